This design comes from an exercise in tuning for small area, a short achievable clock period and few clock cycles per item on the open sky130 flow, not from production work.
At most, simulation tests tie the RTL to the original design; equivalence was not proved.
Runs are listed by start time; runs that overlapped did not see each other's results, and the first one shown may already differ from the original design.
The series may have gaps, and a smaller design here may also do less where the tests do not look.
Function not checked in run 3: the RTL went through the layout flow alone.

==> design.v <==
`default_nettype none
package fcwm_pkg;
  localparam int unsigned MEM_WORDS_DEF   = 100;
  localparam int unsigned PRINT_WORDS_DEF = 10;
  localparam int ADDR_W = 7;
  localparam int WORD_W = 32;
  localparam int CNT_W  = 3;
  localparam int KIND_W = 3;
  localparam int CMD_W  = 2;
  localparam logic [WORD_W-1:0] SPACES = 32'h2020_2020;
  localparam logic [7:0] CH_UNDER = 8'h5F;
  localparam logic [7:0] CH_SPACE = 8'h20;
  localparam logic [7:0] CH_ZERO  = 8'h30;
  localparam logic [7:0] CH_NINE  = 8'h39;
  localparam logic [7:0] CH_G     = 8'h47;
  localparam logic [7:0] CH_P     = 8'h50;
  localparam logic [7:0] CH_H     = 8'h48;
  localparam logic [7:0] CH_L     = 8'h4C;
  localparam logic [7:0] CH_S     = 8'h53;
  localparam logic [7:0] CH_C     = 8'h43;
  localparam logic [7:0] CH_B     = 8'h42;
  localparam logic [7:0] CH_T     = 8'h54;
  localparam logic [7:0] CH_R     = 8'h52;
  localparam logic [7:0] CH_D     = 8'h44;
  typedef enum logic [CMD_W-1:0] {
    CMD_WRITE = 2'd0,
    CMD_EXEC  = 2'd1,
    CMD_START = 2'd2,
    CMD_INIT  = 2'd3
  } cmd_e;
  typedef enum logic [KIND_W-1:0] {
    K_DONE  = 3'd0,
    K_REQ   = 3'd1,
    K_PRINT = 3'd2,
    K_HALT  = 3'd3,
    K_ERR   = 3'd4
  } kind_e;
  typedef enum logic [2:0] {
    S_IDLE,
    S_FETCH,
    S_DECODE,
    S_EXEC,
    S_OUT
  } state_e;
  typedef struct packed {
    logic              clr;
    logic              we;
    logic [ADDR_W-1:0] waddr;
    logic [WORD_W-1:0] wdata;
    logic [ADDR_W-1:0] raddr;
  } mem_req_t;
  function automatic logic [CNT_W-1:0] count_chars(input logic [WORD_W-1:0] w);
    logic [CNT_W-1:0] n;
    logic             hit;
    n   = '0;
    hit = 1'b0;
    for (int i = 0; i < 4; i++) begin
      if (!hit && (w[WORD_W-1-8*i -: 8] == CH_UNDER)) begin
        hit = 1'b1;
      end else if (!hit) begin
        n = n + 3'd1;
      end
    end
    count_chars = n;
  endfunction
endpackage
`default_nettype wire
`default_nettype none
module fcwm_mem #(
  parameter int unsigned MEM_WORDS = fcwm_pkg::MEM_WORDS_DEF
) (
  input  wire logic                        clk_i,
  input  wire logic                        rst_ni,
  input  wire fcwm_pkg::mem_req_t          req_i,
  output logic [fcwm_pkg::WORD_W-1:0]      rdata_o
);
  localparam int AW = $clog2(MEM_WORDS);
  logic [fcwm_pkg::WORD_W-1:0] mem [MEM_WORDS];
  logic [MEM_WORDS-1:0]        vld_q;
  logic [fcwm_pkg::WORD_W-1:0] rdata_q;
  logic                        rvld_q;
  always_ff @(posedge clk_i) begin
    if (req_i.we) begin
      mem[req_i.waddr[AW-1:0]] <= req_i.wdata;
    end
    rdata_q <= mem[req_i.raddr[AW-1:0]];
  end
  always_ff @(posedge clk_i or negedge rst_ni) begin
    if (!rst_ni) begin
      vld_q  <= '0;
      rvld_q <= 1'b0;
    end else begin
      rvld_q <= vld_q[req_i.raddr[AW-1:0]];
      if (req_i.clr) begin
        vld_q <= '0;
      end else if (req_i.we) begin
        vld_q[req_i.waddr[AW-1:0]] <= 1'b1;
      end
    end
  end
  assign rdata_o = rvld_q ? rdata_q : fcwm_pkg::SPACES;
endmodule
`default_nettype wire
`default_nettype none
module four_char_word_machine_core_unit #(
  parameter int unsigned MEM_WORDS   = fcwm_pkg::MEM_WORDS_DEF,
  parameter int unsigned PRINT_WORDS = fcwm_pkg::PRINT_WORDS_DEF
) (
  input  wire logic                        clk_i,
  input  wire logic                        rst_ni,
  input  wire logic                        in_valid_i,
  output logic                             in_ready_o,
  input  wire logic [fcwm_pkg::CMD_W-1:0]  in_cmd_i,
  input  wire logic [fcwm_pkg::ADDR_W-1:0] in_address_i,
  input  wire logic [fcwm_pkg::WORD_W-1:0] in_word_i,
  output logic                             out_valid_o,
  input  wire logic                        out_ready_i,
  output logic [fcwm_pkg::KIND_W-1:0]      out_kind_o,
  output logic [fcwm_pkg::ADDR_W-1:0]      out_target_o,
  output logic [fcwm_pkg::WORD_W-1:0]      out_word_o,
  output logic [fcwm_pkg::CNT_W-1:0]       out_char_count_o,
  output logic                             out_toggle_o,
  output logic                             out_last_o
);
  localparam logic [fcwm_pkg::ADDR_W-1:0] MEM_LIM = fcwm_pkg::ADDR_W'(MEM_WORDS);
  localparam logic [fcwm_pkg::ADDR_W-1:0] PRT_N   = fcwm_pkg::ADDR_W'(PRINT_WORDS);
  fcwm_pkg::state_e            state_q;
  fcwm_pkg::state_e            state_d;
  logic [fcwm_pkg::ADDR_W-1:0] pc_q, pc_d;
  logic              tog_q, tog_d;
  logic              halt_q, halt_d;
  logic [fcwm_pkg::WORD_W-1:0] gen_q, gen_d;
  logic [fcwm_pkg::WORD_W-1:0] ir_q, ir_d;
  logic [fcwm_pkg::ADDR_W-1:0] pa_q, pa_d;
  logic [fcwm_pkg::ADDR_W-1:0] pend_q, pend_d;
  fcwm_pkg::kind_e             kind_q;
  fcwm_pkg::kind_e             kind_d;
  logic [fcwm_pkg::ADDR_W-1:0] tgt_q, tgt_d;
  logic [fcwm_pkg::WORD_W-1:0] wout_q, wout_d;
  logic [fcwm_pkg::CNT_W-1:0]  cnt_q, cnt_d;
  logic              last_q, last_d;
  fcwm_pkg::mem_req_t          mreq;
  logic [fcwm_pkg::WORD_W-1:0] rdata;
  logic [7:0]        c0, c1, d2, d3;
  logic [3:0]        d2n, d3n;
  logic [fcwm_pkg::ADDR_W-1:0] addr;
  logic              uses_addr, digits_ok;
  fcwm_mem #(.MEM_WORDS(MEM_WORDS)) u_mem (
    .clk_i   (clk_i),
    .rst_ni  (rst_ni),
    .req_i   (mreq),
    .rdata_o (rdata)
  );
  assign c0  = ir_q[31:24];
  assign c1  = ir_q[23:16];
  assign d2  = ir_q[15:8];
  assign d3  = ir_q[7:0];
  assign d2n = d2[3:0] - fcwm_pkg::CH_ZERO[3:0];
  assign d3n = d3[3:0] - fcwm_pkg::CH_ZERO[3:0];
  assign addr = ({3'b000, d2n} << 3) + ({3'b000, d2n} << 1) + {3'b000, d3n};
  assign digits_ok = (d2 >= fcwm_pkg::CH_ZERO) && (d2 <= fcwm_pkg::CH_NINE) && (d3 >= fcwm_pkg::CH_ZERO) && (d3 <= fcwm_pkg::CH_NINE);
  assign uses_addr = ((c1 == fcwm_pkg::CH_D) && ((c0 == fcwm_pkg::CH_G) || (c0 == fcwm_pkg::CH_P))) ||
                     ((c1 == fcwm_pkg::CH_R) && ((c0 == fcwm_pkg::CH_L) || (c0 == fcwm_pkg::CH_S) || (c0 == fcwm_pkg::CH_C))) ||
                     ((c0 == fcwm_pkg::CH_B) && (c1 == fcwm_pkg::CH_T));
  always_ff @(posedge clk_i or negedge rst_ni) begin
    if (!rst_ni) begin
      state_q <= fcwm_pkg::S_IDLE;
      pc_q    <= '0;
      tog_q   <= 1'b0;
      halt_q  <= 1'b0;
      gen_q   <= fcwm_pkg::SPACES;
      ir_q    <= fcwm_pkg::SPACES;
    end else begin
      state_q <= state_d;
      pc_q    <= pc_d;
      tog_q   <= tog_d;
      halt_q  <= halt_d;
      gen_q   <= gen_d;
      ir_q    <= ir_d;
    end
  end
  always_ff @(posedge clk_i) begin
    pa_q   <= pa_d;
    pend_q <= pend_d;
    kind_q <= kind_d;
    tgt_q  <= tgt_d;
    wout_q <= wout_d;
    cnt_q  <= cnt_d;
    last_q <= last_d;
  end
  always_comb begin
    state_d = state_q;
    pc_d    = pc_q;
    tog_d   = tog_q;
    halt_d  = halt_q;
    gen_d   = gen_q;
    ir_d    = ir_q;
    pa_d    = pa_q;
    pend_d  = pend_q;
    kind_d  = kind_q;
    tgt_d   = tgt_q;
    wout_d  = wout_q;
    cnt_d   = cnt_q;
    last_d  = last_q;
    mreq    = '0;
    case (state_q)
      fcwm_pkg::S_IDLE: begin
        if (in_valid_i) begin
          kind_d  = fcwm_pkg::K_DONE;
          tgt_d   = '0;
          wout_d  = '0;
          cnt_d   = '0;
          last_d  = 1'b1;
          state_d = fcwm_pkg::S_OUT;
          case (in_cmd_i)
            fcwm_pkg::CMD_WRITE: begin
              if (in_address_i >= MEM_LIM) begin
                kind_d = fcwm_pkg::K_ERR;
              end else begin
                mreq.we    = 1'b1;
                mreq.waddr = in_address_i;
                mreq.wdata = in_word_i;
              end
            end
            fcwm_pkg::CMD_EXEC: begin
              if (halt_q) begin
                kind_d = fcwm_pkg::K_HALT;
              end else if (pc_q >= MEM_LIM) begin
                kind_d = fcwm_pkg::K_ERR;
              end else begin
                mreq.raddr = pc_q;
                state_d    = fcwm_pkg::S_FETCH;
              end
            end
            fcwm_pkg::CMD_START: begin
              pc_d   = '0;
              halt_d = 1'b0;
            end
            default: begin
              mreq.clr = 1'b1;
              gen_d    = fcwm_pkg::SPACES;
              ir_d     = fcwm_pkg::SPACES;
              pc_d     = '0;
              tog_d    = 1'b0;
              halt_d   = 1'b0;
            end
          endcase
        end
      end
      fcwm_pkg::S_FETCH: begin
        ir_d    = rdata;
        pc_d    = pc_q + 7'd1;
        state_d = fcwm_pkg::S_DECODE;
      end
      fcwm_pkg::S_DECODE: begin
        state_d = fcwm_pkg::S_OUT;
        if ((c0 == fcwm_pkg::CH_H) && (c1 == fcwm_pkg::CH_SPACE)) begin
          halt_d = 1'b1;
          kind_d = fcwm_pkg::K_HALT;
        end else if (!uses_addr) begin
          kind_d = fcwm_pkg::K_DONE;
        end else if (!digits_ok) begin
          kind_d = fcwm_pkg::K_ERR;
        end else if (c0 == fcwm_pkg::CH_P) begin
          if (({1'b0, addr} + {1'b0, PRT_N}) > {1'b0, MEM_LIM}) begin
            kind_d = fcwm_pkg::K_ERR;
          end else begin
            pa_d       = addr;
            pend_d     = addr + PRT_N - 7'd1;
            mreq.raddr = addr;
            state_d    = fcwm_pkg::S_EXEC;
          end
        end else if (addr >= MEM_LIM) begin
          kind_d = fcwm_pkg::K_ERR;
        end else if (c0 == fcwm_pkg::CH_G) begin
          kind_d = fcwm_pkg::K_REQ;
          tgt_d  = addr;
        end else if ((c0 == fcwm_pkg::CH_L) || (c0 == fcwm_pkg::CH_C)) begin
          mreq.raddr = addr;
          state_d    = fcwm_pkg::S_EXEC;
        end else if (c0 == fcwm_pkg::CH_S) begin
          mreq.we    = 1'b1;
          mreq.waddr = addr;
          mreq.wdata = gen_q;
        end else if (tog_q) begin
          pc_d  = addr;
          tog_d = 1'b0;
        end
      end
      fcwm_pkg::S_EXEC: begin
        state_d = fcwm_pkg::S_OUT;
        if (c0 == fcwm_pkg::CH_L) begin
          gen_d = rdata;
        end else if (c0 == fcwm_pkg::CH_C) begin
          tog_d = (gen_q == rdata);
        end else begin
          kind_d = fcwm_pkg::K_PRINT;
          tgt_d  = pa_q;
          wout_d = rdata;
          cnt_d  = fcwm_pkg::count_chars(rdata);
          last_d = (pa_q == pend_q);
        end
      end
      fcwm_pkg::S_OUT: begin
        if (out_ready_i) begin
          if (!last_q) begin
            pa_d       = pa_q + 7'd1;
            mreq.raddr = pa_q + 7'd1;
            state_d    = fcwm_pkg::S_EXEC;
          end else begin
            state_d = fcwm_pkg::S_IDLE;
          end
        end
      end
      default: state_d = fcwm_pkg::S_IDLE;
    endcase
  end
  assign in_ready_o       = (state_q == fcwm_pkg::S_IDLE);
  assign out_valid_o      = (state_q == fcwm_pkg::S_OUT);
  assign out_kind_o       = kind_q;
  assign out_target_o     = tgt_q;
  assign out_word_o       = wout_q;
  assign out_char_count_o = cnt_q;
  assign out_toggle_o     = tog_q;
  assign out_last_o       = last_q;
endmodule
`default_nettype wire
==> run.sh <==
#!/bin/bash
# synth_recipe.tcl (not shown) runs the flow's synth.tcl, then flattens the netlist and writes it again
# the make line also repeats each setting of config.mk as NAME=value (left out here)
make -C /OpenROAD-flow-scripts/flow DESIGN_CONFIG=/design/flow/config.mk WORK_HOME=/design/flow/orfs CLKGATE_MAP_FILE= SYNTH_SCRIPT=/design/flow/synth_recipe.tcl finish
==> config.mk <==
export PLATFORM = sky130hd
export DESIGN_NAME = four_char_word_machine_core_unit
export DESIGN_NICKNAME = four_char_word_machine_core_unit
export VERILOG_FILES = /design/flow/design.v
export SDC_FILE = /design/flow/constraint.sdc
export NUM_CORES = 4
export LEC_CHECK = 0
export CAP_MARGIN = 20
export CORE_MARGIN = 2
export CORE_UTILIZATION = 40
export SLEW_MARGIN = 20
==> constraint.sdc <==
create_clock -name core_clock -period 8.0 [get_ports {clk_i}]
set_input_delay 1.6000 -clock core_clock [delete_from_list [all_inputs] [get_ports {clk_i}]]
set_output_delay 1.6000 -clock core_clock [all_outputs]
set_load 0.01 [all_outputs]
==> flow_metrics.py, run 1 <==
metrics = {
    "logic_synthesis": {
        "synth.avg_cell_area_um2": 13.32,
        "synth_top_cell_area_share": 0.7014,
        "netlist_instances": 10480,
        "synth_edf_count": 3260,
        "yosysWarnings": 2,
        "yosys_most_used_dff": "edfxtp_1",
        "synthArstFlopShare": 0.05102,
        "synth_area_leader_cell": "edfxtp_1",
        "syn-num-nets": 10540,
        "ys_top_cells_by_area": "edfxtp_1 (70%), nand2_1 (7.0%), nand3_1 (3.6%)",
        "synth.cell_area_um2": 139600,
        "synth-seq-cells": 3469,
        "ys_types": 86,
        "ys_seq_area_frac": 0.7378,
    },
    "route": {
        "drc": 0,
        "wl_per_cell_um": 31.63,
        "antenna_left": 0,
        "vias": 96370,
        "drt-vias-per-instance": 6.169,
        "routed_wl_um": 494200,
        "drtIter0Drc": 15010,
        "dr.pass1.iters": 7,
    },
    "clock_network": {
        "ctsHoldBuffers": 0,
        "cts_tree": "built",
        "cts_resized": 0,
        "post_cts_buffers": 0,
        "cts_buffer_depth": 4,
        "cts_sinks": 3469,
        "cts_buffers": 361,
        "h-tree-depth": 5,
        "clk_latency_ps": 970,
        "root_buffer": "clkbuf_16",
        "cts.clk_slew.worst_paths_ps": 60,
    },
    "critical_path": {
        "cp.arrival_ps": 8310,
        "critPathMaxFanout": 55,
        "start_kind": "register",
        "regToRegSetupSlack_ps": 540,
        "r2r-end": "u_mem.rdata_q[8]$_DFF_P_",
        "crit_required_ps": 8840,
        "end_kind": "register",
        "r2r_cells": 18,
        "path_class": "reg -> reg",
        "rr_startpoint": "ir_q[9]$_DFFE_PN0P_",
    },
    "layout": {
        "final_cell_mix": "edfxtp_1 (3260), nand2_1 (2599), nand3_1 (1016), buf_4 (400), clkbuf_16 (368)",
        "syn2layout_area_growth_pct": 15.78,
        "num-fill-cells": 29930,
        "nets": 10790,
        "layout_commonest_cell": "edfxtp_1",
        "drive_gt1_frac": 0.1156,
    },
    "floorplan": {
        "start_util": 0.4025,
        "core-area_um2": 346700,
        "rows": 216,
        "die_area_um2": 353700,
        "ios": 94,
        "fp.dieH_um": 594.7,
        "die_x_um": 594.7,
    },
    "sta": {
        "timing.fmax_mhz": 134.0,
        "rsz0062_at_grt": "false",
        "worstMarginPinSlew_ps": 1171,
        "relSlewSlack": 0.2190,
        "setup_tns_ps": 0,
        "finalCriticalPeriod_ps": 7462,
        "finalSetupViolations": 0,
        "slew_violations": 0,
        "skew_ps": 90.43,
        "hold_viol_final": 0,
        "fin_crit_sh": 0.9328,
    },
    "global_route": {
        "grt_pass1_wl_um": 684700,
        "grt_max_degree": 123,
        "gr-usage-met3": 0.06836,
        "grt_busiest_layer": "met2",
        "overflow": 0,
        "use_met2": 0.4051,
        "antenna_found_initial": 30,
        "grt_usage": 0.2703,
        "grtUsageMet1": 0.3662,
        "grt_pass1_vias": 89580,
    },
    "place": {
        "dp_hpwl_um": 293000,
        "gp_congestion": 0.9336,
        "numPortBuffers": 93,
    },
    "job": {
        "maxCapViolCount": 0,
    },
    "run_status": {
        "status": "complete, no violations",
    },
    "hold_path": {
        "min_to": "u_mem.vld_q[22]$_DFFE_PN0P_",
        "min_from": "u_mem.vld_q[22]$_DFFE_PN0P_",
        "hp-class": "reg -> reg",
        "holdPathStages": 2,
    },
}
==> worst max-delay path, cell delays in order (launching register included) <==
cell and delay (ps):
dfrtp_1 420, ha_1 300, ha_1 170, inv_1 70, fa_1 480, xor2_1 600, nand2_1 340, o22ai_1 780
o2111ai_1 460, nand2_4 410, buf_12 330, buf_4 410, buf_4 280, a211oi_1 70, a311oi_1 270, a31oi_1 90
o211ai_1 540, nand3_1 720, a32oi_1 450
==> synthesized netlist by cell type, types with 16 or more instances <==
master,n
o211ai_1,36
a211oi_1,138
inv_1,45
nor2_1,329
a22o_1,54
mux2i_1,315
nor3_1,82
clkbuf_1,328
o22ai_1,47
nand3_1,1017
a311oi_1,86
edfxtp_1,3260
buf_1,80
a21oi_1,242
o31ai_1,16
nor4_1,18
a22oi_1,26
dfrtp_1,169
a32oi_1,167
and4_1,40
a31oi_1,214
o21ai_0,178
and3_1,117
dfxtp_1,32
a2111oi_0,30
nand4_1,132
o2111ai_1,31
xnor2_1,26
ha_1,17
a221oi_1,16
o221ai_1,24
mux2_2,43
nand2_1,2607
buf_2,267
==> routing by layer <==
| layer | part of all wire | wire length [um] |
|---|---|---|
| met2 | 0.44 | 216700 |
| met3 | 0.13 | 62860 |
| met1 | 0.38 | 186800 |
| met5 | 0.00032 | 160 |
| met4 | 0.056 | 27640 |
==> how the worst max path moves through the flow <==
stage | end | slack (ps) | startpoint | cells past startpoint
2_1_floorplan | u_mem.mem[0][16]$_DFFE_PP_ | 350 | ir_q[9]$_DFFE_PN0P_ | 10
3_3_place_gp | u_mem.rdata_q[8]$_DFF_P_ | 620 | in_valid_i | 17
3_5_place_dp | u_mem.rdata_q[8]$_DFF_P_ | 500 | in_valid_i | 17
4_1_cts | u_mem.rdata_q[8]$_DFF_P_ | 890 | ir_q[9]$_DFFE_PN0P_ | 18
5_1_grt | u_mem.rdata_q[11]$_DFF_P_ | 610 | ir_q[9]$_DFFE_PN0P_ | 18
6_report | u_mem.rdata_q[8]$_DFF_P_ | 540 | ir_q[9]$_DFFE_PN0P_ | 18
==> cells by family after synthesis <==
| group | after synthesis | synth area share |
|---|---|---|
| and+or+nand+nor | 4423 | 0.1370 |
| muxes | 358 | 0.02606 |
| xor gates and xnor gates | 39 | 0.002501 |
| DFF | 3469 | 0.7378 |
| buffers and inverters | 735 | 0.02270 |
| AOI/OAI and AO/OA | 1434 | 0.07217 |
| adders and majority gates | 19 | 0.001811 |
==> final cells by class <==
| cell class | count | area, um^2 | area share |
|---|---|---|---|
| inverter | 45 | 168.9 | 0.001045 |
| sequential | 3469 | 103000 | 0.6372 |
| clock buffer | 444 | 9624 | 0.05956 |
| tap | 4578 | 5728 | 0.03545 |
| clock inverter | 226 | 2614 | 0.01617 |
| timing repair buffer | 574 | 5587 | 0.03457 |
| multi-input combinational | 6273 | 34860 | 0.2158 |
| antenna | 14 | 35.03 | 0.0002168 |
==> registers in the layout (all words and copies together) (netlist names) <==
| register | flops |
|---|---|
| cnt_q | 3 |
| gen_q | 32 |
| halt_q | 1 |
| ir_q | 32 |
| kind_q | 3 |
| last_q | 1 |
| pa_q | 7 |
| pc_q | 7 |
| pend_q | 7 |
| state_q | 3 |
| tgt_q | 7 |
| tog_q | 1 |
| u_mem.mem | 3200 |
| u_mem.rdata_q | 32 |
| u_mem.rvld_q | 1 |
| u_mem.vld_q | 100 |
| wout_q | 32 |
==> per-stage QoR <==
stage                     cell area, um^2  hold WS (ps)    util  setup slack, ps  instances
after floorplan                    139600         441.8       -            353.1      10480
after global placement             149100         463.1  0.4301            617.8      14930
after detailed placement           149200         471.5  0.4304            501.4      14940
after CTS                          161500         484.2  0.4657            893.9      15610
after global routing               161600         508.7  0.4660            608.8      15610
final                              161600         483.2  0.4660            537.8      15620
Testbench counts, summed over its fixed seeds: cycles 94,829, items 29,965.
Power of run 1 is not shown: the default activity estimate is doubtful for this run.
==> inputs of run 2 (changes only) <==
==> design.v (replaced) <==
`default_nettype none
package fcwm_pkg;
  localparam int unsigned MEM_WORDS_DEF   = 100;
  localparam int unsigned PRINT_WORDS_DEF = 10;
  localparam int ADDR_W = 7;
  localparam int WORD_W = 32;
  localparam int CNT_W  = 3;
  localparam int KIND_W = 3;
  localparam int CMD_W  = 2;
  localparam logic [WORD_W-1:0] SPACES = 32'h2020_2020;
  localparam logic [7:0] CH_UNDER = 8'h5F;
  localparam logic [7:0] CH_SPACE = 8'h20;
  localparam logic [7:0] CH_G     = 8'h47;
  localparam logic [7:0] CH_P     = 8'h50;
  localparam logic [7:0] CH_H     = 8'h48;
  localparam logic [7:0] CH_L     = 8'h4C;
  localparam logic [7:0] CH_S     = 8'h53;
  localparam logic [7:0] CH_C     = 8'h43;
  localparam logic [7:0] CH_B     = 8'h42;
  localparam logic [7:0] CH_T     = 8'h54;
  localparam logic [7:0] CH_R     = 8'h52;
  localparam logic [7:0] CH_D     = 8'h44;
  localparam logic [1:0] CMD_WRITE = 2'd0;
  localparam logic [1:0] CMD_EXEC  = 2'd1;
  localparam logic [1:0] CMD_START = 2'd2;
  localparam logic [1:0] CMD_INIT  = 2'd3;
  localparam logic [2:0] K_DONE  = 3'd0;
  localparam logic [2:0] K_REQ   = 3'd1;
  localparam logic [2:0] K_PRINT = 3'd2;
  localparam logic [2:0] K_HALT  = 3'd3;
  localparam logic [2:0] K_ERR   = 3'd4;
  function automatic logic [CNT_W-1:0] count_chars(input logic [WORD_W-1:0] w);
    logic [CNT_W-1:0] n;
    if (w[31:24] == CH_UNDER)      n = 3'd0;
    else if (w[23:16] == CH_UNDER) n = 3'd1;
    else if (w[15:8] == CH_UNDER)  n = 3'd2;
    else if (w[7:0] == CH_UNDER)   n = 3'd3;
    else                           n = 3'd4;
    count_chars = n;
  endfunction
  function automatic logic is_digit(input logic [7:0] c);
    is_digit = (c[7:4] == 4'h3) && ((c[3] == 1'b0) || (c[2:1] == 2'b00));
  endfunction
endpackage
`default_nettype wire
`default_nettype none
module fcwm_mem (
  input  wire logic        clk_i,
  input  wire logic        rst_ni,
  input  wire logic        clr_i,
  input  wire logic        we_i,
  input  wire logic [3:0]  wt_i,
  input  wire logic [3:0]  wo_i,
  input  wire logic [31:0] wdata_i,
  input  wire logic [3:0]  rt_i,
  input  wire logic [3:0]  ro_i,
  output logic [31:0]      rdata_o
);
  logic [31:0] mem [100];
  logic [99:0] vld_q;
  logic [9:0] wrow, wcol, rrow, rcol;
  always_comb begin
    for (int i = 0; i < 10; i++) begin
      wrow[i] = (wt_i == 4'(i));
      wcol[i] = (wo_i == 4'(i));
      rrow[i] = (rt_i == 4'(i));
      rcol[i] = (ro_i == 4'(i));
    end
  end
  always_ff @(posedge clk_i) begin
    for (int t = 0; t < 10; t++) begin
      for (int o = 0; o < 10; o++) begin
        if (we_i && wrow[t] && wcol[o]) mem[10*t+o] <= wdata_i;
      end
    end
  end
  always_ff @(posedge clk_i or negedge rst_ni) begin
    if (!rst_ni) begin
      vld_q <= '0;
    end else if (clr_i) begin
      vld_q <= '0;
    end else begin
      for (int t = 0; t < 10; t++) begin
        for (int o = 0; o < 10; o++) begin
          if (we_i && wrow[t] && wcol[o]) vld_q[10*t+o] <= 1'b1;
        end
      end
    end
  end
  logic [31:0] raw;
  logic        rv;
  always_comb begin
    raw = '0;
    rv  = 1'b0;
    for (int t = 0; t < 10; t++) begin
      logic [31:0] rw;
      logic        v;
      rw = '0;
      v  = 1'b0;
      for (int o = 0; o < 10; o++) begin
        rw = rw | ({32{rcol[o]}} & mem[10*t+o]);
        v  = v | (rcol[o] & vld_q[10*t+o]);
      end
      raw = raw | ({32{rrow[t]}} & rw);
      rv  = rv | (rrow[t] & v);
    end
  end
  assign rdata_o = rv ? raw : fcwm_pkg::SPACES;
endmodule
`default_nettype wire
`default_nettype none
module four_char_word_machine_core_unit (
  input  wire logic                        clk_i,
  input  wire logic                        rst_ni,
  input  wire logic                        in_valid_i,
  output logic                             in_ready_o,
  input  wire logic [fcwm_pkg::CMD_W-1:0]  in_cmd_i,
  input  wire logic [fcwm_pkg::ADDR_W-1:0] in_address_i,
  input  wire logic [fcwm_pkg::WORD_W-1:0] in_word_i,
  output logic                             out_valid_o,
  input  wire logic                        out_ready_i,
  output logic [fcwm_pkg::KIND_W-1:0]      out_kind_o,
  output logic [fcwm_pkg::ADDR_W-1:0]      out_target_o,
  output logic [fcwm_pkg::WORD_W-1:0]      out_word_o,
  output logic [fcwm_pkg::CNT_W-1:0]       out_char_count_o,
  output logic                             out_toggle_o,
  output logic                             out_last_o
);
  localparam logic [1:0] M_NORM = 2'd0;
  localparam logic [1:0] M_LR   = 2'd1;
  localparam logic [1:0] M_CR   = 2'd2;
  localparam logic [1:0] M_PD   = 2'd3;
  logic        rdy_q;
  logic        qa_v, qb_v;
  logic [1:0]  qa_cmd, qb_cmd;
  logic        qa_oob, qb_oob;
  logic [3:0]  qa_t, qa_o, qb_t, qb_o;
  logic [31:0] qa_w, qb_w;
  logic        in_oob;
  logic [3:0]  in_t, in_o;
  always_comb begin
    in_t = 4'd0;
    for (int i = 1; i < 10; i++) begin
      if (in_address_i >= 7'(10 * i)) in_t = 4'(i);
    end
    in_o   = 4'(in_address_i - 7'(10 * in_t));
    in_oob = (in_address_i >= 7'd100);
  end
  logic accept, head_done;
  assign accept = in_valid_i && rdy_q;
  always_ff @(posedge clk_i or negedge rst_ni) begin
    if (!rst_ni) begin
      qa_v  <= 1'b0;
      qb_v  <= 1'b0;
      rdy_q <= 1'b1;
    end else begin
      qa_v  <= (qa_v && !head_done) || qb_v || accept;
      qb_v  <= qa_v && !head_done && (qb_v || accept);
      rdy_q <= !(qa_v && !head_done && (qb_v || accept));
    end
  end
  always_ff @(posedge clk_i) begin
    if (!qa_v || head_done) begin
      if (qb_v) begin
        qa_cmd <= qb_cmd;
        qa_oob <= qb_oob;
        qa_t   <= qb_t;
        qa_o   <= qb_o;
        qa_w   <= qb_w;
      end else begin
        qa_cmd <= in_cmd_i;
        qa_oob <= in_oob;
        qa_t   <= in_t;
        qa_o   <= in_o;
        qa_w   <= in_word_i;
      end
    end
    if (!qb_v) begin
      qb_cmd <= in_cmd_i;
      qb_oob <= in_oob;
      qb_t   <= in_t;
      qb_o   <= in_o;
      qb_w   <= in_word_i;
    end
  end
  logic [3:0]  pct_q, pco_q;    
  logic        tog_q, halt_q;
  logic [31:0] gen_q;
  logic [1:0]  mode_q;
  logic [3:0]  rt_q, ro_q;      
  logic [3:0]  pdi_q;           
  logic [6:0]  pdb_q;           
  logic [3:0]  pct_d, pco_d, rt_d, ro_d, pdi_d;
  logic        tog_d, halt_d;
  logic [31:0] gen_d;
  logic [1:0]  mode_d;
  logic [6:0]  pdb_d;
  logic        m_clr, m_we;
  logic [3:0]  m_wt, m_wo;
  logic [31:0] m_wdata, rdata;
  fcwm_mem u_mem (
    .clk_i   (clk_i),
    .rst_ni  (rst_ni),
    .clr_i   (m_clr),
    .we_i    (m_we),
    .wt_i    (m_wt),
    .wo_i    (m_wo),
    .wdata_i (m_wdata),
    .rt_i    (rt_q),
    .ro_i    (ro_q),
    .rdata_o (rdata)
  );
  logic        ov_q, full_q;
  logic [2:0]  h_kind, s_kind;
  logic [6:0]  h_tgt, s_tgt;
  logic [31:0] h_word, s_word;
  logic [2:0]  h_cnt, s_cnt;
  logic        h_tog, s_tog, h_last, s_last;
  logic        push;
  logic [2:0]  n_kind;
  logic [6:0]  n_tgt;
  logic [31:0] n_word;
  logic [2:0]  n_cnt;
  logic        n_last;
  logic [7:0]  c0, c1, d2, d3;
  logic [3:0]  d2n, d3n;
  logic [6:0]  abin;
  logic        is_h, is_gd, is_pd, is_lr, is_sr, is_cr, is_bt, uses_addr, digits_ok;
  assign c0  = rdata[31:24];
  assign c1  = rdata[23:16];
  assign d2  = rdata[15:8];
  assign d3  = rdata[7:0];
  assign d2n = d2[3:0];
  assign d3n = d3[3:0];
  assign abin = {d2n, 3'b000} + {2'b00, d2n, 1'b0} + {3'b000, d3n};
  assign is_h  = (c0 == fcwm_pkg::CH_H) && (c1 == fcwm_pkg::CH_SPACE);
  assign is_gd = (c0 == fcwm_pkg::CH_G) && (c1 == fcwm_pkg::CH_D);
  assign is_pd = (c0 == fcwm_pkg::CH_P) && (c1 == fcwm_pkg::CH_D);
  assign is_lr = (c0 == fcwm_pkg::CH_L) && (c1 == fcwm_pkg::CH_R);
  assign is_sr = (c0 == fcwm_pkg::CH_S) && (c1 == fcwm_pkg::CH_R);
  assign is_cr = (c0 == fcwm_pkg::CH_C) && (c1 == fcwm_pkg::CH_R);
  assign is_bt = (c0 == fcwm_pkg::CH_B) && (c1 == fcwm_pkg::CH_T);
  assign uses_addr = is_gd || is_pd || is_lr || is_sr || is_cr || is_bt;
  assign digits_ok = fcwm_pkg::is_digit(d2) && fcwm_pkg::is_digit(d3);
  logic [3:0] pct_inc, pco_inc;
  assign pco_inc = (pco_q == 4'd9) ? 4'd0 : pco_q + 4'd1;
  assign pct_inc = (pco_q == 4'd9) ? pct_q + 4'd1 : pct_q;
  logic room;
  assign room = !full_q;
  always_comb begin
    pct_d     = pct_q;
    pco_d     = pco_q;
    tog_d     = tog_q;
    halt_d    = halt_q;
    gen_d     = gen_q;
    mode_d    = mode_q;
    rt_d      = rt_q;
    ro_d      = ro_q;
    pdi_d     = pdi_q;
    pdb_d     = pdb_q;
    m_clr     = 1'b0;
    m_we      = 1'b0;
    m_wt      = qa_t;
    m_wo      = qa_o;
    m_wdata   = qa_w;
    head_done = 1'b0;
    push      = 1'b0;
    n_kind    = fcwm_pkg::K_DONE;
    n_tgt     = '0;
    n_word    = '0;
    n_cnt     = '0;
    n_last    = 1'b1;
    if (qa_v && room) begin
      case (mode_q)
        M_NORM: begin
          head_done = 1'b1;
          push      = 1'b1;
          case (qa_cmd)
            fcwm_pkg::CMD_WRITE: begin
              if (qa_oob) n_kind = fcwm_pkg::K_ERR;
              else        m_we   = 1'b1;
            end
            fcwm_pkg::CMD_START: begin
              pct_d  = '0;
              pco_d  = '0;
              halt_d = 1'b0;
            end
            fcwm_pkg::CMD_INIT: begin
              m_clr  = 1'b1;
              gen_d  = fcwm_pkg::SPACES;
              pct_d  = '0;
              pco_d  = '0;
              tog_d  = 1'b0;
              halt_d = 1'b0;
            end
            default: begin  
              if (halt_q) begin
                n_kind = fcwm_pkg::K_HALT;
              end else if (pct_q == 4'd10) begin
                n_kind = fcwm_pkg::K_ERR;
              end else begin
                pct_d = pct_inc;
                pco_d = pco_inc;
                if (is_h) begin
                  halt_d = 1'b1;
                  n_kind = fcwm_pkg::K_HALT;
                end else if (!uses_addr) begin
                  n_kind = fcwm_pkg::K_DONE;
                end else if (!digits_ok) begin
                  n_kind = fcwm_pkg::K_ERR;
                end else if (is_pd) begin
                  if ((d2n == 4'd9) && (d3n != 4'd0)) begin
                    n_kind = fcwm_pkg::K_ERR;
                  end else begin
                    head_done = 1'b0;
                    push      = 1'b0;
                    mode_d    = M_PD;
                    pdi_d     = '0;
                    pdb_d     = abin;
                  end
                end else if (is_gd) begin
                  n_kind = fcwm_pkg::K_REQ;
                  n_tgt  = abin;
                end else if (is_lr) begin
                  head_done = 1'b0;
                  push      = 1'b0;
                  mode_d    = M_LR;
                end else if (is_cr) begin
                  head_done = 1'b0;
                  push      = 1'b0;
                  mode_d    = M_CR;
                end else if (is_sr) begin
                  m_we    = 1'b1;
                  m_wt    = d2n;
                  m_wo    = d3n;
                  m_wdata = gen_q;
                end else if (tog_q) begin
                  pct_d = d2n;
                  pco_d = d3n;
                  tog_d = 1'b0;
                end
              end
            end
          endcase
        end
        M_LR: begin
          head_done = 1'b1;
          push      = 1'b1;
          gen_d     = rdata;
          mode_d    = M_NORM;
        end
        M_CR: begin
          head_done = 1'b1;
          push      = 1'b1;
          tog_d     = (gen_q == rdata);
          mode_d    = M_NORM;
        end
        default: begin  
          push   = 1'b1;
          n_kind = fcwm_pkg::K_PRINT;
          n_tgt  = pdb_q;
          n_word = rdata;
          n_cnt  = fcwm_pkg::count_chars(rdata);
          n_last = (pdi_q == 4'd9);
          pdi_d  = pdi_q + 4'd1;
          pdb_d  = pdb_q + 7'd1;
          if (pdi_q == 4'd9) begin
            head_done = 1'b1;
            mode_d    = M_NORM;
          end
        end
      endcase
      if (mode_d == M_NORM) begin
        rt_d = pct_d;
        ro_d = pco_d;
      end else if (mode_q == M_NORM) begin
        rt_d = d2n;
        ro_d = d3n;
      end else begin
        rt_d = (ro_q == 4'd9) ? rt_q + 4'd1 : rt_q;
        ro_d = (ro_q == 4'd9) ? 4'd0 : ro_q + 4'd1;
      end
    end else if (mode_q == M_NORM) begin
      rt_d = pct_q;
      ro_d = pco_q;
    end
  end
  always_ff @(posedge clk_i or negedge rst_ni) begin
    if (!rst_ni) begin
      pct_q  <= '0;
      pco_q  <= '0;
      tog_q  <= 1'b0;
      halt_q <= 1'b0;
      gen_q  <= fcwm_pkg::SPACES;
      mode_q <= M_NORM;
      rt_q   <= '0;
      ro_q   <= '0;
    end else begin
      pct_q  <= pct_d;
      pco_q  <= pco_d;
      tog_q  <= tog_d;
      halt_q <= halt_d;
      gen_q  <= gen_d;
      mode_q <= mode_d;
      rt_q   <= rt_d;
      ro_q   <= ro_d;
    end
  end
  always_ff @(posedge clk_i) begin
    pdi_q <= pdi_d;
    pdb_q <= pdb_d;
  end
  logic pop;
  assign pop = ov_q && out_ready_i;
  always_ff @(posedge clk_i or negedge rst_ni) begin
    if (!rst_ni) begin
      ov_q   <= 1'b0;
      full_q <= 1'b0;
    end else begin
      ov_q   <= (ov_q && !(pop && !full_q)) || push;
      full_q <= (full_q && !pop) || (ov_q && !pop && push);
    end
  end
  always_ff @(posedge clk_i) begin
    if (!ov_q || pop) begin
      if (full_q) begin
        h_kind <= s_kind;
        h_tgt  <= s_tgt;
        h_word <= s_word;
        h_cnt  <= s_cnt;
        h_tog  <= s_tog;
        h_last <= s_last;
      end else begin
        h_kind <= n_kind;
        h_tgt  <= n_tgt;
        h_word <= n_word;
        h_cnt  <= n_cnt;
        h_tog  <= tog_d;
        h_last <= n_last;
      end
    end
    if (!full_q || pop) begin
      s_kind <= n_kind;
      s_tgt  <= n_tgt;
      s_word <= n_word;
      s_cnt  <= n_cnt;
      s_tog  <= tog_d;
      s_last <= n_last;
    end
  end
  assign in_ready_o       = rdy_q;
  assign out_valid_o      = ov_q;
  assign out_kind_o       = h_kind;
  assign out_target_o     = h_tgt;
  assign out_word_o       = h_word;
  assign out_char_count_o = h_cnt;
  assign out_toggle_o     = h_tog;
  assign out_last_o       = h_last;
endmodule
`default_nettype wire
==> flow_metrics.py, run 2 <==
metrics = {
    "run_status": {
        "status": "failed layout checks",
        "failed_checks": "setup timing",
    },
    "logic_synthesis": {
        "netlist_instances": 8402,
        "ys_types": 119,
        "synth_comb_area_leader": "compound AO/OA/AOI/OAI gates",
        "synth_common_cells": "edfxtp_1 (3348), a22oi_1 (722), mux2i_1 (523)",
        "synth-seq-cells": 3548,
        "synth-adder-area-share": 0.002409,
        "yosysWarnings": 3,
        "yosys.cell_count.top_type": "edfxtp_1",
        "synth_edf_count": 3348,
        "synth-xor-area-share": 0.003146,
        "synth-compound-area-share": 0.1201,
        "ys_seq_area_frac": 0.7567,
        "ys_top_cells_by_area": "edfxtp_1 (72%), a22oi_1 (3.9%), mux2i_1 (3.8%)",
        "yosys_most_used_dff": "edfxtp_1",
        "synth.cell_area_um2": 139200,
        "synth_top_cell_area_share": 0.7222,
        "synth_area_leader_cell": "edfxtp_1",
        "synthArstFlopShare": 0.04425,
        "synthSimpleGateAreaFrac": 0.04500,
        "synthMuxAreaShare": 0.04806,
        "synth.avg_cell_area_um2": 16.57,
        "syn-num-nets": 8472,
    },
    "critical_path": {
        "start_kind": "register",
        "critPathSlowestCell": "or4_1",
        "crit_path_max_incr_delay_ps": 870,
        "crit_family": "simple AND/OR/NAND/NOR gates",
        "rr_startpoint": "ro_q[3]$_DFFE_PN0P_",
        "critPathMaxFanout": 26,
        "cp.arrival_ps": 9070,
        "end_kind": "register",
        "path_class": "reg -> reg",
        "crit_required_ps": 8860,
        "cp-startpoint": "ro_q[3]$_DFFE_PN0P_",
        "crit_path_cell_trace": "buf_4 -> nand2b_4 -> buf_4 -> buf_4 -> o22ai_1 -> o21ai_1 -> buf_4 -> o2111ai_1 -> or4_1 -> nor3b_1 -> or4b_4 -> nor4_4 -> buf_4 -> buf_4 -> mux2i_4 -> nor2_4 -> nand2_4 -> buf_4 -> nor2_4 -> buf_12 -> o21a_1",
        "crit_buf_inv": 8,
        "worst_path_most_repeated_cell": "buf_4",
    },
    "global_route": {
        "grt_pass1_wl_um": 839800,
        "antenna_found_initial": 102,
        "grt_max_degree": 90,
        "overflow": 0,
        "grt_pass1_vias": 89300,
        "grt_usage": 0.3551,
    },
    "floorplan": {
        "start_util": 0.4021,
        "fp.dieH_um": 593.9,
        "die_area_um2": 352700,
        "rows": 216,
        "die_x_um": 593.9,
        "core-area_um2": 346200,
        "ios": 94,
    },
    "route": {
        "drt-vias-per-instance": 6.780,
        "wl_per_cell_um": 44.82,
        "drtIter0Drc": 19280,
        "dr.pass1.iters": 8,
        "routed_wl_um": 643400,
        "antenna_left": 0,
        "drc": 0,
        "vias": 97330,
    },
    "hold_path": {
        "min_from": "qb_oob$_DFF_P_",
        "hp-class": "reg -> reg",
    },
    "place": {
        "place_ws_ps": -451.1,
        "dp_hpwl_um": 428300,
        "numPortBuffers": 93,
        "gp_congestion": 1.096,
        "postPlaceCellArea_um2": 156800,
    },
    "layout": {
        "largest_register_ffs": 3200,
        "seq_area_um2": 105400,
        "final_cell_mix": "edfxtp_1 (3348), buf_4 (743), a22oi_1 (722), mux2i_1 (522), clkbuf_16 (378)",
        "multi_input_area_um2": 31980,
        "layout_commonest_cell": "edfxtp_1",
        "num-fill-cells": 28650,
        "postLayoutCellArea_um2": 169000,
        "nets": 9460,
        "drive_gt1_frac": 0.2139,
        "syn2layout_area_growth_pct": 21.38,
    },
    "clock_network": {
        "cts_buffers": 371,
        "cts_tree": "built",
        "cts_sinks": 3548,
        "cts_buffer_depth": 4,
        "clk_latency_ps": 1010,
        "cts.clk_slew.worst_paths_ps": 70,
        "h-tree-depth": 5,
        "root_buffer": "clkbuf_16",
    },
    "sta": {
        "relSlewSlack": 0.06779,
        "skew_ps": 54.59,
        "finalCriticalPeriod_ps": 8206,
        "setup_ws_ps": -205.9,
        "rsz0062_at_grt": "false",
        "timing.fmax_mhz": 121.9,
        "slew_violations": 0,
        "hold_viol_final": 0,
        "hold_ws_ps": 474.0,
        "finalSetupViolations": 1220,
        "fin_crit_sh": 1.026,
        "worstMarginPinSlew_ps": 1398,
    },
    "job": {
        "maxCapViolCount": 0,
    },
}
==> run 2: worst paths after layout <==
check	to	slack [ps]	cells after the start
hold / removal	qb_oob$_DFF_P_	470	2
hold reg to reg	qb_oob$_DFF_P_	470	2
max in group asynchronous	u_mem.vld_q[14]$_DFFE_PN0P_	6170	2
min in group asynchronous	u_mem.vld_q[67]$_DFFE_PN0P_	550	1
setup reg to reg	u_mem.vld_q[67]$_DFFE_PN0P_	-210	21
setup / recovery	u_mem.vld_q[67]$_DFFE_PN0P_	-210	21
==> run 2: worst register-to-register path, delay by kind of cell, from the launching register on <==
kind	cells	cell delay, ps
simple gates	8	3060
mux	1	480
buf+inv	8	2740
compound gates	4	1020
flops	1	750
==> run 2: layout make-up <==
cell class              count  area share
multi-input cells        4232      0.1892
repair buffers           1200     0.08166
diodes                     83    0.001229
flip-flops and latches   3548      0.6235
clock buffers             494     0.05957
clock inverters           184     0.01004
well taps                4578     0.03390
inverters                  37   0.0008368
==> run 2: timing repair <==
item                       4_1_cts  5_1_grt
setup buffers                    2        2
resized for setup                2        4
hold buffers                     0        0
setup endpoints to repair     1991     2230
==> run 2: cell families after synthesis <==
| family | count (synthesis) |
|---|---|
| fa+ha+maj | 25 |
| buf+inv | 622 |
| compound gates | 2299 |
| mux | 638 |
| xor+xnor | 50 |
| simple gates | 1220 |
| flops | 3548 |
==> run 2: through the flow <==
stage | util | TNS [ps] | cells
after global routing | 0.4876 | 0 | 14290
after CTS | 0.4871 | 0 | 14270
after detailed placement | 0.4530 | -308920 | 13590
after global placement | 0.4525 | -276420 | 13580
after floorplan | - | 0 | 8402
final | 0.4880 | -92290 | 14360
==> run 2: metal layers <==
layer | share of wire | up-vias | track usage
li1 | - | 36180 | -
met2 | 0.41 | 9343 | 0.4965
met4 | 0.089 | 34 | 0.2626
met1 | 0.35 | 49630 | 0.4485
met3 | 0.15 | 2143 | 0.1334
met5 | 0.00046 | - | 0
Testbench counts for the RTL of run 2, summed over its fixed seeds: cycles 38,478, items 29,965.
Power of run 2 is not shown: the default activity estimate is doubtful for this run.
==> inputs of run 3 (changes only) <==
--- a/design.v
+++ b/design.v
@@ -52,19 +52,17 @@
   input  wire logic [3:0]  wt_i,
   input  wire logic [3:0]  wo_i,
   input  wire logic [31:0] wdata_i,
-  input  wire logic [3:0]  rt_i,
-  input  wire logic [3:0]  ro_i,
+  input  wire logic [9:0]  rrow_i,
+  input  wire logic [9:0]  rcol_i,
   output logic [31:0]      rdata_o
 );
   logic [31:0] mem [100];
   logic [99:0] vld_q;
-  logic [9:0] wrow, wcol, rrow, rcol;
+  logic [9:0] wrow, wcol;
   always_comb begin
     for (int i = 0; i < 10; i++) begin
       wrow[i] = (wt_i == 4'(i));
       wcol[i] = (wo_i == 4'(i));
-      rrow[i] = (rt_i == 4'(i));
-      rcol[i] = (ro_i == 4'(i));
     end
   end
   always_ff @(posedge clk_i) begin
@@ -98,11 +96,11 @@
       rw = '0;
       v  = 1'b0;
       for (int o = 0; o < 10; o++) begin
-        rw = rw | ({32{rcol[o]}} & mem[10*t+o]);
-        v  = v | (rcol[o] & vld_q[10*t+o]);
+        rw = rw | ({32{rcol_i[o]}} & mem[10*t+o]);
+        v  = v | (rcol_i[o] & vld_q[10*t+o]);
       end
-      raw = raw | ({32{rrow[t]}} & rw);
-      rv  = rv | (rrow[t] & v);
+      raw = raw | ({32{rrow_i[t]}} & rw);
+      rv  = rv | (rrow_i[t] & v);
     end
   end
   assign rdata_o = rv ? raw : fcwm_pkg::SPACES;
@@ -186,15 +184,19 @@
   logic [3:0]  pct_q, pco_q;    
   logic        tog_q, halt_q;
   logic [31:0] gen_q;
+  logic [31:0] ir_q;            
+  logic        irv_q;
   logic [1:0]  mode_q;
   logic [3:0]  rt_q, ro_q;      
+  logic [9:0]  rrow_q, rcol_q;  
   logic [3:0]  pdi_q;           
   logic [6:0]  pdb_q;           
   logic [3:0]  pct_d, pco_d, rt_d, ro_d, pdi_d;
-  logic        tog_d, halt_d;
-  logic [31:0] gen_d;
+  logic        tog_d, halt_d, irv_d;
+  logic [31:0] gen_d, ir_d;
   logic [1:0]  mode_d;
   logic [6:0]  pdb_d;
+  logic [9:0]  rrow_d, rcol_d;
   logic        m_clr, m_we;
   logic [3:0]  m_wt, m_wo;
   logic [31:0] m_wdata, rdata;
@@ -206,8 +208,8 @@
     .wt_i    (m_wt),
     .wo_i    (m_wo),
     .wdata_i (m_wdata),
-    .rt_i    (rt_q),
-    .ro_i    (ro_q),
+    .rrow_i  (rrow_q),
+    .rcol_i  (rcol_q),
     .rdata_o (rdata)
   );
   logic        ov_q, full_q;
@@ -226,10 +228,10 @@
   logic [3:0]  d2n, d3n;
   logic [6:0]  abin;
   logic        is_h, is_gd, is_pd, is_lr, is_sr, is_cr, is_bt, uses_addr, digits_ok;
-  assign c0  = rdata[31:24];
-  assign c1  = rdata[23:16];
-  assign d2  = rdata[15:8];
-  assign d3  = rdata[7:0];
+  assign c0  = ir_q[31:24];
+  assign c1  = ir_q[23:16];
+  assign d2  = ir_q[15:8];
+  assign d3  = ir_q[7:0];
   assign d2n = d2[3:0];
   assign d3n = d3[3:0];
   assign abin = {d2n, 3'b000} + {2'b00, d2n, 1'b0} + {3'b000, d3n};
@@ -242,11 +244,16 @@
   assign is_bt = (c0 == fcwm_pkg::CH_B) && (c1 == fcwm_pkg::CH_T);
   assign uses_addr = is_gd || is_pd || is_lr || is_sr || is_cr || is_bt;
   assign digits_ok = fcwm_pkg::is_digit(d2) && fcwm_pkg::is_digit(d3);
-  logic [3:0] pct_inc, pco_inc;
+  logic [3:0] pct_inc, pco_inc, rt_inc, ro_inc;
   assign pco_inc = (pco_q == 4'd9) ? 4'd0 : pco_q + 4'd1;
   assign pct_inc = (pco_q == 4'd9) ? pct_q + 4'd1 : pct_q;
-  logic room;
+  assign ro_inc  = (ro_q == 4'd9) ? 4'd0 : ro_q + 4'd1;
+  assign rt_inc  = (ro_q == 4'd9) ? rt_q + 4'd1 : rt_q;
+  logic room, go;
   assign room = !full_q;
+  assign go = qa_v && room && (mode_q == M_NORM) &&
+              !((qa_cmd == fcwm_pkg::CMD_EXEC) && !halt_q && (pct_q != 4'd10) && !irv_q);
+  logic ir_load, ir_init;
   always_comb begin
     pct_d     = pct_q;
     pco_d     = pco_q;
@@ -256,13 +263,22 @@
     mode_d    = mode_q;
     rt_d      = rt_q;
     ro_d      = ro_q;
+    irv_d     = irv_q;
+    ir_load   = 1'b0;
+    ir_init   = 1'b0;
     pdi_d     = pdi_q;
     pdb_d     = pdb_q;
     m_clr     = 1'b0;
     m_we      = 1'b0;
-    m_wt      = qa_t;
-    m_wo      = qa_o;
-    m_wdata   = qa_w;
+    if (qa_cmd == fcwm_pkg::CMD_EXEC) begin
+      m_wt    = d2n;
+      m_wo    = d3n;
+      m_wdata = gen_q;
+    end else begin
+      m_wt    = qa_t;
+      m_wo    = qa_o;
+      m_wdata = qa_w;
+    end
     head_done = 1'b0;
     push      = 1'b0;
     n_kind    = fcwm_pkg::K_DONE;
@@ -270,90 +286,115 @@
     n_word    = '0;
     n_cnt     = '0;
     n_last    = 1'b1;
-    if (qa_v && room) begin
-      case (mode_q)
-        M_NORM: begin
-          head_done = 1'b1;
-          push      = 1'b1;
-          case (qa_cmd)
-            fcwm_pkg::CMD_WRITE: begin
-              if (qa_oob) n_kind = fcwm_pkg::K_ERR;
-              else        m_we   = 1'b1;
-            end
-            fcwm_pkg::CMD_START: begin
-              pct_d  = '0;
-              pco_d  = '0;
-              halt_d = 1'b0;
-            end
-            fcwm_pkg::CMD_INIT: begin
-              m_clr  = 1'b1;
-              gen_d  = fcwm_pkg::SPACES;
-              pct_d  = '0;
-              pco_d  = '0;
-              tog_d  = 1'b0;
-              halt_d = 1'b0;
-            end
-            default: begin  
-              if (halt_q) begin
+    if (mode_q == M_NORM) begin
+      if (!irv_q) begin
+        ir_load = 1'b1;
+        irv_d   = 1'b1;
+        rt_d    = rt_inc;
+        ro_d    = ro_inc;
+      end
+      if (go) begin
+        head_done = 1'b1;
+        push      = 1'b1;
+        case (qa_cmd)
+          fcwm_pkg::CMD_WRITE: begin
+            if (qa_oob) n_kind = fcwm_pkg::K_ERR;
+            else        m_we   = 1'b1;
+          end
+          fcwm_pkg::CMD_START: begin
+            pct_d   = '0;
+            pco_d   = '0;
+            halt_d  = 1'b0;
+            ir_load = 1'b0;
+            irv_d   = 1'b0;
+            rt_d    = 4'd0;
+            ro_d    = 4'd0;
+          end
+          fcwm_pkg::CMD_INIT: begin
+            m_clr   = 1'b1;
+            gen_d   = fcwm_pkg::SPACES;
+            pct_d   = '0;
+            pco_d   = '0;
+            tog_d   = 1'b0;
+            halt_d  = 1'b0;
+            ir_load = 1'b0;
+            ir_init = 1'b1;
+            irv_d   = 1'b1;
+            rt_d    = 4'd0;
+            ro_d    = 4'd1;
+          end
+          default: begin  
+            if (halt_q) begin
+              n_kind = fcwm_pkg::K_HALT;
+            end else if (pct_q == 4'd10) begin
+              n_kind = fcwm_pkg::K_ERR;
+            end else begin
+              pct_d   = pct_inc;
+              pco_d   = pco_inc;
+              ir_load = 1'b1;
+              rt_d    = rt_inc;
+              ro_d    = ro_inc;
+              if (is_h) begin
+                halt_d = 1'b1;
                 n_kind = fcwm_pkg::K_HALT;
-              end else if (pct_q == 4'd10) begin
+              end else if (!uses_addr) begin
+                n_kind = fcwm_pkg::K_DONE;
+              end else if (!digits_ok) begin
                 n_kind = fcwm_pkg::K_ERR;
-              end else begin
-                pct_d = pct_inc;
-                pco_d = pco_inc;
-                if (is_h) begin
-                  halt_d = 1'b1;
-                  n_kind = fcwm_pkg::K_HALT;
-                end else if (!uses_addr) begin
-                  n_kind = fcwm_pkg::K_DONE;
-                end else if (!digits_ok) begin
+              end else if (is_pd) begin
+                if ((d2n == 4'd9) && (d3n != 4'd0)) begin
                   n_kind = fcwm_pkg::K_ERR;
-                end else if (is_pd) begin
-                  if ((d2n == 4'd9) && (d3n != 4'd0)) begin
-                    n_kind = fcwm_pkg::K_ERR;
-                  end else begin
-                    head_done = 1'b0;
-                    push      = 1'b0;
-                    mode_d    = M_PD;
-                    pdi_d     = '0;
-                    pdb_d     = abin;
-                  end
-                end else if (is_gd) begin
-                  n_kind = fcwm_pkg::K_REQ;
-                  n_tgt  = abin;
-                end else if (is_lr) begin
-                  head_done = 1'b0;
-                  push      = 1'b0;
-                  mode_d    = M_LR;
-                end else if (is_cr) begin
-                  head_done = 1'b0;
-                  push      = 1'b0;
-                  mode_d    = M_CR;
-                end else if (is_sr) begin
-                  m_we    = 1'b1;
-                  m_wt    = d2n;
-                  m_wo    = d3n;
-                  m_wdata = gen_q;
-                end else if (tog_q) begin
-                  pct_d = d2n;
-                  pco_d = d3n;
-                  tog_d = 1'b0;
+                end else begin
+                  push   = 1'b0;
+                  mode_d = M_PD;
+                  pdi_d  = '0;
+                  pdb_d  = abin;
+                  rt_d   = d2n;
+                  ro_d   = d3n;
                 end
+              end else if (is_gd) begin
+                n_kind = fcwm_pkg::K_REQ;
+                n_tgt  = abin;
+              end else if (is_lr) begin
+                push   = 1'b0;
+                mode_d = M_LR;
+                rt_d   = d2n;
+                ro_d   = d3n;
+              end else if (is_cr) begin
+                push   = 1'b0;
+                mode_d = M_CR;
+                rt_d   = d2n;
+                ro_d   = d3n;
+              end else if (is_sr) begin
+                m_we = 1'b1;
+              end else if (tog_q) begin
+                pct_d   = d2n;
+                pco_d   = d3n;
+                tog_d   = 1'b0;
+                ir_load = 1'b0;
+                irv_d   = 1'b0;
+                rt_d    = d2n;
+                ro_d    = d3n;
               end
             end
-          endcase
-        end
+          end
+        endcase
+      end
+    end else if (room) begin
+      case (mode_q)
         M_LR: begin
-          head_done = 1'b1;
-          push      = 1'b1;
-          gen_d     = rdata;
-          mode_d    = M_NORM;
+          push   = 1'b1;
+          gen_d  = rdata;
+          mode_d = M_NORM;
+          rt_d   = pct_inc;
+          ro_d   = pco_inc;
         end
         M_CR: begin
-          head_done = 1'b1;
-          push      = 1'b1;
-          tog_d     = (gen_q == rdata);
-          mode_d    = M_NORM;
+          push   = 1'b1;
+          tog_d  = (gen_q == rdata);
+          mode_d = M_NORM;
+          rt_d   = pct_inc;
+          ro_d   = pco_inc;
         end
         default: begin  
           push   = 1'b1;
@@ -364,26 +405,30 @@
           n_last = (pdi_q == 4'd9);
           pdi_d  = pdi_q + 4'd1;
           pdb_d  = pdb_q + 7'd1;
+          rt_d   = rt_inc;
+          ro_d   = ro_inc;
           if (pdi_q == 4'd9) begin
-            head_done = 1'b1;
-            mode_d    = M_NORM;
+            mode_d = M_NORM;
+            rt_d   = pct_inc;
+            ro_d   = pco_inc;
           end
         end
       endcase
-      if (mode_d == M_NORM) begin
-        rt_d = pct_d;
-        ro_d = pco_d;
-      end else if (mode_q == M_NORM) begin
-        rt_d = d2n;
-        ro_d = d3n;
-      end else begin
-        rt_d = (ro_q == 4'd9) ? rt_q + 4'd1 : rt_q;
-        ro_d = (ro_q == 4'd9) ? 4'd0 : ro_q + 4'd1;
-      end
-    end else if (mode_q == M_NORM) begin
-      rt_d = pct_q;
-      ro_d = pco_q;
     end
+    for (int i = 0; i < 10; i++) begin
+      rrow_d[i] = (rt_d == 4'(i));
+      rcol_d[i] = (ro_d == 4'(i));
+    end
+  end
+  logic hit_rd, hit_pc;
+  assign hit_rd = m_we && (m_wt == rt_q) && (m_wo == ro_q);
+  assign hit_pc = m_we && (m_wt == pct_q) && (m_wo == pco_q);
+  always_comb begin
+    if (ir_init)                ir_d = fcwm_pkg::SPACES;
+    else if (ir_load && hit_rd) ir_d = m_wdata;
+    else if (ir_load)           ir_d = rdata;
+    else if (hit_pc)            ir_d = m_wdata;
+    else                        ir_d = ir_q;
   end
   always_ff @(posedge clk_i or negedge rst_ni) begin
     if (!rst_ni) begin
@@ -392,18 +437,26 @@
       tog_q  <= 1'b0;
       halt_q <= 1'b0;
       gen_q  <= fcwm_pkg::SPACES;
+      ir_q   <= fcwm_pkg::SPACES;
+      irv_q  <= 1'b1;
       mode_q <= M_NORM;
-      rt_q   <= '0;
-      ro_q   <= '0;
+      rt_q   <= 4'd0;
+      ro_q   <= 4'd1;
+      rrow_q <= 10'b0000000001;
+      rcol_q <= 10'b0000000010;
     end else begin
       pct_q  <= pct_d;
       pco_q  <= pco_d;
       tog_q  <= tog_d;
       halt_q <= halt_d;
       gen_q  <= gen_d;
+      ir_q   <= ir_d;
+      irv_q  <= irv_d;
       mode_q <= mode_d;
       rt_q   <= rt_d;
       ro_q   <= ro_d;
+      rrow_q <= rrow_d;
+      rcol_q <= rcol_d;
     end
   end
   always_ff @(posedge clk_i) begin
--- a/config.mk
+++ b/config.mk
@@ -7,5 +7,6 @@
 export LEC_CHECK = 0
 export CAP_MARGIN = 20
 export CORE_MARGIN = 2
-export CORE_UTILIZATION = 40
+export CORE_UTILIZATION = 55
+export SETUP_SLACK_MARGIN = 5.0
 export SLEW_MARGIN = 20
==> flow_metrics.py, run 3 <==
metrics = {
    "run_status": {
        "status": "complete, no violations",
    },
    "clock_network": {
        "cts_buffers": 374,
        "clk_latency_ps": 1090,
        "cts_buffer_depth": 4,
        "h-tree-depth": 5,
        "cts_tree": "built",
        "cts.clk_slew.worst_paths_ps": 70,
        "cts_sinks": 3601,
        "root_buffer": "clkbuf_16",
    },
    "logic_synthesis": {
        "yosys.cell_count.top_type": "edfxtp_1",
        "synth_top_cell_area_share": 0.7500,
        "synth-seq-cells": 3601,
        "syn-num-nets": 7800,
        "ys_top_cells_by_area": "edfxtp_1 (75%), a22oi_1 (7.2%), dfrtp_1 (3.7%)",
        "synth_common_cells": "edfxtp_1 (3348), a22oi_1 (1279), nand2_1 (296)",
        "netlist_instances": 7730,
        "yosys_most_used_dff": "edfxtp_1",
        "synth_area_leader_cell": "edfxtp_1",
        "yosysWarnings": 3,
        "synth.cell_area_um2": 134100,
        "synth.avg_cell_area_um2": 17.34,
        "ys_types": 77,
        "synth_edf_count": 3348,
        "ys_seq_area_frac": 0.7957,
        "synthArstFlopShare": 0.05832,
    },
    "place": {
        "place_ws_ps": 2665,
        "numPortBuffers": 93,
        "numPlacedInstances": 10840,
        "dp_hpwl_um": 258000,
        "gp_congestion": 0.9522,
    },
    "route": {
        "drtIter0Drc": 21930,
        "vias": 100800,
        "routed_wl_um": 629200,
        "wl_per_cell_um": 48.18,
        "dr.pass1.iters": 12,
        "drc": 0,
        "antenna_left": 0,
        "drt-vias-per-instance": 7.720,
    },
    "critical_path": {
        "end_kind": "register",
        "crit_family": "simple AND/OR/NAND/NOR gates",
        "critPathSlowestCell": "nand4_1",
        "crit_path_max_incr_delay_ps": 750,
        "cp.arrival_ps": 5610,
        "start_kind": "register",
        "critPathMaxFanout": 5,
        "crit_buf_inv": 6,
        "path_class": "reg -> reg",
        "worst_path_most_repeated_cell": "buf_6",
        "crit_required_ps": 8860,
        "crit_path_cell_trace": "buf_6 -> buf_6 -> buf_12 -> buf_12 -> clkbuf_16 -> a22oi_1 -> nand3_1 -> o21ai_2 -> nand4_1 -> nor4_4 -> buf_6 -> nor3_1 -> nand4b_1 -> nor4_2 -> nand4_1 -> a21oi_1",
    },
    "floorplan": {
        "ios": 94,
        "core-area_um2": 242800,
        "die_area_um2": 247700,
        "start_util": 0.5522,
        "die_x_um": 497.7,
        "fp.dieH_um": 497.7,
        "rows": 181,
    },
    "layout": {
        "seq_area_um2": 106700,
        "drive_gt1_frac": 0.3260,
        "layout_commonest_cell": "edfxtp_1",
        "final_cell_mix": "edfxtp_1 (3348), a22oi_1 (1169), clkbuf_16 (449), buf_6 (417)",
        "final_util": 0.7586,
        "syn2layout_area_growth_pct": 37.37,
        "nets": 9600,
        "largest_register_ffs": 3200,
        "num-fill-cells": 12930,
        "final_cells": 13060,
        "multi_input_area_um2": 29730,
    },
    "job": {
        "maxCapViolCount": 0,
    },
    "global_route": {
        "use_met2": 0.6502,
        "antenna_found_initial": 67,
        "grt_pass1_wl_um": 790700,
        "grtUsageMet1": 0.5921,
        "grt_max_degree": 102,
        "grt_usage": 0.4736,
        "grt_busiest_layer": "met2",
        "grt_pass1_vias": 89340,
        "overflow": 0,
        "gr-usage-met3": 0.2089,
    },
    "sta": {
        "relSlewSlack": 0.2602,
        "finalCriticalPeriod_ps": 4749,
        "fin_crit_sh": 0.5937,
        "skew_ps": 116.9,
        "timing.fmax_mhz": 210.6,
        "setup_ws_ps": 3251,
        "worstMarginPinSlew_ps": 1100,
        "rsz0062_at_grt": "true",
        "slew_violations": 0,
        "setup_tns_ps": 0,
        "hold_viol_final": 0,
        "finalSetupViolations": 0,
    },
    "hold_path": {
        "hp-class": "reg -> reg",
    },
}
-- run 3: cell count changes after synthesis, moves of 153 or more --
cell	previous run	this run
a22oi_1	722	1279
a21oi_1	203	50
nor2_1	396	195
mux2i_1	523	49
o22ai_1	339	30
nand4_1	15	239
-- run 3: through the flow --
stage | hold WS [ps] | cell area, um^2
after floorplan | 426.6 | 135200
after global placement | 449.9 | 140300
after detailed placement | 459.3 | 140400
after CTS | 473.5 | 176800
after global routing | 484.3 | 184100
final | 470.4 | 184200
-- run 3: timing repair --
item                       in CTS  in global routing
setup buffers                 773                283
setup endpoints to repair    5463               4064
pin swaps                     309                328
hold buffers                    0                  0
gates resized for setup      2035                593
cloned                        379                 77
-- run 3: logic make-up after synthesis --
family / share of synthesized area
xor gates and xnor gates: 0.002613
buffers and inverters: 0.01973
muxes: 0.01021
adders and majority gates: 0.002501
and+or+nand+nor: 0.04345
AOI/OAI and AO/OA: 0.1258
DFF: 0.7957
-- run 3: final timing paths --
kind	from	end	slack, ps	cells past startpoint
setup / recovery	rcol_q[6]$_DFF_PN0_	h_tog$_DFFE_PP_	3250	16
hold / removal	qb_w[12]$_DFF_P_	qb_w[12]$_DFF_P_	470	1
setup reg to reg	rcol_q[6]$_DFF_PN0_	h_tog$_DFFE_PP_	3250	16
hold reg to reg	qb_w[12]$_DFF_P_	qb_w[12]$_DFF_P_	470	1
max in group asynchronous	rst_ni	rcol_q[4]$_DFF_PN0_	5610	2
min in group asynchronous	rst_ni	gen_q[20]$_DFFE_PN0P_	580	1
-- run 3: worst reg2reg max path, stage by stage (launching register included) --
cell,delay [ps]
dfrtp_4,560
buf_6,170
buf_6,110
buf_12,140
buf_12,160
clkbuf_16,180
a22oi_1,240
nand3_1,170
o21ai_2,500
nand4_1,750
nor4_4,500
buf_6,190
nor3_1,60
nand4b_1,190
nor4_2,230
nand4_1,260
a21oi_1,190
-- run 3: area by class of cell --
type                       instances  area share
clock buffer                     485     0.05425
clock inverter                   175    0.008207
sequential                      3601      0.5795
tap                             3202     0.02175
timing repair buffer            1904      0.1729
antenna                           44   0.0005979
inverter                          65    0.001352
multi-input combinational       3584      0.1614
-- run 3: per-layer routing --
layer	vias up	share of wire
met5	-	0.0012
met2	11790	0.40
met1	49830	0.31
met4	46	0.11
met3	3334	0.19
li1	35820	-
Power of run 3 is not shown: the default activity estimate is doubtful for this run.
==> inputs of run 4 (changes only) <==
--- a/design.v
+++ b/design.v
@@ -124,10 +124,11 @@
   output logic                             out_toggle_o,
   output logic                             out_last_o
 );
-  localparam logic [1:0] M_NORM = 2'd0;
-  localparam logic [1:0] M_LR   = 2'd1;
-  localparam logic [1:0] M_CR   = 2'd2;
-  localparam logic [1:0] M_PD   = 2'd3;
+  localparam logic [2:0] M_NORM = 3'd0;
+  localparam logic [2:0] M_LR   = 3'd1;
+  localparam logic [2:0] M_CR   = 3'd2;
+  localparam logic [2:0] M_CR2  = 3'd3;
+  localparam logic [2:0] M_PD   = 3'd4;
   logic        rdy_q;
   logic        qa_v, qb_v;
   logic [1:0]  qa_cmd, qb_cmd;
@@ -186,7 +187,8 @@
   logic [31:0] gen_q;
   logic [31:0] ir_q;            
   logic        irv_q;
-  logic [1:0]  mode_q;
+  logic [2:0]  mode_q;
+  logic [31:0] dr_q;            
   logic [3:0]  rt_q, ro_q;      
   logic [9:0]  rrow_q, rcol_q;  
   logic [3:0]  pdi_q;           
@@ -194,7 +196,7 @@
   logic [3:0]  pct_d, pco_d, rt_d, ro_d, pdi_d;
   logic        tog_d, halt_d, irv_d;
   logic [31:0] gen_d, ir_d;
-  logic [1:0]  mode_d;
+  logic [2:0]  mode_d;
   logic [6:0]  pdb_d;
   logic [9:0]  rrow_d, rcol_d;
   logic        m_clr, m_we;
@@ -390,27 +392,36 @@
           ro_d   = pco_inc;
         end
         M_CR: begin
-          push   = 1'b1;
-          tog_d  = (gen_q == rdata);
-          mode_d = M_NORM;
+          mode_d = M_CR2;
           rt_d   = pct_inc;
           ro_d   = pco_inc;
         end
-        default: begin  
+        M_CR2: begin
           push   = 1'b1;
-          n_kind = fcwm_pkg::K_PRINT;
-          n_tgt  = pdb_q;
-          n_word = rdata;
-          n_cnt  = fcwm_pkg::count_chars(rdata);
-          n_last = (pdi_q == 4'd9);
-          pdi_d  = pdi_q + 4'd1;
-          pdb_d  = pdb_q + 7'd1;
-          rt_d   = rt_inc;
-          ro_d   = ro_inc;
+          tog_d  = (gen_q == dr_q);
+          mode_d = M_NORM;
+        end
+        default: begin  
+          pdi_d = pdi_q + 4'd1;
+          rt_d  = rt_inc;
+          ro_d  = ro_inc;
           if (pdi_q == 4'd9) begin
+            rt_d = pct_inc;
+            ro_d = pco_inc;
+          end
+          if (pdi_q != 4'd0) begin
+            push   = 1'b1;
+            n_kind = fcwm_pkg::K_PRINT;
+            n_tgt  = pdb_q;
+            n_word = dr_q;
+            n_cnt  = fcwm_pkg::count_chars(dr_q);
+            n_last = (pdi_q == 4'd10);
+            pdb_d  = pdb_q + 7'd1;
+          end
+          if (pdi_q == 4'd10) begin
             mode_d = M_NORM;
-            rt_d   = pct_inc;
-            ro_d   = pco_inc;
+            rt_d   = rt_q;
+            ro_d   = ro_q;
           end
         end
       endcase
@@ -462,6 +473,7 @@
   always_ff @(posedge clk_i) begin
     pdi_q <= pdi_d;
     pdb_q <= pdb_d;
+    if ((mode_q == M_NORM) || room) dr_q <= rdata;
   end
   logic pop;
   assign pop = ov_q && out_ready_i;
--- a/config.mk
+++ b/config.mk
@@ -8,5 +8,6 @@
 export CAP_MARGIN = 20
 export CORE_MARGIN = 2
 export CORE_UTILIZATION = 55
-export SETUP_SLACK_MARGIN = 5.0
+export SETUP_SLACK_MARGIN = 4.5
 export SLEW_MARGIN = 20
+export TNS_END_PERCENT = 20
==> flow_metrics.py, run 4 <==
metrics = {
    "logic_synthesis": {
        "synth_common_cells": "edfxtp_1 (3380), a22oi_1 (1149), clkbuf_1 (428)",
        "ys_seq_area_frac": 0.8001,
        "netlist_instances": 7618,
        "syn-num-nets": 7688,
        "synth.avg_cell_area_um2": 17.66,
        "synth_edf_count": 3380,
        "yosys_most_used_dff": "edfxtp_1",
        "synth-seq-cells": 3634,
        "synth_top_cell_area_share": 0.7544,
        "synthArstFlopShare": 0.05806,
        "synth.cell_area_um2": 134500,
        "ys_top_cells_by_area": "edfxtp_1 (75%), a22oi_1 (6.4%), dfrtp_1 (3.7%)",
        "yosys.cell_count.top_type": "edfxtp_1",
        "yosysWarnings": 3,
        "ys_types": 85,
        "synth_area_leader_cell": "edfxtp_1",
    },
    "place": {
        "dp_hpwl_um": 239300,
        "numPortBuffers": 93,
        "gp_congestion": 0.9139,
    },
    "clock_network": {
        "ctsHoldBuffers": 0,
        "cts_sinks": 3634,
        "cts_buffer_depth": 4,
        "clk_latency_ps": 1010,
        "h-tree-depth": 5,
        "cts_buffers": 376,
        "cts.clk_slew.worst_paths_ps": 60,
        "root_buffer": "clkbuf_16",
        "cts_tree": "built",
    },
    "sta": {
        "timing.fmax_mhz": 267.1,
        "slew_violations": 0,
        "finalCriticalPeriod_ps": 3744,
        "finalSetupViolations": 0,
        "fin_crit_sh": 0.4681,
        "hold_ws_ps": 462.5,
        "hold_viol_final": 0,
        "setup_tns_ps": 0,
        "rsz0062_at_grt": "true",
        "worstMarginPinSlew_ps": 1215,
        "skew_ps": 85.43,
        "relSlewSlack": 0.1901,
    },
    "layout": {
        "syn2layout_area_growth_pct": 16.91,
        "largest_register_ffs": 3200,
        "final_util": 0.6467,
        "layout_commonest_cell": "edfxtp_1",
        "seq_area_um2": 107700,
        "drive_gt1_frac": 0.1663,
        "final_cell_mix": "edfxtp_1 (3380), a22oi_1 (1081), clkbuf_16 (407), nand4_1 (346), a22o_1 (338)",
        "multi_input_area_um2": 26750,
        "num-fill-cells": 16730,
        "nets": 8121,
    },
    "floorplan": {
        "die_x_um": 498.6,
        "fp.dieH_um": 498.6,
        "start_util": 0.5532,
        "core-area_um2": 243200,
        "rows": 181,
        "die_area_um2": 248600,
        "ios": 94,
    },
    "global_route": {
        "grt_usage": 0.3429,
        "grt_max_degree": 134,
        "antenna_found_initial": 19,
        "grt_pass1_vias": 75740,
        "overflow": 0,
        "grt_pass1_wl_um": 597300,
    },
    "route": {
        "antenna_left": 1,
        "drtIter0Drc": 13350,
        "drt-vias-per-instance": 7.012,
        "wl_per_cell_um": 38.44,
        "dr.pass1.iters": 7,
        "vias": 80990,
        "drc": 0,
        "routed_wl_um": 444000,
    },
    "critical_path": {
        "critPathMaxFanout": 92,
        "path_class": "reg -> reg",
        "end_kind": "register",
        "crit_path_cell_trace": "buf_6 -> buf_12 -> a221oi_1 -> nand4_1 -> a22oi_2 -> nand3_1 -> o21a_2 -> mux2i_1 -> o31ai_1",
        "start_kind": "register",
        "critPathSlowestCell": "a22oi_2",
        "crit_path_max_incr_delay_ps": 630,
        "crit_required_ps": 8770,
        "cp.arrival_ps": 4520,
    },
    "job": {
        "maxCapViolCount": 0,
    },
    "run_status": {
        "failed_checks": "antenna rules",
        "status": "failed layout checks",
    },
    "hold_path": {
        "hp-class": "reg -> reg",
    },
}
## run 4: changes by cell type in the layout (fill, tap and decap cells not counted), moves of 101 or more
cell and change:
buf_16 -371, buf_6 -368, buf_12 -317, a221oi_1 +235, buf_4 -123, nand4_1 +107
nand3_1 -101
## run 4: final timing paths
check	cells past startpoint	startpoint	slack, ps	endpoint
setup / recovery	9	rcol_q[6]$_DFF_PN0_	4260	ir_q[14]$_DFFE_PN0P_
hold / removal	2	qb_o[2]$_DFF_P_	460	qb_o[2]$_DFF_P_
setup reg to reg	9	rcol_q[6]$_DFF_PN0_	4260	ir_q[14]$_DFFE_PN0P_
hold reg to reg	2	qb_o[2]$_DFF_P_	460	qb_o[2]$_DFF_P_
max in group asynchronous	2	rst_ni	6050	full_q$_DFF_PN0_
min in group asynchronous	1	rst_ni	630	mode_q[1]$_DFFE_PN0P_
## run 4: cell families (layout without fill, tap and decap cells)
| group | Yosys count | in the layout | synth area share |
|---|---|---|---|
| flip-flops | 3634 | 3634 | 0.8001 |
| AO/OA/AOI/OAI | 2183 | 2183 | 0.1265 |
| AND/OR/NAND/NOR | 1015 | 1025 | 0.03960 |
| buffers and inverters | 555 | 1263 | 0.01583 |
| multiplexers | 132 | 132 | 0.01059 |
| XOR/XNOR | 73 | 73 | 0.004752 |
| adder cells (fa/ha/maj) | 26 | 26 | 0.002567 |
| other | 0 | 13 | 0 |
## run 4: layer usage
layer  track usage  up-vias  part of all wire  routed length (um)
li1              -    32670                 -                   -
met1        0.4871    42000              0.38              170400
met2        0.5066     5533              0.44              197500
met3       0.08730      778              0.12               54480
met4        0.1468        8             0.048               21100
met5      0.006174        -            0.0011                 501
## run 4: metrics by stage
step,std cells,setup WS (ps),cell area [um^2]
CTS,11420,4242,154900
detailed placement,10640,2760,140900
global route,11540,4312,157300
finish,11550,4256,157300
global placement,10620,2679,140500
floorplan,7618,4193,134800
## run 4: final cells by class
| type | count | share of cell area |
|---|---|---|
| tap | 3202 | 0.02547 |
| antenna | 13 | 0.0002068 |
| timing repair buffer | 560 | 0.04362 |
| inverter | 40 | 0.0009545 |
| clock inverter | 177 | 0.01055 |
| multi-input combinational | 3439 | 0.1700 |
| clock buffer | 486 | 0.06448 |
| sequential | 3634 | 0.6847 |
## run 4: worst max-delay path: cells and delay by family, from the launching register on
| family | cells | cell delay, ps |
|---|---|---|
| and+or+nand+nor | 2 | 660 |
| DFF | 1 | 500 |
| buffers and inverters | 2 | 410 |
| AOI/OAI and AO/OA | 4 | 1570 |
| muxes | 1 | 160 |
## run 4: repair_timing
action                     in CTS  in global routing
setup buffers                 110                 89
gates cloned                   14                 25
pin swaps                      66                 83
setup endpoints to repair    3484               2998
gates resized for setup       169                206
Testbench counts for the RTL of run 4, summed over its fixed seeds: cycles 41,080, items 29,965.
Power of run 4 is not shown: the default activity estimate is doubtful for this run.
==> inputs of run 5 (changes only) <==
--- a/design.v
+++ b/design.v
@@ -48,62 +48,51 @@
   input  wire logic        clk_i,
   input  wire logic        rst_ni,
   input  wire logic        clr_i,
-  input  wire logic        we_i,
-  input  wire logic [3:0]  wt_i,
-  input  wire logic [3:0]  wo_i,
+  input  wire logic [9:0]  wrow_i,
+  input  wire logic [9:0]  wcol_i,
   input  wire logic [31:0] wdata_i,
-  input  wire logic [9:0]  rrow_i,
-  input  wire logic [9:0]  rcol_i,
+  input  wire logic [9:0]  nrow_i,
+  input  wire logic [9:0]  ncol_i,
   output logic [31:0]      rdata_o
 );
   logic [31:0] mem [100];
   logic [99:0] vld_q;
-  logic [9:0] wrow, wcol;
-  always_comb begin
-    for (int i = 0; i < 10; i++) begin
-      wrow[i] = (wt_i == 4'(i));
-      wcol[i] = (wo_i == 4'(i));
-    end
-  end
+  logic [99:0] sel_q;
   always_ff @(posedge clk_i) begin
     for (int t = 0; t < 10; t++) begin
       for (int o = 0; o < 10; o++) begin
-        if (we_i && wrow[t] && wcol[o]) mem[10*t+o] <= wdata_i;
+        if (wrow_i[t] && wcol_i[o]) mem[10*t+o] <= wdata_i;
       end
     end
   end
   always_ff @(posedge clk_i or negedge rst_ni) begin
     if (!rst_ni) begin
       vld_q <= '0;
-    end else if (clr_i) begin
-      vld_q <= '0;
     end else begin
       for (int t = 0; t < 10; t++) begin
         for (int o = 0; o < 10; o++) begin
-          if (we_i && wrow[t] && wcol[o]) vld_q[10*t+o] <= 1'b1;
+          if (clr_i) vld_q[10*t+o] <= 1'b0;
+          else if (wrow_i[t] && wcol_i[o]) vld_q[10*t+o] <= 1'b1;
         end
       end
     end
   end
-  logic [31:0] raw;
-  logic        rv;
-  always_comb begin
-    raw = '0;
-    rv  = 1'b0;
+  always_ff @(posedge clk_i) begin
     for (int t = 0; t < 10; t++) begin
-      logic [31:0] rw;
-      logic        v;
-      rw = '0;
-      v  = 1'b0;
       for (int o = 0; o < 10; o++) begin
-        rw = rw | ({32{rcol_i[o]}} & mem[10*t+o]);
-        v  = v | (rcol_i[o] & vld_q[10*t+o]);
+        sel_q[10*t+o] <= nrow_i[t] && ncol_i[o] && !clr_i &&
+                         (vld_q[10*t+o] || (wrow_i[t] && wcol_i[o]));
       end
-      raw = raw | ({32{rrow_i[t]}} & rw);
-      rv  = rv | (rrow_i[t] & v);
     end
   end
-  assign rdata_o = rv ? raw : fcwm_pkg::SPACES;
+  logic [31:0] raw;
+  always_comb begin
+    raw = '0;
+    for (int w = 0; w < 100; w++) begin
+      raw = raw | ({32{sel_q[w]}} & mem[w]);
+    end
+  end
+  assign rdata_o = raw | ((sel_q == '0) ? fcwm_pkg::SPACES : 32'h0);
 endmodule
 `default_nettype wire
 `default_nettype none
@@ -190,7 +179,6 @@
   logic [2:0]  mode_q;
   logic [31:0] dr_q;            
   logic [3:0]  rt_q, ro_q;      
-  logic [9:0]  rrow_q, rcol_q;  
   logic [3:0]  pdi_q;           
   logic [6:0]  pdb_q;           
   logic [3:0]  pct_d, pco_d, rt_d, ro_d, pdi_d;
@@ -198,20 +186,21 @@
   logic [31:0] gen_d, ir_d;
   logic [2:0]  mode_d;
   logic [6:0]  pdb_d;
-  logic [9:0]  rrow_d, rcol_d;
+  logic [9:0]  rrow_d, rcol_d;  
   logic        m_clr, m_we;
   logic [3:0]  m_wt, m_wo;
   logic [31:0] m_wdata, rdata;
+  logic [9:0]  wp_row_q, wp_col_q;    
+  logic [31:0] wp_data_q;
   fcwm_mem u_mem (
     .clk_i   (clk_i),
     .rst_ni  (rst_ni),
     .clr_i   (m_clr),
-    .we_i    (m_we),
-    .wt_i    (m_wt),
-    .wo_i    (m_wo),
-    .wdata_i (m_wdata),
-    .rrow_i  (rrow_q),
-    .rcol_i  (rcol_q),
+    .wrow_i  (wp_row_q),
+    .wcol_i  (wp_col_q),
+    .wdata_i (wp_data_q),
+    .nrow_i  (rrow_d),
+    .ncol_i  (rcol_d),
     .rdata_o (rdata)
   );
   logic        ov_q, full_q;
@@ -431,18 +420,41 @@
       rcol_d[i] = (ro_d == 4'(i));
     end
   end
-  logic hit_rd, hit_pc;
+  logic hit_rd, hit_wp, hit_pc;
   assign hit_rd = m_we && (m_wt == rt_q) && (m_wo == ro_q);
+  logic [9:0] rt_oh, ro_oh;
+  always_comb begin
+    for (int i = 0; i < 10; i++) begin
+      rt_oh[i] = (rt_q == 4'(i));
+      ro_oh[i] = (ro_q == 4'(i));
+    end
+  end
+  assign hit_wp = (|(wp_row_q & rt_oh)) && (|(wp_col_q & ro_oh));
   assign hit_pc = m_we && (m_wt == pct_q) && (m_wo == pco_q);
   always_comb begin
     if (ir_init)                ir_d = fcwm_pkg::SPACES;
     else if (ir_load && hit_rd) ir_d = m_wdata;
+    else if (ir_load && hit_wp) ir_d = wp_data_q;
     else if (ir_load)           ir_d = rdata;
     else if (hit_pc)            ir_d = m_wdata;
     else                        ir_d = ir_q;
   end
   always_ff @(posedge clk_i or negedge rst_ni) begin
     if (!rst_ni) begin
+      wp_row_q <= '0;
+      wp_col_q <= '0;
+    end else begin
+      for (int i = 0; i < 10; i++) begin
+        wp_row_q[i] <= m_we && (m_wt == 4'(i));
+        wp_col_q[i] <= (m_wo == 4'(i));
+      end
+    end
+  end
+  always_ff @(posedge clk_i) begin
+    wp_data_q <= m_wdata;
+  end
+  always_ff @(posedge clk_i or negedge rst_ni) begin
+    if (!rst_ni) begin
       pct_q  <= '0;
       pco_q  <= '0;
       tog_q  <= 1'b0;
@@ -453,8 +465,6 @@
       mode_q <= M_NORM;
       rt_q   <= 4'd0;
       ro_q   <= 4'd1;
-      rrow_q <= 10'b0000000001;
-      rcol_q <= 10'b0000000010;
     end else begin
       pct_q  <= pct_d;
       pco_q  <= pco_d;
@@ -466,8 +476,6 @@
       mode_q <= mode_d;
       rt_q   <= rt_d;
       ro_q   <= ro_d;
-      rrow_q <= rrow_d;
-      rcol_q <= rcol_d;
     end
   end
   always_ff @(posedge clk_i) begin
==> flow_metrics.py, run 5 <==
metrics = {
    "route": {
        "drtIter0Drc": 24920,
        "top_layer": "met5",
        "m1WireLength_um": 207400,
        "routed_wl_um": 673300,
        "drt-vias-per-instance": 8.367,
        "drc": 0,
        "antenna_left": 1,
        "dr.pass1.iters": 15,
        "wl_met2_um": 267300,
        "route.met3.wl_um": 130500,
        "wl_per_cell_um": 56.10,
        "vias": 100400,
    },
    "critical_path": {
        "cp.arrival_ps": 4770,
        "r2r_cells": 10,
        "end_kind": "register",
        "setup.worst_path.end": "ir_q[12]$_DFFE_PN0P_",
        "r2r-end": "ir_q[12]$_DFFE_PN0P_",
        "cp-startpoint": "u_mem.sel_q[29]$_DFF_P_",
        "critPathMaxFanout": 19,
        "start_kind": "register",
        "crit_required_ps": 8840,
        "path_class": "reg -> reg",
        "regToRegSetupSlack_ps": 4070,
        "critPathSlowestCell": "and3_1",
        "worst_path_most_repeated_cell": "buf_4",
        "rr_startpoint": "u_mem.sel_q[29]$_DFF_P_",
        "crit_path_max_incr_delay_ps": 730,
        "crit_path_cell_trace": "buf_4 -> buf_4 -> a22o_1 -> a221oi_1 -> nand4_1 -> nor4_1 -> and3_1 -> o21ai_0 -> mux2i_1 -> o2bb2ai_1",
    },
    "sta": {
        "worstMarginPinSlew_ps": 1389,
        "rsz0062_at_grt": "true",
        "timing.fmax_mhz": 254.2,
        "slew_violations": 0,
        "skew_ps": 89.91,
        "hold_viol_final": 0,
        "fin_crit_sh": 0.4917,
        "finalCriticalPeriod_ps": 3934,
        "relSlewSlack": 0.07432,
        "setup_tns_ps": 0,
        "finalSetupViolations": 0,
    },
    "logic_synthesis": {
        "yosysWarnings": 3,
        "synth_edf_count": 3380,
        "synth_common_cells": "edfxtp_1 (3380), a22oi_1 (1032), clkbuf_1 (404)",
        "ys_top_cells_by_area": "edfxtp_1 (74%), a22oi_1 (5.6%), dfrtp_1 (3.6%)",
        "ys_types": 99,
        "syn-num-nets": 7909,
        "synthArstFlopShare": 0.05603,
        "yosys_most_used_dff": "edfxtp_1",
        "ys_seq_area_frac": 0.7995,
        "synth-seq-cells": 3766,
        "synth_area_leader_cell": "edfxtp_1",
        "synth.avg_cell_area_um2": 17.60,
        "synth.cell_area_um2": 137900,
        "synth_top_cell_area_share": 0.7358,
        "yosys.cell_count.top_type": "edfxtp_1",
        "netlist_instances": 7836,
    },
    "layout": {
        "largest_register_ffs": 3200,
        "syn2layout_area_growth_pct": 14.58,
        "drive_gt1_frac": 0.1659,
        "final_util": 0.6345,
        "num-fill-cells": 17790,
        "layout_commonest_cell": "edfxtp_1",
        "nets": 8285,
        "final_cell_mix": "edfxtp_1 (3380), a22oi_1 (1032), clkbuf_16 (390), buf_4 (321), a22o_1 (295)",
        "final_cells": 12000,
    },
    "place": {
        "numPlacedInstances": 11100,
        "gp_congestion": 0.9445,
        "numPortBuffers": 93,
        "dp_hpwl_um": 365800,
    },
    "global_route": {
        "grt_pass1_wl_um": 853100,
        "overflow": 0,
        "grt_max_degree": 153,
        "antenna_found_initial": 94,
        "grt_usage": 0.5178,
        "grt_pass1_vias": 85780,
    },
    "clock_network": {
        "cts_buffers": 387,
        "h-tree-depth": 5,
        "cts.clk_slew.worst_paths_ps": 60,
        "root_buffer": "clkbuf_16",
        "cts_buffer_depth": 4,
        "cts_tree": "built",
        "cts_sinks": 3766,
        "clk_latency_ps": 1030,
    },
    "floorplan": {
        "start_util": 0.5537,
        "die_area_um2": 254800,
        "core-area_um2": 249100,
        "fp.dieH_um": 504.8,
        "rows": 183,
        "ios": 94,
        "die_x_um": 504.8,
    },
    "hold_path": {
        "hp-class": "reg -> reg",
    },
    "run_status": {
        "status": "failed layout checks",
        "failed_checks": "antenna rules",
    },
    "job": {
        "maxCapViolCount": 0,
    },
}
[run 5: layout make-up]
cell class              instances  area (um^2)  area share
inverters                      72        290.3    0.001837
well taps                    3330         4167     0.02636
clock inverters               201         1774     0.01123
diodes                        165        412.9    0.002612
flip-flops and latches       3766       110600      0.6996
multi-input cells            3522        26360      0.1668
clock buffers                 483        10210     0.06461
repair buffers                463         4269     0.02701
[run 5: layer usage]
layer  up-vias  GRT usage
li1      33390          -
met4        67     0.3934
met2     13550     0.6865
met3      3946     0.2678
met5         -    0.01839
met1     49460     0.6377
[run 5: stage by stage]
step | cell area [um^2] | hold slack, ps | setup slack [ps]
after floorplan | 138000 | 430.7 | 4504
after global placement | 144400 | 445.8 | 3063
after detailed placement | 144400 | 456.0 | 3184
after CTS | 156900 | 465.4 | 4350
after global routing | 157700 | 482.0 | 4299
final | 158100 | 466.2 | 4066
[run 5: cell families after synthesis]
family                   share of synthesized area
multiplexers                               0.01063
AO/OA/AOI/OAI                               0.1128
buffers and inverters                      0.01553
AND/OR/NAND/NOR                            0.05438
flip-flops                                  0.7995
adder cells (fa/ha/maj)                   0.002703
XOR/XNOR                                  0.004381
[run 5: what timing repair did]
action,CTS,global route
hold buffers,0,0
resized for setup,89,76
gates cloned,4,1
setup buffers,14,32
pin swaps,7,10
setup endpoints to repair,205,133
[run 5: critical path, delay by kind of cell, from the launching register on]
family	cells	cell delay, ps
buf+inv	2	670
compound gates	4	950
mux	1	210
simple gates	3	1300
flops	1	470
[run 5: worst min-delay path by stage]
stage	startpoint	to	slack, ps	cells after the start
after global routing	ir_q[5]$_DFFE_PN1P_	ir_q[5]$_DFFE_PN1P_	480	2
after floorplan	qb_o[3]$_DFF_P_	qb_o[3]$_DFF_P_	430	2
after CTS	ir_q[5]$_DFFE_PN1P_	ir_q[5]$_DFFE_PN1P_	470	2
final	qb_oob$_DFF_P_	qb_oob$_DFF_P_	470	2
after detailed placement	ir_q[5]$_DFFE_PN1P_	ir_q[5]$_DFFE_PN1P_	460	2
after global placement	qb_o[2]$_DFF_P_	qb_o[2]$_DFF_P_	450	2
Testbench counts for the RTL of run 5, summed over its fixed seeds: cycles 41,080, items 29,965.
Power of run 5 is not shown: the default activity estimate is doubtful for this run.
==> inputs of run 6 (changes only) <==
==> design.v: back to that of run 4 <==
--- a/config.mk
+++ b/config.mk
@@ -8,6 +8,5 @@
 export CAP_MARGIN = 20
 export CORE_MARGIN = 2
 export CORE_UTILIZATION = 55
-export SETUP_SLACK_MARGIN = 4.5
+export SETUP_SLACK_MARGIN = 4.0
 export SLEW_MARGIN = 20
-export TNS_END_PERCENT = 20
==> flow_metrics.py, run 6 <==
metrics = {
    "route": {
        "vias": 79400,
        "drc": 0,
        "routed_wl_um": 422300,
        "drtIter0Drc": 11750,
        "antenna_left": 0,
        "drt-vias-per-instance": 6.958,
        "dr.pass1.iters": 6,
        "wl_per_cell_um": 37.00,
    },
    "sta": {
        "timing.fmax_mhz": 244.5,
        "finalCriticalPeriod_ps": 4090,
        "fin_crit_sh": 0.5112,
        "setup_tns_ps": 0,
        "finalSetupViolations": 0,
        "setup_ws_ps": 3910,
        "hold_viol_final": 0,
        "relSlewSlack": 0.1749,
        "slew_violations": 0,
        "rsz0062_at_grt": "true",
        "worstMarginPinSlew_ps": 1238,
        "skew_ps": 48.50,
    },
    "critical_path": {
        "critPathMaxFanout": 100,
        "crit_required_ps": 8800,
        "start_kind": "register",
        "path_class": "reg -> reg",
        "crit_family": "compound AO/OA/AOI/OAI gates",
        "crit_buf_inv": 1,
        "cp.arrival_ps": 4890,
        "critPathSlowestCell": "a22oi_1",
        "crit_path_cell_trace": "buf_16 -> a22o_1 -> a221oi_1 -> nand4_1 -> a22oi_1 -> nand3_1 -> o21a_1 -> mux2i_1 -> o31ai_1",
        "crit_path_max_incr_delay_ps": 720,
        "end_kind": "register",
    },
    "clock_network": {
        "cts_buffer_depth": 4,
        "h-tree-depth": 5,
        "clk_latency_ps": 960,
        "cts.clk_slew.worst_paths_ps": 60,
        "ctsHoldBuffers": 0,
        "root_buffer": "clkbuf_16",
        "cts_tree": "built",
        "cts_sinks": 3634,
        "cts_buffers": 377,
    },
    "logic_synthesis": {
        "synth_area_leader_cell": "edfxtp_1",
        "ys_types": 85,
        "netlist_instances": 7618,
        "yosysWarnings": 3,
        "synth_edf_count": 3380,
        "ys_seq_area_frac": 0.8001,
        "syn-num-nets": 7688,
        "synth-seq-cells": 3634,
        "synth.cell_area_um2": 134500,
        "synthArstFlopShare": 0.05806,
        "yosys.cell_count.top_type": "edfxtp_1",
        "synth.avg_cell_area_um2": 17.66,
        "yosys_most_used_dff": "edfxtp_1",
        "synth_top_cell_area_share": 0.7544,
        "synth_common_cells": "edfxtp_1 (3380), a22oi_1 (1149), clkbuf_1 (428)",
        "ys_top_cells_by_area": "edfxtp_1 (75%), a22oi_1 (6.4%), dfrtp_1 (3.7%)",
    },
    "global_route": {
        "grt_pass1_wl_um": 581200,
        "overflow": 0,
        "grt_pass1_vias": 75250,
        "grt_usage": 0.3314,
        "grt_max_degree": 140,
        "antenna_found_initial": 26,
    },
    "place": {
        "numPortBuffers": 93,
        "dp_hpwl_um": 236200,
        "postPlaceCellArea_um2": 141100,
        "gp_congestion": 0.9152,
        "place_ws_ps": 2633,
    },
    "floorplan": {
        "fp.dieH_um": 498.6,
        "start_util": 0.5532,
        "core-area_um2": 243200,
        "die_area_um2": 248600,
        "die_x_um": 498.6,
        "rows": 181,
        "ios": 94,
    },
    "layout": {
        "drive_gt1_frac": 0.1369,
        "syn2layout_area_growth_pct": 14.60,
        "nets": 7969,
        "layout_commonest_cell": "edfxtp_1",
        "largest_register_ffs": 3200,
        "final_cell_mix": "edfxtp_1 (3380), a22oi_1 (1128), clkbuf_16 (385), nand4_1 (346), a22o_1 (338)",
        "postLayoutCellArea_um2": 154200,
    },
    "run_status": {
        "status": "complete, no violations",
    },
    "hold_path": {
        "hp-class": "reg -> reg",
    },
    "job": {
        "maxCapViolCount": 0,
    },
}
==> run 6: logic make-up after synthesis <==
| group | synth area share |
|---|---|
| flops | 0.8001 |
| compound gates | 0.1265 |
| simple gates | 0.03960 |
| buf+inv | 0.01583 |
| mux | 0.01059 |
| xor+xnor | 0.004752 |
| fa+ha+maj | 0.002567 |
==> run 6: cell type report <==
type | instances | area, um^2
diodes | 17 | 42.54
clock buffers | 486 | 10150
clock inverters | 187 | 1403
fillers | 17160 | 89040
inverters | 40 | 150.1
multi-input cells | 3432 | 25970
flip-flops and latches | 3634 | 107700
well taps | 3202 | 4006
repair buffers | 414 | 4757
==> run 6: routing by layer <==
layer / vias up / GRT usage / share of wire
li1: 32360 / - / -
met1: 41170 / 0.4764 / 0.39
met2: 5021 / 0.4862 / 0.44
met3: 830 / 0.07865 / 0.11
met4: 18 / 0.1468 / 0.050
met5: - / 0 / 0.00029
==> run 6: metrics by stage <==
step                        util  cells  hold slack (ps)
final                     0.6339  11410            468.3
after global routing      0.6338  11400            481.2
after CTS                 0.6319  11370            469.7
after detailed placement  0.5802  10650            458.3
after global placement    0.5772  10620            451.8
after floorplan                -   7618            430.7
==> run 6: path summary, 6_finish.rpt <==
kind	from	cells after the start	slack (ps)	to
max	rcol_q[8]$_DFF_PN0_	9	3910	ir_q[16]$_DFFE_PN0P_
min	qb_o[1]$_DFF_P_	2	470	qb_o[1]$_DFF_P_
max reg2reg	rcol_q[8]$_DFF_PN0_	9	3910	ir_q[16]$_DFFE_PN0P_
min reg2reg	qb_o[1]$_DFF_P_	2	470	qb_o[1]$_DFF_P_
max in group asynchronous	rst_ni	2	5970	rcol_q[5]$_DFF_PN0_
min in group asynchronous	rst_ni	1	670	full_q$_DFF_PN0_
==> run 6: worst reg2reg max path: cells and delay by family (launching register included) <==
family	cells	cell delay, ps
compound gates	5	1930
buf+inv	1	350
flops	1	690
mux	1	210
simple gates	2	770
==> run 6: repair_timing <==
action                                  4_1_cts  5_1_grt
endpoints found under the setup margin     3358     1614
gates resized for setup                      76       36
gates cloned                                  3        2
setup buffers                                49       17
pin swaps                                    41        8
Testbench counts for the RTL of run 6, summed over its fixed seeds: cycles 41,080, items 29,965.
Power of run 6 is not shown: the default activity estimate is doubtful for this run.
==> inputs of run 7 (changes only) <==
==> design.v: back to that of run 5 <==
--- a/config.mk
+++ b/config.mk
@@ -8,5 +8,8 @@
 export CAP_MARGIN = 20
 export CORE_MARGIN = 2
 export CORE_UTILIZATION = 55
-export SETUP_SLACK_MARGIN = 4.0
+export CTS_CLUSTER_DIAMETER = 100
+export CTS_CLUSTER_SIZE = 30
+export SETUP_SLACK_MARGIN = 5.0
 export SLEW_MARGIN = 20
+export TNS_END_PERCENT = 10
==> flow_metrics.py, run 7 <==
metrics = {
    "run_status": {
        "status": "complete, no violations",
    },
    "logic_synthesis": {
        "synth-xor-area-share": 0.004381,
        "synth_comb_area_leader": "compound AO/OA/AOI/OAI gates",
        "ys_types": 99,
        "yosys_most_used_dff": "edfxtp_1",
        "synth-compound-area-share": 0.1128,
        "synth-seq-cells": 3766,
        "netlist_instances": 7836,
        "synth_common_cells": "edfxtp_1 (3380), a22oi_1 (1032), clkbuf_1 (404)",
        "synth-adder-area-share": 0.002703,
        "synthArstFlopShare": 0.05603,
        "synth.avg_cell_area_um2": 17.60,
        "synth_edf_count": 3380,
        "synthMuxAreaShare": 0.01063,
        "ys_seq_area_frac": 0.7995,
        "yosys.cell_count.top_type": "edfxtp_1",
        "ys_top_cells_by_area": "edfxtp_1 (74%), a22oi_1 (5.6%), dfrtp_1 (3.6%)",
        "syn-num-nets": 7909,
        "synthSimpleGateAreaFrac": 0.05438,
        "yosysWarnings": 3,
        "synth_area_leader_cell": "edfxtp_1",
        "synth_top_cell_area_share": 0.7358,
        "synth.cell_area_um2": 137900,
    },
    "critical_path": {
        "crit_required_ps": 8790,
        "start_kind": "register",
        "cp.arrival_ps": 4350,
        "regToRegSetupSlack_ps": 4440,
        "end_kind": "register",
        "critPathMaxFanout": 18,
        "crit_path_max_incr_delay_ps": 670,
        "path_class": "reg -> reg",
        "crit_path_cell_trace": "buf_4 -> a22oi_1 -> nand4_1 -> nor4_2 -> and3_1 -> o21ai_0 -> mux2i_1 -> o2bb2ai_1",
        "critPathSlowestCell": "nor4_2",
    },
    "global_route": {
        "grtUsageMet1": 0.6345,
        "use_met2": 0.6872,
        "gr-usage-met3": 0.2704,
        "overflow": 0,
        "grt_busiest_layer": "met2",
        "grt_usage": 0.5154,
        "antenna_found_initial": 74,
        "grt_pass1_wl_um": 846700,
        "grt_pass1_vias": 83610,
        "grt_max_degree": 142,
    },
    "sta": {
        "hold_ws_ps": 470.3,
        "relSlewSlack": 0.09351,
        "rsz0062_at_grt": "true",
        "hold_viol_final": 0,
        "slew_violations": 0,
        "fin_crit_sh": 0.4445,
        "finalCriticalPeriod_ps": 3556,
        "finalSetupViolations": 0,
        "timing.fmax_mhz": 281.2,
        "worstMarginPinSlew_ps": 1360,
        "skew_ps": 54.14,
        "setup_tns_ps": 0,
    },
    "floorplan": {
        "ios": 94,
        "die_area_um2": 254800,
        "rows": 183,
        "start_util": 0.5537,
        "fp.dieH_um": 504.8,
        "die_x_um": 504.8,
        "core-area_um2": 249100,
    },
    "layout": {
        "layout_commonest_cell": "edfxtp_1",
        "final_cell_mix": "edfxtp_1 (3380), a22oi_1 (1031), buf_4 (370), a22o_1 (295), a221oi_1 (291)",
        "nets": 8109,
        "multi_input_area_um2": 27060,
        "largest_register_ffs": 3200,
        "drive_gt1_frac": 0.1492,
        "seq_area_um2": 110600,
        "syn2layout_area_growth_pct": 9.661,
        "num-fill-cells": 18310,
    },
    "clock_network": {
        "root_buffer": "clkbuf_16",
        "cts.clk_slew.worst_paths_ps": 110,
        "cts_buffer_depth": 3,
        "cts_tree": "built",
        "cts_sinks": 3766,
        "cts_buffers": 147,
        "clk_latency_ps": 920,
        "h-tree-depth": 4,
    },
    "place": {
        "dp_hpwl_um": 364500,
        "numPortBuffers": 93,
        "gp_congestion": 0.9525,
    },
    "route": {
        "routed_wl_um": 670700,
        "dr.pass1.iters": 8,
        "wl_per_cell_um": 58.18,
        "drc": 0,
        "drtIter0Drc": 25210,
        "drt-vias-per-instance": 8.442,
        "vias": 97330,
        "antenna_left": 0,
    },
    "hold_path": {
        "hp-class": "reg -> reg",
    },
    "job": {
        "maxCapViolCount": 0,
    },
}
==> run 7: changes by cell type after synthesis, sizes merged, moves of 64 or more <==
cell and change:
nor4 +137, dfxtp +132, a22oi -117, and2 +101, nand3 +76, nand4 -75
nand2 -65, o21ai +64
==> run 7: area by class of cell <==
class	instances	area share
inverter	72	0.001944
tap	3330	0.02754
clock buffer	187	0.02629
clock inverter	25	0.001836
multi-input combinational	3532	0.1789
antenna	100	0.001654
sequential	3766	0.7314
timing repair buffer	517	0.03045
==> run 7: worst max-delay path, delay by kind of cell, from the launching register on <==
kind	cells	cell delay (ps)
AO/OA/AOI/OAI	3	520
buffers and inverters	1	480
multiplexers	1	160
AND/OR/NAND/NOR	3	1610
flip-flops	1	590
==> run 7: per-layer routing <==
metal	part of all wire	vias up
met5	0.0019	-
met4	0.098	62
met3	0.20	3432
met2	0.39	12420
met1	0.31	48770
li1	-	32640
==> run 7: stage by stage <==
step | area, um^2 | utilization | instances | setup WS [ps]
2_1_floorplan | 138000 | - | 7836 | 4618
3_3_place_gp | 144200 | 0.5787 | 11090 | 3140
3_5_place_dp | 144200 | 0.5789 | 11090 | 3144
4_1_cts | 150400 | 0.6038 | 11400 | 4793
5_1_grt | 151100 | 0.6064 | 11450 | 4636
6_report | 151300 | 0.6072 | 11530 | 4444
==> run 7: cells by family (layout without fill, tap and decap cells) <==
kind of cell | Yosys count | in the layout
AO/OA/AOI/OAI | 2012 | 2013
XOR/XNOR | 69 | 69
adder cells (fa/ha/maj) | 28 | 28
buffers and inverters | 551 | 801
flip-flops | 3766 | 3766
multiplexers | 136 | 136
other | 0 | 100
AND/OR/NAND/NOR | 1274 | 1286
==> run 7: worst paths after layout <==
check | from | to | depth (start not counted)
setup / recovery | u_mem.sel_q[95]$_DFF_P_ | ir_q[31]$_DFFE_PN0P_ | 8
hold / removal | qb_o[2]$_DFF_P_ | qb_o[2]$_DFF_P_ | 2
setup reg to reg | u_mem.sel_q[95]$_DFF_P_ | ir_q[31]$_DFFE_PN0P_ | 8
hold reg to reg | qb_o[2]$_DFF_P_ | qb_o[2]$_DFF_P_ | 2
max in group asynchronous | rst_ni | ir_q[20]$_DFFE_PN0P_ | 2
min in group asynchronous | rst_ni | wp_row_q[6]$_DFF_PN0_ | 1
==> run 7: repair_timing <==
| item | in CTS | in global routing |
|---|---|---|
| resized for setup | 317 | 57 |
| setup buffers | 86 | 22 |
| hold buffers | 0 | 0 |
| setup endpoints to repair | 406 | 238 |
| pin swaps | 57 | 26 |
| cloned | 15 | 3 |
Testbench counts for the RTL of run 7, summed over its fixed seeds: cycles 41,080, items 29,965.
Power of run 7 is not shown: the default activity estimate is doubtful for this run.

-- re-timing with driven ports --
No port has a modelled driver above. Below, the same layouts with a new extraction and two added sets of constraints. Step 1 assumes that a clkbuf_16 drives the clock port and a buf_2 every other input. Step 2 adds t to the input delays and takes it off the output delays; t is the mean of the earliest and latest rising clock arrival at the registers after step 1. Input paths then give back, and output paths get back, about the clock's delay inside the block. a / b / c = ideal / step 1 / step 2; a / b = the first two.
run | t (ns) | setup WS [ns] | hold slack, ns
run 1 | 1.040 | 0.538 / 0.538 / 0.225 | 0.483 / 0.483 / 0.483
run 2 | 1.098 | -0.206 / -0.206 / -0.206 | 0.474 / 0.466 / 0.474
run 3 | 1.139 | 3.251 / 3.251 / 3.251 | 0.470 / 0.470 / 0.470
run 4 | 1.058 | 4.256 / 4.256 / 3.850 | 0.463 / 0.463 / 0.463
run 5 | 1.091 | 4.066 / 4.066 / 3.523 | 0.466 / 0.466 / 0.466
run 6 | 1.030 | 3.910 / 3.910 / 3.337 | 0.468 / 0.468 / 0.468
run 7 | 0.994 | 4.444 / 4.444 / 3.976 | 0.470 / 0.470 / 0.470
For run 6, which loses most, drivers alone change the setup slack by 0.000 ns; drivers and shift together by -0.573 ns.
